This is an optimization exercise on Yosys and OpenROAD, whose aim is small area and a short achievable clock period, not a production implementation.
Function was checked by simulation only, so behaviour that the tests miss may differ from the original.
Order is by start time. A run may have started before the one above it ended, and the first run may already hold edits.
Some runs may be left out. An edit can pass the tests and still lose a function that they never use.
Power and IR drop assume default switching activity.

$ cat flow/run.sh
#!/bin/bash
# synth_recipe.tcl (not shown) runs the flow's synth.tcl, then flattens the netlist and writes it again
# the make line also repeats each setting of config.mk as NAME=value (left out here)
make -C /OpenROAD-flow-scripts/flow DESIGN_CONFIG=/design/flow/config.mk WORK_HOME=/design/flow/orfs CLKGATE_MAP_FILE= SYNTH_SCRIPT=/design/flow/synth_recipe.tcl finish
$ cat flow/constraint.sdc
create_clock -name core_clock -period 12.0 [get_ports {CLK}]
set_input_delay 2.4000 -clock core_clock [delete_from_list [all_inputs] [get_ports {CLK}]]
set_output_delay 2.4000 -clock core_clock [all_outputs]
set_load 0.01 [all_outputs]
$ cat flow/design.v
module mips_v2_top (
   input  logic        CLK,
   input  logic        RST,
   input  logic        write,
   input  logic [31:0] INST,
   output logic        flag,
   output logic [31:0] out,
   output logic [31:0] ina,
   output logic [31:0] inb,
   output logic [31:0] ALUA,
   output logic [31:0] ALUB,
   output logic [4:0]  addr
);
   localparam int unsigned DW   = 32;
   localparam int unsigned NREG = 32;
   localparam int unsigned AW   = 5;
   logic [DW-1:0] rf_q [NREG];
   logic [DW-1:0] rf_d [NREG];
   logic          flag_q, flag_d;
   logic [DW-1:0] out_q,  out_d;
   logic [DW-1:0] ina_q,  ina_d;
   logic [DW-1:0] inb_q,  inb_d;
   logic [DW-1:0] alua_q, alua_d;
   logic [DW-1:0] alub_q, alub_d;
   logic [AW-1:0] addr_q, addr_d;
   logic [5:0]    op;
   logic [5:0]    funct;
   logic [AW-1:0] rs, rt, rd;
   logic [15:0]   imm;
   logic [DW-1:0] sext_imm, zext_imm;
   logic          valid;
   logic          wb_ok;
   logic          we;
   always_comb begin
      op       = INST[31:26];
      rs       = INST[25:21];
      rt       = INST[20:16];
      rd       = INST[15:11];
      funct    = INST[5:0];
      imm      = INST[15:0];
      sext_imm = {{16{imm[15]}}, imm};
      zext_imm = {16'h0000, imm};
      ina_d    = (rs == AW'(0)) ? '0 : rf_q[rs];
      inb_d    = (rt == AW'(0)) ? '0 : rf_q[rt];
   end
   always_comb begin
      alua_d = ina_d;
      alub_d = inb_d;
      out_d  = '0;
      addr_d = '0;
      valid  = 1'b0;
      wb_ok  = 1'b1;
      case (op)
         6'h00: begin
            addr_d = rd;
            valid  = 1'b1;
            case (funct)
               6'h20, 6'h21: out_d = alua_d + alub_d;
               6'h22, 6'h23: out_d = alua_d - alub_d;
               6'h24:        out_d = alua_d & alub_d;
               6'h25:        out_d = alua_d | alub_d;
               6'h26:        out_d = alua_d ^ alub_d;
               6'h27:        out_d = ~(alua_d | alub_d);
               6'h2A:        out_d = ($signed(alua_d) < $signed(alub_d)) ? DW'(1) : DW'(0);
               6'h2B:        out_d = (alua_d < alub_d) ? DW'(1) : DW'(0);
               6'h0A: begin
                  out_d = alua_d;
                  wb_ok = (inb_d == '0);
               end
               6'h00, 6'h02, 6'h03: begin
                  alua_d = inb_d;
                  alub_d = {27'h0, INST[10:6]};
                  if (funct == 6'h00)      out_d = alua_d << alub_d[4:0];
                  else if (funct == 6'h02) out_d = alua_d >> alub_d[4:0];
                  else                     out_d = DW'($signed(alua_d) >>> alub_d[4:0]);
               end
               6'h04, 6'h06, 6'h07: begin
                  alua_d = inb_d;
                  alub_d = ina_d;
                  if (funct == 6'h04)      out_d = alua_d << alub_d[4:0];
                  else if (funct == 6'h06) out_d = alua_d >> alub_d[4:0];
                  else                     out_d = DW'($signed(alua_d) >>> alub_d[4:0]);
               end
               default: valid = 1'b0;
            endcase
         end
         6'h08, 6'h09: begin
            addr_d = rt; valid = 1'b1; alub_d = sext_imm;
            out_d  = alua_d + alub_d;
         end
         6'h0A: begin
            addr_d = rt; valid = 1'b1; alub_d = sext_imm;
            out_d  = ($signed(alua_d) < $signed(alub_d)) ? DW'(1) : DW'(0);
         end
         6'h0C: begin
            addr_d = rt; valid = 1'b1; alub_d = zext_imm;
            out_d  = alua_d & alub_d;
         end
         6'h0D: begin
            addr_d = rt; valid = 1'b1; alub_d = zext_imm;
            out_d  = alua_d | alub_d;
         end
         6'h0E: begin
            addr_d = rt; valid = 1'b1; alub_d = zext_imm;
            out_d  = alua_d ^ alub_d;
         end
         6'h0F: begin
            addr_d = rt; valid = 1'b1; alub_d = zext_imm;
            out_d  = {imm, 16'h0000};
         end
         default: valid = 1'b0;
      endcase
      if (!valid) begin
         out_d  = '0;
         addr_d = '0;
      end
      flag_d = (out_d == '0);
   end
   always_comb begin
      we = write & valid & wb_ok & ~RST;
      for (int i = 0; i < int'(NREG); i++) rf_d[i] = rf_q[i];
      if (we && (addr_d != AW'(0))) rf_d[addr_d] = out_d;
   end
   always_ff @(posedge CLK) begin
      if (RST) begin
         for (int i = 0; i < int'(NREG); i++) rf_q[i] <= '0;
         flag_q <= 1'b0;
         out_q  <= '0;
         ina_q  <= '0;
         inb_q  <= '0;
         alua_q <= '0;
         alub_q <= '0;
         addr_q <= '0;
      end else begin
         for (int i = 0; i < int'(NREG); i++) rf_q[i] <= rf_d[i];
         flag_q <= flag_d;
         out_q  <= out_d;
         ina_q  <= ina_d;
         inb_q  <= inb_d;
         alua_q <= alua_d;
         alub_q <= alub_d;
         addr_q <= addr_d;
      end
   end
   assign flag = flag_q;
   assign out  = out_q;
   assign ina  = ina_q;
   assign inb  = inb_q;
   assign ALUA = alua_q;
   assign ALUB = alub_q;
   assign addr = addr_q;
endmodule
$ cat flow/config.mk
export PLATFORM = sky130hd
export DESIGN_NAME = mips_v2_top
export DESIGN_NICKNAME = mips_v2_top
export VERILOG_FILES = /design/flow/design.v
export SDC_FILE = /design/flow/constraint.sdc
export NUM_CORES = 4
export LEC_CHECK = 0
export CAP_MARGIN = 20
export CORE_MARGIN = 2
export CORE_UTILIZATION = 25
export SLEW_MARGIN = 20
==> notes.md, run 1 <==
synthesized area per cell: 7.54 µm²
synth unique cells: 110
CTS Buffer Depth: 3
clk root buf: clkbuf_16
Metal-1 WL: 181 mm
WL/cell: 38.3 µm
Core Area: 282000 µm²
Clk Latency, worst-skew pair: 0.87 ns
sw power: 2.70 mW
Antenna Violating Nets Remaining: 0
Crit. End Element: flip-flop
Net Count, Synth: 9622
Fill cells: 30.4k
number of buffers created by CTS: 120
vias: 87.6k
largest net degree at the start of global routing: 93
Max-cap violations: 0
final WL: 506 mm
I/O pin cnt: 201
asr flop ratio synth: 0%
vias per inst: 6.63
final setup TNS: 0 ns
DIE HEIGHT: 536 µm
die footprint: 287000 µm²
Post-synth top flop: dfxtp_1
area delta synth->final: 18.4%
post-CTS sizing: 0
Leakage: 29.6 nW
total internal power: 6.51 mW
wire length on met2: 191 mm
Starting Density: 25.1%
GRT Overall Usage: 33.4%
CTS sink count: 1158
worst-path fanout max: 12
Hold Vio Cnt, Final: 0
initial antenna violation count: 60
Hold Crit Depth: 2
combinational fraction of design power: 12.4%
total gr overflow: 0
RePlAce Congestion: 1.11
Post-synth EDFFs: 0
initial DRC count: 17.5k
met3 WL: 80.1 mm
post-DP HPWL: 347 mm
worst reg2reg startpoint: rf_q[29][4]
R2R depth: 21
Cell Area, Synth: 70700 µm²
r2r setup slk: 4.22 ns
cell mode on critical path: a2111oi_0
Seq/Total Area, Yosys: 32.8%
CTS tree: built
period utilization: 91.0%
crit path kind: primary input to flip-flop
CTS hold repair buffers: 0
critical path launch point type: primary input
CP required: 12.79 ns
setup bufs post-CTS: 0
Crit path largest cell delay: 1.00 ns
Worst VDD drop: 0.124 mV
H-tree depth reported by CTS: 3
Slew headroom: 10.8%
# setup viols final: 0
nets@finish: 9536
status: timing/DRC/antenna clean
first-pass GRT wire length: 672 mm
crit-path cells: clkdlybuf4s50_1 > or2_1 > nor2_4 > a2111oi_0 > nand4_1 > o31ai_4 > inv_1 > ha_1 > or3_1 > a2111oi_0 > buf_4 > or2_2 > o21ai_0 > xnor2_1 > o21ai_0 > a211o_1 > a211oi_1 > o31ai_1 > a2111oi_0 > nand4b_1 > or4_1 > nor2_1 > and3_1
vias in the first global route: 77.8k
clk_skew: 0.106 ns
Period minus WS final: 10.92 ns
Hold Path Sink: rf_q[26][2]
final max-slew violation count: 0
die extent in x: 536 µm
yosys warns: 3
post-place setup slack: 0.949 ns
class of the worst hold path: flip-flop to flip-flop
Mapped Cells: 9386
Switching Share: 29.3%
source of the worst hold timing path: rf_q[26][2]
max layer used: met5
Seq pwr share: 41.9%
reg2reg end: flag_q
PD cells: 110 nW/µm²
Reg clk slew, reported paths: 0.06 ns
Row Count: 195
#FFs+latches synth: 1158
fmax: 91.6 MHz
share of power burned in the clock network: 45.7%
RSZ-0062 raised after global routing: no
fraction of layout cells with a size suffix above 1: 11.5%
1st-pass router iterations: 10
Worst Setup Slack, final: 1.08 ns
slowest CP cell: o31ai_4
# DRC: 0
I/O Buffers: 200
Crit path arrival time: 11.70 ns
Slew @ Worst Pin: 1.33 ns
[worst max-delay path by stage]
stage,start,end,slack [ns],cells past startpoint
3_3_place_gp,INST[22],flag_q,1.03,23
4_1_cts,INST[22],flag_q,1.80,23
6_report,INST[22],flag_q,1.08,23
3_5_place_dp,INST[22],flag_q,0.95,23
2_1_floorplan,INST[22],rf_q[16][31],3.01,30
5_1_grt,INST[22],flag_q,1.20,23
[stage by stage]
stage | utilization (%) | instance area, µm² | instances | hold slack (ns) | power, mW
after floorplan | - | 70700 | 9386 | 0.436 | 4.48
after global placement | 28.1 | 79100 | 12900 | 0.445 | 5.01
after global routing | 29.7 | 83600 | 13200 | 0.481 | 9.33
final | 29.7 | 83700 | 13200 | 0.469 | 9.21
after CTS | 29.6 | 83500 | 13100 | 0.467 | 9.10
after detailed placement | 28.1 | 79100 | 12900 | 0.458 | 5.00
[cells in the final DEF, fill, tap and decap left out, types with 32 or more instances in the layout]
cell | synthesis | layout
nand3_1 | 301 | 300
o22ai_1 | 55 | 52
dfxtp_1 | 1158 | 1158
nand4_1 | 148 | 148
xnor2_1 | 60 | 60
a2111oi_0 | 109 | 107
ha_1 | 198 | 198
clkbuf_16 | 0 | 120
a31oi_1 | 66 | 60
diode_2 | 0 | 55
nor2_4 | 0 | 40
o211ai_1 | 72 | 72
buf_4 | 13 | 491
nand2b_1 | 32 | 32
nor4_1 | 50 | 43
nor2_1 | 1391 | 1324
mux2i_1 | 150 | 150
a211oi_1 | 651 | 648
buf_12 | 0 | 50
a21oi_1 | 649 | 634
and3_1 | 426 | 421
inv_1 | 137 | 136
a221oi_1 | 69 | 69
clkdlybuf4s50_1 | 0 | 186
nand2_1 | 998 | 995
a32oi_1 | 36 | 32
a22oi_1 | 532 | 532
a222oi_1 | 42 | 42
nor3_1 | 231 | 224
o21ai_0 | 184 | 184
[worst max-delay path, delay by kind of cell]
kind,cells,cell delay (ns)
AOI/OAI and AO/OA,9,3.88
and+or+nand+nor,9,3.38
buffers and inverters,3,1.42
adders and majority gates,1,0.38
xor gates and xnor gates,1,0.18
[layout make-up]
| cell class | instances | area [µm²] | area share (%) |
|---|---|---|---|
| Multi-Input combinational cell | 7127 | 44100 | 52.7 |
| Sequential cell | 1158 | 23200 | 27.7 |
| Timing Repair Buffer | 740 | 6640 | 7.93 |
| Tap cell | 3743 | 4680 | 5.60 |
| Clock buffer | 151 | 3320 | 3.97 |
| Clock inverter | 76 | 1050 | 1.26 |
| Inverter | 153 | 574 | 0.686 |
| Antenna cell | 55 | 138 | 0.164 |
[cells in the mapped netlist (all sizes together), types with 26 or more instances]
cell type	count	share of area [%]
nor2	1393	7.4
dfxtp	1158	33
nand2	1001	5.3
clkbuf	734	3.9
a211oi	651	6.9
a21oi	650	4.6
a22oi	535	5.7
and3	427	3.8
nand3	301	2.1
nor3	231	1.6
buf	214	1.6
ha	198	3.5
o21ai	194	1.4
mux2i	152	2.2
inv	149	0.79
nand4	148	1.3
a2111oi	115	1.5
a221oi	72	0.92
o211ai	72	0.76
a31oi	66	0.58
xnor2	60	0.74
o22ai	56	0.50
nor4	50	0.44
and2	46	0.41
a222oi	42	0.59
a32oi	38	0.51
nor2b	33	0.30
nand2b	32	0.28
o221ai	31	0.39
o31ai	27	0.31
mux4	26	0.83
[per-layer routing]
metal / GRT usage [%] / vias up
met2: 45.0 / 8865
met3: 16.0 / 2761
met4: 27.2 / 42
met5: 1.18 / -
li1: - / 34500
met1: 39.6 / 41400
[cells by family (layout without fill, tap and decap cells)]
| group | Yosys count | count (layout) | share of synthesized area [%] |
|---|---|---|---|
| DFF | 1158 | 1158 | 32.8 |
| muxes | 200 | 200 | 3.34 |
| buffers and inverters | 1101 | 1120 | 6.29 |
| AOI/OAI and AO/OA | 2820 | 2820 | 28.1 |
| other | 0 | 55 | 0 |
| xor gates and xnor gates | 76 | 76 | 0.941 |
| adders and majority gates | 201 | 201 | 3.59 |
| and+or+nand+nor | 3830 | 3830 | 25.0 |
[power by group through the flow]
stage          clock, mW  combinational [mW]  sequential [mW]
5_1_grt             4.34                1.13             3.86
4_1_cts             4.19                1.06             3.86
6_report            4.21                1.14             3.86
3_5_place_dp           0                1.05             3.94
3_3_place_gp           0                1.06             3.94
2_1_floorplan          0               0.537             3.95
[state kept, by name, summed over array words and instances (netlist names)]
| name | cells |
|---|---|
| addr_q | 5 |
| alua_q | 32 |
| alub_q | 32 |
| flag_q | 1 |
| ina_q | 32 |
| inb_q | 32 |
| out_q | 32 |
| rf_q | 992 |
==> run 2: changes to the inputs <==
==> flow/design.v (replaced) <==
module mips_v2_top (
   input  logic        CLK,
   input  logic        RST,
   input  logic        write,
   input  logic [31:0] INST,
   output logic        flag,
   output logic [31:0] out,
   output logic [31:0] ina,
   output logic [31:0] inb,
   output logic [31:0] ALUA,
   output logic [31:0] ALUB,
   output logic [4:0]  addr
);
   localparam int ADD = 0, SUB = 1, AND = 2, OR = 3, XOR = 4, NOR = 5, SLT = 6,
                  SLTU = 7, MOVZ = 8, SLL = 9, SRL = 10, SRA = 11, LUI = 12, FLG = 13;
   localparam int NOP = 14;
   logic [31:0] rf_q [1:31];
   logic [31:1] rv_q;             
   logic [31:0] ina_q, inb_q, alua_q, alub_q;
   logic [4:0]  addr_q;
   logic [NOP-1:0] op_q;          
   logic        pw_q;             
   logic [31:0] res;
   logic        zflag;
   logic        pw;               
   always_comb begin
      logic        sub;
      logic [32:0] sum;
      logic [31:0] bx;
      logic        lt, ltu;
      logic [31:0] shl, shr;
      logic [31:0] rest;
      logic        addz, eqz, restz;
      sub  = op_q[SUB] | op_q[SLT] | op_q[SLTU];
      bx   = alub_q ^ {32{sub}};
      sum  = {1'b0, alua_q} + {1'b0, bx} + {32'b0, sub};
      ltu  = ~sum[32];
      lt   = (alua_q[31] ^ alub_q[31]) ? alua_q[31] : sum[31];
      shl  = alua_q << alub_q[4:0];
      shr  = 32'($signed({op_q[SRA] & alua_q[31], alua_q}) >>> alub_q[4:0]);
      rest = ({32{op_q[AND]}}  & (alua_q & alub_q))
           | ({32{op_q[OR]}}   & (alua_q | alub_q))
           | ({32{op_q[XOR]}}  & (alua_q ^ alub_q))
           | ({32{op_q[NOR]}}  & ~(alua_q | alub_q))
           | ({32{op_q[MOVZ]}} & alua_q)
           | ({32{op_q[SLL]}}  & shl)
           | ({32{op_q[SRL] | op_q[SRA]}} & shr)
           | ({32{op_q[LUI]}}  & {alub_q[15:0], 16'h0000});
      res  = rest
           | ({32{op_q[ADD] | op_q[SUB]}} & sum[31:0])
           | {31'b0, (op_q[SLT] & lt) | (op_q[SLTU] & ltu)};
      addz  = ((alua_q ^ alub_q) == {(alua_q[30:0] | alub_q[30:0]), 1'b0});
      eqz   = (alua_q == alub_q);
      restz = (rest == 32'h0);
      zflag = op_q[ADD]  ? addz :
              op_q[SUB]  ? eqz :
              op_q[SLT]  ? ~lt :
              op_q[SLTU] ? ~ltu : restz;
      flag  = op_q[FLG] & zflag;
      pw    = pw_q & (~op_q[MOVZ] | (inb_q == 32'h0));
   end
   logic [5:0]  opc, fn;
   logic [4:0]  rs, rt, rd;
   logic [15:0] imm;
   logic [31:0] A, B, ra, rb;
   logic [31:0] alua_d, alub_d;
   logic [4:0]  addr_d;
   logic [NOP-1:0] op_d;
   logic        valid;
   assign opc = INST[31:26];
   assign rs  = INST[25:21];
   assign rt  = INST[20:16];
   assign rd  = INST[15:11];
   assign fn  = INST[5:0];
   assign imm = INST[15:0];
   always_comb begin
      ra = '0;
      rb = '0;
      for (int i = 1; i < 32; i++) begin
         ra = ra | ({32{(rs == 5'(i)) & rv_q[i]}} & rf_q[i]);
         rb = rb | ({32{(rt == 5'(i)) & rv_q[i]}} & rf_q[i]);
      end
      A = (pw && rs == addr_q) ? res : ra;
      B = (pw && rt == addr_q) ? res : rb;
   end
   always_comb begin
      logic [1:0] bsel;           
      logic       shift, shimm;
      op_d   = '0;
      valid  = 1'b1;
      bsel   = 2'd0;
      shift  = 1'b0;
      shimm  = 1'b0;
      addr_d = rt;
      case (opc)
         6'h00: begin
            addr_d = rd;
            case (fn)
               6'h20, 6'h21: op_d[ADD]  = 1'b1;
               6'h22, 6'h23: op_d[SUB]  = 1'b1;
               6'h24:        op_d[AND]  = 1'b1;
               6'h25:        op_d[OR]   = 1'b1;
               6'h26:        op_d[XOR]  = 1'b1;
               6'h27:        op_d[NOR]  = 1'b1;
               6'h2A:        op_d[SLT]  = 1'b1;
               6'h2B:        op_d[SLTU] = 1'b1;
               6'h0A:        op_d[MOVZ] = 1'b1;
               6'h00: begin op_d[SLL] = 1'b1; shift = 1'b1; shimm = 1'b1; end
               6'h02: begin op_d[SRL] = 1'b1; shift = 1'b1; shimm = 1'b1; end
               6'h03: begin op_d[SRA] = 1'b1; shift = 1'b1; shimm = 1'b1; end
               6'h04: begin op_d[SLL] = 1'b1; shift = 1'b1; bsel = 2'd1; end
               6'h06: begin op_d[SRL] = 1'b1; shift = 1'b1; bsel = 2'd1; end
               6'h07: begin op_d[SRA] = 1'b1; shift = 1'b1; bsel = 2'd1; end
               default: valid = 1'b0;
            endcase
         end
         6'h08, 6'h09: begin op_d[ADD] = 1'b1; bsel = 2'd2; end
         6'h0A:        begin op_d[SLT] = 1'b1; bsel = 2'd2; end
         6'h0C:        begin op_d[AND] = 1'b1; bsel = 2'd3; end
         6'h0D:        begin op_d[OR]  = 1'b1; bsel = 2'd3; end
         6'h0E:        begin op_d[XOR] = 1'b1; bsel = 2'd3; end
         6'h0F:        begin op_d[LUI] = 1'b1; bsel = 2'd3; end
         default:      valid = 1'b0;
      endcase
      if (!valid) addr_d = '0;
      op_d[FLG] = 1'b1;
      alua_d = shift ? B : A;
      if (shimm)             alub_d = {27'h0, INST[10:6]};
      else case (bsel)
         2'd0:    alub_d = B;
         2'd1:    alub_d = A;
         2'd2:    alub_d = {{16{imm[15]}}, imm};
         default: alub_d = {16'h0000, imm};
      endcase
   end
   always_ff @(posedge CLK) begin
      if (RST) begin
         ina_q  <= '0;
         inb_q  <= '0;
         alua_q <= '0;
         alub_q <= '0;
         addr_q <= '0;
         op_q   <= '0;
         pw_q   <= 1'b0;
      end else begin
         ina_q  <= A;
         inb_q  <= B;
         alua_q <= alua_d;
         alub_q <= alub_d;
         addr_q <= addr_d;
         op_q   <= op_d;
         pw_q   <= write & valid & (addr_d != 5'd0);
      end
   end
   always_ff @(posedge CLK) begin
      for (int i = 1; i < 32; i++) begin
         if (RST)                            rv_q[i] <= 1'b0;
         else if (pw && addr_q == 5'(i))     rv_q[i] <= 1'b1;
      end
   end
   always_ff @(posedge CLK) begin
      for (int i = 1; i < 32; i++)
         if (pw && addr_q == 5'(i)) rf_q[i] <= res;
   end
   assign out  = res;
   assign ina  = ina_q;
   assign inb  = inb_q;
   assign ALUA = alua_q;
   assign ALUB = alub_q;
   assign addr = addr_q;
endmodule
--- a/flow/config.mk
+++ b/flow/config.mk
@@ -9,3 +9,4 @@
 export CORE_MARGIN = 2
 export CORE_UTILIZATION = 25
+export SETUP_SLACK_MARGIN = 5
 export SLEW_MARGIN = 20
==> run 2 against run 1 <==
Net effect: still clean; non-clock buffer count down 286; first-iteration DRC count down 26%; maximum frequency up 51%; critical path type is now flip-flop to output pin; largest cell class is now flip-flops and latches.
==> notes.md, run 2 <==
WL/cell: 42.1 µm
vias per inst: 6.80
DIE HEIGHT: 479 µm
final setup TNS: 0 ns
critical path launch point type: flip-flop
clk root buf: clkbuf_16
I/O pin cnt: 201
period utilization: 60.1%
Core Area: 224000 µm²
CTS Buffer Depth: 3
Slew @ Worst Pin: 1.32 ns
nets@finish: 4829
asr flop ratio synth: 0%
Cell Area, Synth: 56400 µm²
# setup viols final: 0
clk_skew: 0.0887 ns
most flop-heavy register: rf_q
CP required: 9.60 ns
H-tree depth reported by CTS: 3
fmax: 139 MHz
Post-synth top flop: edfxtp_1
RSZ-0062 raised after global routing: yes
multi-input logic area: 22200 µm²
final max-slew violation count: 0
CTS hold repair buffers: 0
Antenna Violating Nets Remaining: 0
area delta synth->final: 20.6%
Worst Setup Slack, final: 4.78 ns
commonest non-fill, non-tap cells in the layout: edfxtp_1, a22oi_1, a221oi_1
final WL: 329 mm
Period minus WS final: 7.22 ns
total gr overflow: 0
RePlAce Congestion: 1.02
r2r setup slk: 6.59 ns
synthesized area per cell: 12.4 µm²
crit path kind: flip-flop to output pin
Hold Vio Cnt, Final: 0
Net Count, Synth: 4664
dominant cells by area after synthesis: edfxtp_1, dfxtp_1, a221oi_1
Crit. End Element: output pin
class of the worst hold path: flip-flop to flip-flop
1st-pass router iterations: 13
yosys warns: 2
Slew headroom: 12.1%
number of buffers created by CTS: 114
final hold slack: 0.495 ns
CTS sink count: 1171
first-pass GRT wire length: 431 mm
die footprint: 229000 µm²
fraction of layout cells with a size suffix above 1: 16.1%
share of the synthesized area in the top cell type: 52.8%
largest net degree at the start of global routing: 90
synth unique cells: 76
#FFs+latches synth: 1171
Reg clk slew, reported paths: 0.07 ns
initial DRC count: 13.0k
status: timing/DRC/antenna clean
worst-path fanout max: 10
Row Count: 174
Starting Density: 25.1%
vias in the first global route: 48.5k
post-place setup slack: 4.00 ns
Mapped Cells: 4532
initial antenna violation count: 25
Crit path arrival time: 4.82 ns
# DRC: 0
GRT Overall Usage: 27.3%
CTS tree: built
Max-cap violations: 0
top-count cell post-synth: edfxtp_1
Post-synth EDFFs: 992
post-DP HPWL: 188 mm
max FFs per register: 992
die extent in x: 479 µm
I/O Buffers: 200
vias: 53.2k
register area: 33400 µm²
commonest non-fill, non-tap cell in the layout: edfxtp_1
Synth top cells by count: edfxtp_1, a22oi_1, clkbuf_1, a221oi_1, a22o_1
Seq/Total Area, Yosys: 59.2%
area leader, netlist: edfxtp_1
Clk Latency, worst-skew pair: 0.81 ns
Fill cells: 22.4k
-- run 2: changes by cell type after synthesis, sizes merged, moves of 141 or more --
cell and change:
edfxtp +992, nor2 -1117, buf -141, nand3 -195
a22o +276, dfxtp -979, nor3 -160, nand2 -837
a21oi -552, and3 -330, a22oi -187, a221oi +234
clkbuf -399, a211oi -636
-- run 2: cell families after synthesis --
logic type      count (synthesis)  share of synthesized area, %
compound gates               1489                          20.7
buf+inv                       488                          3.34
mux                           166                          3.96
simple gates                 1028                          9.22
fa+ha+maj                      97                          2.17
xor+xnor                       93                          1.44
flops                        1171                          59.2
-- run 2: critical path, stage by stage (launching register included) --
cell and delay, ns:
dfxtp_1 0.55, buf_4 0.31, inv_1 0.08, ha_1 0.35, a22oi_1 0.17, nand3_1 0.28, a221o_1 0.45, nor3_2 0.39
nand2b_1 0.14, nor4_2 0.24, nand4_1 0.14, or4_4 0.56, a31oi_4 0.23, buf_2 0.17
-- run 2: cell type report --
class,count,area share [%]
Clock inverter,79,1.45
Clock buffer,135,4.36
Sequential cell,1171,49.1
Timing Repair inverter,1,0.00736
Inverter,80,0.447
Antenna cell,32,0.118
Timing Repair Buffer,454,6.37
Tap cell,2992,5.51
Multi-Input combinational cell,2875,32.6
-- run 2: path summary, 6_finish.rpt --
path,cells past startpoint,to,startpoint
setup / recovery,13,flag,alua_q[19]
hold / removal,1,rv_q[20],rv_q[20]
setup reg to reg,9,alub_q[5],inb_q[16]
hold reg to reg,1,rv_q[20],rv_q[20]
-- run 2: per-layer routing --
layer  GRT usage (%)  up-vias  part of all wire (%)
li1                -    19000                     -
met1            31.9    25700                    33
met2            38.4     6445                    40
met3            12.5     1971                    17
met4            21.3       18                    10
met5           0.704        -                 0.078
-- run 2: metrics by stage --
stage	std cells	util (%)	instance area [µm²]
3_5_place_dp	7512	27.9	62500
6_report	7819	30.3	68000
2_1_floorplan	4532	-	56400
3_3_place_gp	7511	27.9	62500
4_1_cts	7762	30.0	67400
5_1_grt	7795	30.3	67900
-- run 2: timing repair --
action                                  4_1_cts  5_1_grt
pin swaps                                    17       18
resized for setup                           167       57
gates cloned                                  8        1
endpoints found under the setup margin       32       22
setup buffers                                28       23
Power of run 2 is not shown: the default activity estimate is doubtful for this run.
==> run 3: changes to the inputs <==
==> flow/design.v (replaced) <==
module mips_v2_top (
   input  logic        CLK,
   input  logic        RST,
   input  logic        write,
   input  logic [31:0] INST,
   output logic        flag,
   output logic [31:0] out,
   output logic [31:0] ina,
   output logic [31:0] inb,
   output logic [31:0] ALUA,
   output logic [31:0] ALUB,
   output logic [4:0]  addr
);
   localparam int ADD = 0, SUB = 1, AND = 2, OR = 3, XOR = 4, NOR = 5, SLT = 6,
                  SLTU = 7, MOVZ = 8, SLL = 9, SRL = 10, SRA = 11, LUI = 12, FLG = 13;
   localparam int NOP = 14;
   logic [31:0] rf_q [1:31];
   logic [31:1] rv_q;             
   logic [31:0] ina_q, inb_q, alub_q;
   logic [4:0]  addr_q;
   logic [4:0]  sha_q;            
   logic        sft_q;            
   logic        sub_q;            
   logic [NOP-1:0] op_q;          
   logic        pw_q;             
   logic [31:0] res;
   logic        pw;               
   logic [31:0] sum;
   logic        cout;
   always_comb begin
      logic [31:0] a, b, p, g, gg, pp, gn, pn;
      a  = ina_q;
      b  = alub_q ^ {32{sub_q}};
      p  = a ^ b;
      g  = a & b;
      gg = g;
      pp = p;
      gg[0] = g[0] | (p[0] & sub_q);
      for (int d = 1; d < 32; d = d * 2) begin
         gn = gg;
         pn = pp;
         for (int i = d; i < 32; i++) begin
            gn[i] = gg[i] | (pp[i] & gg[i-d]);
            pn[i] = pp[i] & pp[i-d];
         end
         gg = gn;
         pp = pn;
      end
      sum  = p ^ {gg[30:0], sub_q};
      cout = gg[31];
   end
   logic [31:0] shl, shr;
   always_comb begin
      logic [31:0] l, r;
      logic        f;
      f = op_q[SRA] & inb_q[31];
      l = inb_q;
      r = inb_q;
      for (int k = 0; k < 5; k++) begin
         if (sha_q[k]) begin
            l = l << (1 << k);
            r = (r >> (1 << k)) | ~({32{1'b1}} >> (1 << k)) & {32{f}};
         end
      end
      shl = l;
      shr = r;
   end
   always_comb begin
      logic        lt, ltu;
      logic [31:0] rest;
      logic        addz, eqz, restz, zflag;
      ltu  = ~cout;
      lt   = (ina_q[31] ^ alub_q[31]) ? ina_q[31] : sum[31];
      rest = ({32{op_q[AND]}}  & (ina_q & alub_q))
           | ({32{op_q[OR]}}   & (ina_q | alub_q))
           | ({32{op_q[XOR]}}  & (ina_q ^ alub_q))
           | ({32{op_q[NOR]}}  & ~(ina_q | alub_q))
           | ({32{op_q[MOVZ]}} & ina_q)
           | ({32{op_q[SLL]}}  & shl)
           | ({32{op_q[SRL] | op_q[SRA]}} & shr)
           | ({32{op_q[LUI]}}  & {alub_q[15:0], 16'h0000});
      res  = rest
           | ({32{op_q[ADD] | op_q[SUB]}} & sum)
           | {31'b0, (op_q[SLT] & lt) | (op_q[SLTU] & ltu)};
      addz  = ((ina_q ^ alub_q) == {(ina_q[30:0] | alub_q[30:0]), 1'b0});
      eqz   = (ina_q == alub_q);
      restz = (rest == 32'h0);
      zflag = (op_q[ADD] & addz) | (op_q[SUB] & eqz) | (op_q[SLT] & ~lt) |
              (op_q[SLTU] & ~ltu) |
              (~op_q[ADD] & ~op_q[SUB] & ~op_q[SLT] & ~op_q[SLTU] & restz);
      flag  = op_q[FLG] & zflag;
      pw    = pw_q & (~op_q[MOVZ] | (inb_q == 32'h0));
   end
   logic [5:0]  opc, fn;
   logic [4:0]  rs, rt, rd, sh;
   logic [15:0] imm;
   logic [31:0] ra, rb;
   logic        ba, bb;
   assign opc = INST[31:26];
   assign rs  = INST[25:21];
   assign rt  = INST[20:16];
   assign rd  = INST[15:11];
   assign sh  = INST[10:6];
   assign fn  = INST[5:0];
   assign imm = INST[15:0];
   always_comb begin
      logic [31:0] xa, xb;
      xa = '0;
      xb = '0;
      for (int i = 1; i < 32; i++) begin
         xa = xa | ({32{(rs == 5'(i)) & rv_q[i]}} & rf_q[i]);
         xb = xb | ({32{(rt == 5'(i)) & rv_q[i]}} & rf_q[i]);
      end
      ra = xa;
      rb = xb;
   end
   assign ba = pw & (rs == addr_q);
   assign bb = pw & (rt == addr_q);
   logic [NOP-1:0] op_d;
   logic        valid, rtype, shimm, shvar, sext, zext;
   always_comb begin
      op_d   = '0;
      valid  = 1'b1;
      rtype  = 1'b0;
      shimm  = 1'b0;
      shvar  = 1'b0;
      sext   = 1'b0;
      zext   = 1'b0;
      case (opc)
         6'h00: begin
            rtype = 1'b1;
            case (fn)
               6'h20, 6'h21: op_d[ADD]  = 1'b1;
               6'h22, 6'h23: op_d[SUB]  = 1'b1;
               6'h24:        op_d[AND]  = 1'b1;
               6'h25:        op_d[OR]   = 1'b1;
               6'h26:        op_d[XOR]  = 1'b1;
               6'h27:        op_d[NOR]  = 1'b1;
               6'h2A:        op_d[SLT]  = 1'b1;
               6'h2B:        op_d[SLTU] = 1'b1;
               6'h0A:        op_d[MOVZ] = 1'b1;
               6'h00: begin op_d[SLL] = 1'b1; shimm = 1'b1; end
               6'h02: begin op_d[SRL] = 1'b1; shimm = 1'b1; end
               6'h03: begin op_d[SRA] = 1'b1; shimm = 1'b1; end
               6'h04: begin op_d[SLL] = 1'b1; shvar = 1'b1; end
               6'h06: begin op_d[SRL] = 1'b1; shvar = 1'b1; end
               6'h07: begin op_d[SRA] = 1'b1; shvar = 1'b1; end
               default: valid = 1'b0;
            endcase
         end
         6'h08, 6'h09: begin op_d[ADD] = 1'b1; sext = 1'b1; end
         6'h0A:        begin op_d[SLT] = 1'b1; sext = 1'b1; end
         6'h0C:        begin op_d[AND] = 1'b1; zext = 1'b1; end
         6'h0D:        begin op_d[OR]  = 1'b1; zext = 1'b1; end
         6'h0E:        begin op_d[XOR] = 1'b1; zext = 1'b1; end
         6'h0F:        begin op_d[LUI] = 1'b1; zext = 1'b1; end
         default:      valid = 1'b0;
      endcase
      op_d[FLG] = 1'b1;
   end
   logic        selb, sela;
   logic [31:0] ina_d, inb_d, alub_d;
   logic [4:0]  addr_d, sha_d;
   logic        sub_d;
   assign selb   = ~shimm & ~shvar & ~sext & ~zext;    
   assign sela   = shvar;                              
   assign ina_d  = ({32{~ba}} & ra) | ({32{ba}} & res);
   assign inb_d  = ({32{~bb}} & rb) | ({32{bb}} & res);
   assign alub_d = ({32{selb & ~bb}} & rb) | ({32{sela & ~ba}} & ra)
                 | ({32{(selb & bb) | (sela & ba)}} & res)
                 | {{16{sext & imm[15]}}, {16{sext | zext}} & imm}
                 | {27'h0, {5{shimm}} & sh};
   assign sha_d  = ({5{shimm}} & sh) | ({5{shvar & ~ba}} & ra[4:0])
                 | ({5{shvar & ba}} & res[4:0]);
   assign addr_d = ~valid ? 5'd0 : rtype ? rd : rt;
   assign sub_d  = op_d[SUB] | op_d[SLT] | op_d[SLTU];
   always_ff @(posedge CLK) begin
      if (RST) begin
         ina_q  <= '0;
         inb_q  <= '0;
         alub_q <= '0;
         addr_q <= '0;
         sha_q  <= '0;
         sft_q  <= 1'b0;
         sub_q  <= 1'b0;
         op_q   <= '0;
         pw_q   <= 1'b0;
      end else begin
         ina_q  <= ina_d;
         inb_q  <= inb_d;
         alub_q <= alub_d;
         addr_q <= addr_d;
         sha_q  <= sha_d;
         sft_q  <= shimm | shvar;
         sub_q  <= sub_d;
         op_q   <= op_d;
         pw_q   <= write & valid & (addr_d != 5'd0);
      end
   end
   always_ff @(posedge CLK) begin
      for (int i = 1; i < 32; i++) begin
         if (RST)                            rv_q[i] <= 1'b0;
         else if (pw && addr_q == 5'(i))     rv_q[i] <= 1'b1;
      end
   end
   always_ff @(posedge CLK) begin
      for (int i = 1; i < 32; i++)
         if (pw && addr_q == 5'(i)) rf_q[i] <= res;
   end
   assign out  = res;
   assign ina  = ina_q;
   assign inb  = inb_q;
   assign ALUA = sft_q ? inb_q : ina_q;
   assign ALUB = alub_q;
   assign addr = addr_q;
endmodule
==> flow/flow/run.sh (new file) <==
#!/bin/bash
# Own flow: the standard layout (standard.sh, unchanged synthesis), with
#  - port buffers of type buf_4 instead of the default delay-cell buffers,
#  - the resizer allowed to swap cells across footprints,
#  - timing repair aimed at 7 ns of setup slack (a 5 ns period target).
# The make output goes to flow_make.log in the work folder.
set -euo pipefail
bash standard.sh \
   MATCH_CELL_FOOTPRINT=0 \
   SETUP_SLACK_MARGIN=7 \
   "BUFFER_PORTS_ARGS=-buffer_cell sky130_fd_sc_hd__buf_4" \
   finish > flow_make.log 2>&1
test -f out/final.def
==> flow/standard.sh (new file) <==
#!/bin/bash
# synth_recipe.tcl (not shown) runs the flow's synth.tcl, then flattens the netlist and writes it again
# the make line also repeats each setting of config.mk as NAME=value (left out here)
make -C /OpenROAD-flow-scripts/flow DESIGN_CONFIG=/design/flow/config.mk WORK_HOME=/design/flow/orfs CLKGATE_MAP_FILE= SYNTH_SCRIPT=/design/flow/synth_recipe.tcl "${@:-finish}"
--- a/flow/config.mk
+++ b/flow/config.mk
@@ -8,5 +8,4 @@
 export CAP_MARGIN = 20
 export CORE_MARGIN = 2
-export CORE_UTILIZATION = 25
-export SETUP_SLACK_MARGIN = 5
+export CORE_UTILIZATION = 50
 export SLEW_MARGIN = 20
removed: flow/run.sh
==> run 3 against run 2 <==
Net effect: still clean; sequential share of layout area down 1.1 points; via count up 2.3%; critical path depth down 1; clock skew down 0.020 ns; first-iteration DRC count up 5.1%; non-clock buffer count up 176; core utilization up 32 points; critical endpoint unchanged.
==> notes.md, run 3 <==
Hold Vio Cnt, Final: 0
Slew headroom: 13.6%
source of the worst hold timing path: rv_q[18]
die extent in x: 339 µm
vias: 54.4k
Starting Density: 50.5%
worst-path fanout max: 5
area delta synth->final: 22.7%
1st-pass router iterations: 12
Post-synth EDFFs: 992
Row Count: 122
Net Count, Synth: 4716
Hold Crit Depth: 2
number of buffers created by CTS: 116
CP required: 9.60 ns
fraction of layout cells with a size suffix above 1: 26.8%
CTS Buffer Depth: 3
vias per inst: 8.31
share of the synthesized area in the top cell type: 53.2%
Synth top cells by count: edfxtp_1, a22oi_1, clkbuf_1, nand3_1, nor2_1
initial antenna violation count: 27
Seq/Total Area, Yosys: 58.7%
Period minus WS final: 6.84 ns
final max-slew violation count: 0
crit path kind: flip-flop to output pin
r2r setup slk: 7.41 ns
clk_skew: 0.0684 ns
GRT Overall Usage: 53.6%
final setup TNS: 0 ns
#FFs+latches synth: 1146
Crit. End Element: output pin
first-pass GRT wire length: 422 mm
Cell Area, Synth: 56000 µm²
RePlAce Congestion: 1.10
largest net degree at the start of global routing: 81
clk root buf: clkbuf_16
post-DP HPWL: 168 mm
Clk Latency, worst-skew pair: 0.78 ns
dominant cells by area after synthesis: edfxtp_1, a22oi_1, dfxtp_1
CTS tree: built
# DRC: 0
Post-synth top flop: edfxtp_1
Mapped Cells: 4585
Max-cap violations: 0
status: timing/DRC/antenna clean
yosys warns: 2
DIE HEIGHT: 339 µm
post-place setup slack: 4.69 ns
worst reg2reg startpoint: inb_q[6]
commonest non-fill, non-tap cells in the layout: edfxtp_1, a22oi_1, buf_4
class of the worst hold path: flip-flop to flip-flop
Reg clk slew, reported paths: 0.06 ns
Fill cells: 8680
I/O pin cnt: 201
asr flop ratio synth: 0%
synthesized area per cell: 12.2 µm²
R2R depth: 13
initial DRC count: 13.6k
# setup viols final: 0
Antenna Violating Nets Remaining: 0
nets@finish: 5067
Worst Setup Slack, final: 5.16 ns
Core Area: 111000 µm²
reg2reg end: alub_q[30]
most flop-heavy register: rf_q
final WL: 321 mm
design area: 68700 µm²
max FFs per register: 992
Hold Path Sink: rv_q[18]
critical path launch point type: flip-flop
top-count cell post-synth: edfxtp_1
period utilization: 57.0%
total gr overflow: 0
commonest non-fill, non-tap cell in the layout: edfxtp_1
area leader, netlist: edfxtp_1
DP Area: 59500 µm²
fmax: 146 MHz
H-tree depth reported by CTS: 3
CTS sink count: 1146
Crit path arrival time: 4.44 ns
Slew @ Worst Pin: 1.30 ns
final hold slack: 0.492 ns
WL/cell: 49.0 µm
vias in the first global route: 49.4k
I/O Buffers: 200
die footprint: 115000 µm²
synth unique cells: 79
RSZ-0062 raised after global routing: yes
-- run 3: cell count changes in the layout (fill, tap and decap cells not counted), moves of 115 or more --
cell | previous run | this run
nand3_1 | 100 | 253
a22o_1 | 296 | 181
a221oi_1 | 300 | 183
a22oi_1 | 348 | 607
clkdlybuf4s50_1 | 178 | 0
buf_4 | 216 | 489
-- run 3: metrics by stage --
step / utilization [%] / instances
6_report: 61.9 / 6547
5_1_grt: 61.9 / 6527
4_1_cts: 60.6 / 6435
3_5_place_dp: 53.6 / 5994
3_3_place_gp: 53.6 / 5994
2_1_floorplan: - / 4585
-- run 3: area by class of cell --
type                       instances  area (µm²)  area share [%]
clock inverter                    86        1010            1.47
timing repair buffer             630        5740            8.35
clock buffer                     134        3090            4.49
inverter                         112         607           0.883
sequential                      1146       33000            48.0
multi-input combinational       2916       23300            33.9
tap                             1488        1860            2.71
timing repair inverter            14        87.6           0.127
antenna                           21        52.6          0.0764
-- run 3: critical path: stages (launching register included) --
cell	delay [ns]
dfxtp_2	0.50
inv_1	0.24
ha_1	0.40
a22oi_1	0.16
nand4_1	0.48
a21oi_1	0.29
o211ai_1	0.16
a21oi_1	0.32
and4b_1	0.25
nand3_1	0.12
nor4_4	0.38
o31a_1	0.25
buf_6	0.13
-- run 3: how the worst max path moves through the flow --
stage	startpoint	end	cells past startpoint	slack (ns)
2_1_floorplan	sub_q	out[29]	14	6.72
3_3_place_gp	sha_q[2]	flag	11	4.67
3_5_place_dp	sha_q[2]	flag	11	4.69
4_1_cts	sha_q[2]	flag	11	5.34
5_1_grt	alub_q[2]	out[0]	16	5.20
6_report	ina_q[21]	flag	12	5.16
-- run 3: per-layer routing --
| layer | track usage, % | vias to the layer above | routed length [µm] |
|---|---|---|---|
| li1 | - | 19400 | - |
| met1 | 62.9 | 26100 | 99500 |
| met2 | 72.6 | 6689 | 124000 |
| met3 | 29.5 | 2173 | 61600 |
| met4 | 40.9 | 42 | 34700 |
| met5 | 2.79 | - | 1190 |
-- run 3: cells by family (layout without fill, tap and decap cells) --
| family | Yosys count | after routing | synth area share, % |
|---|---|---|---|
| AO/OA/AOI/OAI | 1486 | 1491 | 20.3 |
| other | 0 | 21 | 0 |
| adder cells (fa/ha/maj) | 96 | 96 | 2.16 |
| buffers and inverters | 529 | 976 | 3.64 |
| AND/OR/NAND/NOR | 1056 | 1057 | 9.41 |
| multiplexers | 184 | 184 | 4.48 |
| flip-flops | 1146 | 1146 | 58.7 |
| XOR/XNOR | 88 | 88 | 1.38 |
-- run 3: what timing repair did --
| item | CTS | global route |
|---|---|---|
| hold buffers | 0 | 0 |
| endpoints found under the setup margin | 60 | 70 |
| gates resized for setup | 446 | 168 |
| setup buffers | 187 | 83 |
| pin swaps | 103 | 87 |
| cloned | 34 | 4 |
Power of run 3 is not shown: the default activity estimate is doubtful for this run.
==> run 4: changes to the inputs <==
--- a/flow/design.v
+++ b/flow/design.v
@@ -16,5 +16,4 @@
    localparam int NOP = 14;
    logic [31:0] rf_q [1:31];
-   logic [31:1] rv_q;             
    logic [31:0] ina_q, inb_q, alub_q;
    logic [4:0]  addr_q;
@@ -109,6 +108,6 @@
       xb = '0;
       for (int i = 1; i < 32; i++) begin
-         xa = xa | ({32{(rs == 5'(i)) & rv_q[i]}} & rf_q[i]);
-         xb = xb | ({32{(rt == 5'(i)) & rv_q[i]}} & rf_q[i]);
+         xa = xa | ({32{(rs == 5'(i))}} & rf_q[i]);
+         xb = xb | ({32{(rt == 5'(i))}} & rf_q[i]);
       end
       ra = xa;
@@ -199,12 +198,6 @@
    end
    always_ff @(posedge CLK) begin
-      for (int i = 1; i < 32; i++) begin
-         if (RST)                            rv_q[i] <= 1'b0;
-         else if (pw && addr_q == 5'(i))     rv_q[i] <= 1'b1;
-      end
-   end
-   always_ff @(posedge CLK) begin
       for (int i = 1; i < 32; i++)
-         if (pw && addr_q == 5'(i)) rf_q[i] <= res;
+         if (RST || (pw && addr_q == 5'(i))) rf_q[i] <= RST ? 32'h0 : res;
    end
    assign out  = res;
==> flow/flow/run.sh (replaced) <==
#!/bin/bash
# Own flow: the standard layout (standard.sh, unchanged synthesis), with
#  - port buffers of type buf_1 (the resizer sizes them up where timing needs it)
#    instead of the default delay-cell buffers,
#  - the resizer allowed to swap cells across footprints,
#  - timing repair aimed at 5.6 ns of setup slack.
# The make output goes to flow_make.log in the work folder.
set -euo pipefail
bash standard.sh \
   MATCH_CELL_FOOTPRINT=0 \
   SETUP_SLACK_MARGIN=5.6 \
   "BUFFER_PORTS_ARGS=-buffer_cell sky130_fd_sc_hd__buf_1" \
   finish > flow_make.log 2>&1
test -f out/final.def
--- a/flow/config.mk
+++ b/flow/config.mk
@@ -9,3 +9,5 @@
 export CORE_MARGIN = 2
 export CORE_UTILIZATION = 50
+export CTS_CLUSTER_DIAMETER = 60
+export CTS_CLUSTER_SIZE = 24
 export SLEW_MARGIN = 20
==> run 4 against run 3 <==
Net effect: still clean; sequential share of layout area grew 3.5 points; hold slack better by 0.27 ns; setup slack worse by 0.089 ns; clock skew decreased by 0.030 ns; non-clock buffer count down 169.
==> notes.md, run 4 <==
Post-synth top flop: edfxtp_1
Antenna Violating Nets Remaining: 0
Hold Path Sink: ina_q[0]
commonest non-fill, non-tap cells in the layout: edfxtp_1, a22oi_1, buf_4
vias in the first global route: 46.6k
RePlAce Congestion: 1.07
Max-cap violations: 0
class of the worst hold path: flip-flop to flip-flop
Net Count, Synth: 4571
total power: 8.64 mW
PD cells: 138 nW/µm²
# DRC: 0
area leader, netlist: edfxtp_1
synthesized area per cell: 12.4 µm²
Crit path arrival time: 4.53 ns
post-synthesis compound-gate area fraction: 20.5%
final hold slack: 0.759 ns
WL/cell: 50.1 µm
1st-pass router iterations: 13
Clk Latency, worst-skew pair: 0.71 ns
Worst VDD drop: 0.168 mV
Leakage: 22.2 nW
Starting Density: 50.5%
Period minus WS final: 6.93 ns
crit path kind: flip-flop to output pin
initial DRC count: 12.2k
worst reg2reg startpoint: inb_q[25]
final max-slew violation count: 0
max FFs per register: 992
Row Count: 121
most flop-heavy register: rf_q
R2R depth: 8
fmax: 144 MHz
Synth top cells by count: edfxtp_1, a22oi_1, nor2_1, clkbuf_1, nand3_1
nets@finish: 4755
total gr overflow: 0
I/O Buffers: 200
largest family of logic cells by synthesized area: compound AO/OA/AOI/OAI gates
Slew @ Worst Pin: 1.31 ns
Reg clk slew, reported paths: 0.08 ns
number of buffers created by CTS: 75
Hold Vio Cnt, Final: 0
top-count cell post-synth: edfxtp_1
asr flop ratio synth: 0%
status: timing/DRC/antenna clean
H-tree depth reported by CTS: 3
die extent in x: 336 µm
I/O pin cnt: 201
final setup TNS: 0 ns
GRT Overall Usage: 53.0%
Fill cells: 8986
Slew headroom: 13.0%
Seq/Total Area, Yosys: 58.6%
fraction of layout cells with a size suffix above 1: 16.3%
r2r setup slk: 6.60 ns
simple-gate share of the synthesized area: 9.15%
Adder-Cell Fraction of Synth Area: 2.20%
clk_skew: 0.0381 ns
clk root buf: clkbuf_16
critical path launch point type: flip-flop
Cell Area, Synth: 55000 µm²
register area: 32300 µm²
Mapped Cells: 4440
multiplexer share of the synthesized area: 4.76%
yosys warns: 2
Hold Crit Depth: 2
synth unique cells: 85
dominant cells by area after synthesis: edfxtp_1, a22oi_1, dfxtp_1
period utilization: 57.7%
area delta synth->final: 14.2%
first-pass GRT wire length: 403 mm
vias: 51.1k
source of the worst hold timing path: op_q[7]
#FFs+latches synth: 1115
RSZ-0062 raised after global routing: yes
die footprint: 113000 µm²
Crit. End Element: output pin
post-DP HPWL: 179 mm
CTS Buffer Depth: 3
# setup viols final: 0
largest net degree at the start of global routing: 65
Post-synth EDFFs: 992
DIE HEIGHT: 336 µm
Core Area: 109000 µm²
initial antenna violation count: 21
XOR/XNOR Fraction of Synth Area: 1.40%
multi-input logic area: 22400 µm²
CTS sink count: 1115
worst-path fanout max: 32
commonest non-fill, non-tap cell in the layout: edfxtp_1
reg2reg end: rf_q[21][30]
CTS tree: built
final WL: 306 mm
share of the synthesized area in the top cell type: 54.2%
vias per inst: 8.37
CP required: 9.60 ns
[run 4: changes by cell type after synthesis, sizes merged, moves of 33 or more]
cell and change:
nand3 -78, clkbuf -64, nand4 +55, and3 -51, a22oi +42, nor2 +33
[run 4: cell families after synthesis]
logic type               count (synthesis)
AO/OA/AOI/OAI                         1474
XOR/XNOR                                88
adder cells (fa/ha/maj)                 96
buffers and inverters                  462
flip-flops                            1115
multiplexers                           192
AND/OR/NAND/NOR                       1013
[run 4: final cells by class]
cell class	instances	area share (%)
clock inverters	54	1.20
multi-input cells	2863	35.7
inverters	108	0.697
clock buffers	79	3.11
diodes	12	0.0478
well taps	1414	2.82
flip-flops and latches	1115	51.5
repair buffers	461	4.88
[run 4: report_power, final]
part	internal (mW)	switching, mW
clock network	1.40	1.54
logic	0.303	0.812
registers	4.38	0.207
[run 4: how the worst max path moves through the flow]
stage              start    to  slack [ns]  cells past startpoint
3_3_place_gp    sha_q[1]  flag        4.74                     11
2_1_floorplan      sub_q  flag        5.94                     14
4_1_cts        ina_q[15]  flag        5.33                     12
3_5_place_dp    sha_q[1]  flag        4.75                     11
5_1_grt        ina_q[28]  flag        5.20                     12
6_report         op_q[4]  flag        5.07                     11
[run 4: metal layers]
metal | global-route usage, % | vias up | share of wire [%]
li1 | - | 18500 | -
met1 | 61.3 | 24700 | 31
met2 | 74.3 | 5961 | 40
met3 | 25.5 | 1867 | 17
met4 | 42.8 | 32 | 11
met5 | 1.74 | - | 0.17
[run 4: worst max-delay path, stage by stage (launching register included)]
cell	delay, ns
dfxtp_2	0.31
buf_4	0.25
a222oi_1	1.13
o311ai_1	0.29
a21oi_1	0.23
o221ai_2	0.15
nor2_1	0.13
nand4_1	0.11
or4_4	0.55
nor4_4	0.21
o41a_1	0.28
buf_2	0.17
[run 4: per-stage QoR]
| step | instance area (µm²) | instances | util, % | setup slack [ns] |
|---|---|---|---|---|
| after floorplan | 55000 | 4440 | - | 5.94 |
| after CTS | 62200 | 6059 | 57.0 | 5.33 |
| after detailed placement | 58300 | 5875 | 53.5 | 4.75 |
| final | 62800 | 6106 | 57.6 | 5.07 |
| after global placement | 58300 | 5875 | 53.5 | 4.74 |
| after global routing | 62800 | 6096 | 57.6 | 5.20 |
[run 4: timing repair]
action,4_1_cts,5_1_grt
pin swaps,34,23
setup buffers,43,32
setup endpoints to repair,33,24
gates cloned,8,1
hold buffers,0,0
gates resized for setup,178,64
==> run 5: changes to the inputs <==
--- a/flow/design.v
+++ b/flow/design.v
@@ -25,12 +25,11 @@
    logic [31:0] res;
    logic        pw;               
-   logic [31:0] sum;
+   logic [31:0] p, g, c;
    logic        cout;
    always_comb begin
-      logic [31:0] a, b, p, g, gg, pp, gn, pn;
-      a  = ina_q;
+      logic [31:0] b, gg, pp, gn, pn;
       b  = alub_q ^ {32{sub_q}};
-      p  = a ^ b;
-      g  = a & b;
+      p  = ina_q ^ b;
+      g  = ina_q & b;
       gg = g;
       pp = p;
@@ -46,5 +45,5 @@
          pp = pn;
       end
-      sum  = p ^ {gg[30:0], sub_q};
+      c    = {gg[30:0], sub_q};
       cout = gg[31];
    end
@@ -66,27 +65,37 @@
    end
    always_comb begin
-      logic        lt, ltu;
-      logic [31:0] rest;
-      logic        addz, eqz, restz, zflag;
-      ltu  = ~cout;
-      lt   = (ina_q[31] ^ alub_q[31]) ? ina_q[31] : sum[31];
-      rest = ({32{op_q[AND]}}  & (ina_q & alub_q))
+      logic [31:0] rlog, rest, r0, r1, zmask;
+      logic        adds, shft, d31, slt1, sltc, addz, eqz, restz, shz, fe, fc;
+      adds = op_q[ADD] | op_q[SUB];
+      shft = op_q[SLL] | op_q[SRL] | op_q[SRA];
+      rlog = ({32{op_q[AND]}}  & (ina_q & alub_q))
            | ({32{op_q[OR]}}   & (ina_q | alub_q))
            | ({32{op_q[XOR]}}  & (ina_q ^ alub_q))
            | ({32{op_q[NOR]}}  & ~(ina_q | alub_q))
            | ({32{op_q[MOVZ]}} & ina_q)
+           | ({32{op_q[LUI]}}  & {alub_q[15:0], 16'h0000});
+      rest = rlog
            | ({32{op_q[SLL]}}  & shl)
-           | ({32{op_q[SRL] | op_q[SRA]}} & shr)
-           | ({32{op_q[LUI]}}  & {alub_q[15:0], 16'h0000});
-      res  = rest
-           | ({32{op_q[ADD] | op_q[SUB]}} & sum)
-           | {31'b0, (op_q[SLT] & lt) | (op_q[SLTU] & ltu)};
+           | ({32{op_q[SRL] | op_q[SRA]}} & shr);
+      d31  = ina_q[31] ^ alub_q[31];
+      slt1 = (op_q[SLT] & d31 & ina_q[31]) | (op_q[SLTU] & ~g[31] & ~p[31]);
+      sltc = (op_q[SLT] & ~d31) | (op_q[SLTU] & ~g[31]);    
+      r0   = rest | ({32{adds}} & p);
+      r1   = rest | ({32{adds}} & ~p);
+      for (int i = 1; i < 32; i++)
+         res[i] = c[i] ? r1[i] : r0[i];
+      r1[0] = rest[0] | (adds & (p[0] ^ sub_q)) | slt1;
+      res[0] = c[31] ? r1[0] : (r1[0] | sltc);
       addz  = ((ina_q ^ alub_q) == {(ina_q[30:0] | alub_q[30:0]), 1'b0});
       eqz   = (ina_q == alub_q);
-      restz = (rest == 32'h0);
-      zflag = (op_q[ADD] & addz) | (op_q[SUB] & eqz) | (op_q[SLT] & ~lt) |
-              (op_q[SLTU] & ~ltu) |
-              (~op_q[ADD] & ~op_q[SUB] & ~op_q[SLT] & ~op_q[SLTU] & restz);
-      flag  = op_q[FLG] & zflag;
+      restz = (rlog == 32'h0);
+      zmask = op_q[SLL] ? (32'hffffffff >> sha_q) : (32'hffffffff << sha_q);
+      shz   = ((inb_q & zmask) == 32'h0);
+      fe    = (op_q[ADD] & addz) | (op_q[SUB] & eqz) |
+              (op_q[SLT] & d31 & ~ina_q[31]) | (op_q[SLTU] & g[31]) |
+              (shft & shz) |
+              (~op_q[ADD] & ~op_q[SUB] & ~op_q[SLT] & ~op_q[SLTU] & ~shft & restz);
+      fc    = (op_q[SLT] & ~d31) | (op_q[SLTU] & p[31]);
+      flag  = op_q[FLG] & (fe | (fc & c[31]));
       pw    = pw_q & (~op_q[MOVZ] | (inb_q == 32'h0));
    end
==> flow/flow/run.sh (replaced) <==
#!/bin/bash
# Own flow: the standard layout (standard.sh, unchanged synthesis), with
#  - port buffers of type buf_1 (the resizer sizes them up where timing needs it)
#    instead of the default delay-cell buffers,
#  - the resizer allowed to swap cells across footprints,
#  - timing repair aimed at 5.6 ns of setup slack up to clock tree synthesis, and at
#    6.0 ns in the global-route repair, which sees the routed wires.
# Each run's make output goes to its own log file in the work folder.
set -euo pipefail
COMMON=(MATCH_CELL_FOOTPRINT=0 "BUFFER_PORTS_ARGS=-buffer_cell sky130_fd_sc_hd__buf_1")
bash standard.sh "${COMMON[@]}" SETUP_SLACK_MARGIN=5.6 cts > flow_make_cts.log 2>&1
bash standard.sh "${COMMON[@]}" SETUP_SLACK_MARGIN=6.0 finish > flow_make_finish.log 2>&1
test -f out/final.def
==> run 5 against run 4 <==
Net effect: global-route usage increased by 3.0 points; non-clock buffer count increased by 36; sequential cell count unchanged; critical endpoint unchanged.
==> notes.md, run 5 <==
status: timing/DRC/antenna clean
top-count cell post-synth: edfxtp_1
Leakage: 24.5 nW
vias: 56.6k
#FFs+latches synth: 1115
commonest non-fill, non-tap cell in the layout: edfxtp_1
share of the synthesized area in the top cell type: 51.8%
first-pass GRT wire length: 444 mm
fin util: 57.7%
RePlAce Congestion: 1.10
Slew headroom: 18.5%
yosys warns: 2
asr flop ratio synth: 0%
most flop-heavy register: rf_q
Net Count, Synth: 5072
fmax: 154 MHz
initial antenna violation count: 28
reg2reg end: rf_q[31][6]
total gr overflow: 0
Switching Share: 31.7%
total power: 9.08 mW
kind of cell adding the most delay to the critical path: compound AO/OA/AOI/OAI gates
CTS sink count: 1115
share of power burned in the clock network: 35.2%
Synth top cells by count: edfxtp_1, a22oi_1, clkbuf_1, and3_1, nor2_1
Seq pwr share: 50.3%
vias in the first global route: 51.1k
Period minus WS final: 6.49 ns
area delta synth->final: 14.7%
fraction of layout cells with a size suffix above 1: 17.1%
Max-cap violations: 0
Post-synth EDFFs: 992
# setup viols final: 0
Core Area: 114000 µm²
RSZ-0062 raised after global routing: yes
Hold Path Sink: ina_q[4]
CP Buf/Inv Count: 1
sw power: 2.87 mW
post-place setup slack: 5.29 ns
Hold Crit Depth: 6
R2R depth: 7
Crit. End Element: output pin
nets@finish: 5230
Crit path arrival time: 4.09 ns
vias per inst: 8.43
synth unique cells: 95
Cell Area, Synth: 57500 µm²
r2r setup slk: 7.15 ns
largest net degree at the start of global routing: 65
die extent in x: 343 µm
area leader, netlist: edfxtp_1
CTS tree: built
I/O Buffers: 200
PD cells: 138 nW/µm²
Slew @ Worst Pin: 1.22 ns
commonest non-fill, non-tap cells in the layout: edfxtp_1, a22oi_1, and3_1
post-DP HPWL: 205 mm
source of the worst hold timing path: rf_q[5][4]
Crit path largest cell delay: 0.52 ns
worst-path fanout max: 5
Worst VDD drop: 0.145 mV
die footprint: 118000 µm²
Starting Density: 50.4%
Reg clk slew, reported paths: 0.09 ns
Clk Latency, worst-skew pair: 0.75 ns
initial DRC count: 13.0k
Fill cells: 9608
combinational fraction of design power: 14.5%
synthesized area per cell: 11.6 µm²
CTS hold repair buffers: 0
Seq/Total Area, Yosys: 56.1%
final max-slew violation count: 0
number of buffers created by CTS: 86
final setup TNS: 0 ns
total internal power: 6.21 mW
CP required: 9.60 ns
Hold Vio Cnt, Final: 0
I/O pin cnt: 201
critical path launch point type: flip-flop
# DRC: 0
Row Count: 124
H-tree depth reported by CTS: 3
dominant cells by area after synthesis: edfxtp_1, a22oi_1, dfxtp_1
crit-path cells: ha_1 > a22oi_2 > nand2_1 > a221oi_4 > nand3_1 > nor4_2 > nand4_1 > o211ai_1 > o31a_1 > buf_1
slowest CP cell: a22oi_2
clk_skew: 0.0524 ns
WL/cell: 50.5 µm
Antenna Violating Nets Remaining: 0
worst reg2reg startpoint: inb_q[8]
DIE HEIGHT: 343 µm
Mapped Cells: 4942
final WL: 339 mm
class of the worst hold path: flip-flop to flip-flop
GRT Overall Usage: 56.0%
Worst Setup Slack, final: 5.51 ns
CTS Buffer Depth: 3
crit path kind: flip-flop to output pin
period utilization: 54.1%
1st-pass router iterations: 11
clk root buf: clkbuf_16
max FFs per register: 992
Post-synth top flop: edfxtp_1
## run 5: cell types whose count changed after synthesis, moves of 25 or more
cell       before  now
a22oi_1       649  705
a22o_1        166   43
clkbuf_1      274  333
nand3_1       180  233
nor3_1         47   72
a2111oi_0       2   88
a222oi_1       83   51
a221oi_1      170   34
o21ai_1         6   32
a21oi_1        74  113
nand2_1       178  253
and3_1         26  276
and2_1         23   52
mux2i_1       118   79
## run 5: cell families (layout without fill, tap and decap cells)
| kind of cell | count (synthesis) | in the layout | synth area share [%] |
|---|---|---|---|
| flops | 1115 | 1115 | 56.1 |
| simple gates | 1506 | 1506 | 13.8 |
| other cells | 0 | 33 | 0 |
| xor+xnor | 90 | 90 | 1.37 |
| fa+ha+maj | 95 | 95 | 2.07 |
| mux | 163 | 163 | 4.36 |
| buf+inv | 530 | 754 | 3.92 |
| compound gates | 1443 | 1443 | 18.4 |
## run 5: final cells by class
class	count	area (µm²)	area share (%)
clock inverters	60	827	1.25
inverters	102	407	0.617
repair inverters	1	7.51	0.0114
well taps	1512	1890	2.87
flip-flops and latches	1115	32400	49.1
diodes	33	82.6	0.125
clock buffers	94	2260	3.42
repair buffers	497	3230	4.91
multi-input cells	3297	24900	37.7
## run 5: through the flow
step	std cells	cell area, µm²	hold slack, ns
2_1_floorplan	4942	57500	0.589
3_3_place_gp	6448	60800	0.812
3_5_place_dp	6449	60800	0.830
4_1_cts	6624	64400	0.856
5_1_grt	6679	65900	0.926
6_report	6711	65900	0.859
## run 5: timing repair
action / CTS / global route
gates resized for setup: 79 / 219
setup endpoints to repair: 32 / 40
hold endpoints to repair: 0 / 0
setup buffers: 20 / 50
gates cloned: 1 / 1
pin swaps: 10 / 41
## run 5: worst register-to-register path: cells and delay by family (launching register included)
kind / cells / cell delay [ns]
AND/OR/NAND/NOR: 4 / 1.62
buffers and inverters: 1 / 0.69
AO/OA/AOI/OAI: 2 / 1.52
flip-flops: 1 / 0.64
## run 5: power groups by stage
stage | clock network (mW) | logic (mW) | registers [mW]
6_report | 3.20 | 1.32 | 4.57
3_3_place_gp | 0 | 1.14 | 4.63
3_5_place_dp | 0 | 1.14 | 4.63
2_1_floorplan | 0 | 0.542 | 4.56
5_1_grt | 3.29 | 1.29 | 4.57
4_1_cts | 3.15 | 1.16 | 4.54
## run 5: layer usage
metal  global-route usage, %  wire, µm  vias up  part of all wire, %
li1                        -         -    20200                    -
met1                    64.5    104000    26800                   31
met2                    75.5    132000     7173                   39
met3                    28.3     63000     2341                   19
met4                    50.3     40300       22                   12
met5                   0.641       232        -                0.068
## run 5: worst max path at each step
| stage | cells after the start | start | slack, ns | endpoint |
|---|---|---|---|---|
| 2_1_floorplan | 13 | sub_q | 6.50 | out[25] |
| 3_3_place_gp | 11 | INST[21] | 5.31 | alub_q[1] |
| 3_5_place_dp | 11 | INST[21] | 5.29 | alub_q[1] |
| 4_1_cts | 12 | sub_q | 5.41 | out[30] |
| 5_1_grt | 11 | ina_q[8] | 5.60 | flag |
| 6_report | 10 | ina_q[18] | 5.51 | flag |
==> run 6: changes to the inputs <==
--- a/flow/design.v
+++ b/flow/design.v
@@ -65,17 +65,15 @@
    end
    always_comb begin
-      logic [31:0] rlog, rest, r0, r1, zmask;
-      logic        adds, shft, d31, slt1, sltc, addz, eqz, restz, shz, fe, fc;
+      logic [31:0] rest, r0, r1;
+      logic        adds, d31, slt1, sltc, addz, eqz, restz, fe, fc;
       adds = op_q[ADD] | op_q[SUB];
-      shft = op_q[SLL] | op_q[SRL] | op_q[SRA];
-      rlog = ({32{op_q[AND]}}  & (ina_q & alub_q))
+      rest = ({32{op_q[AND]}}  & (ina_q & alub_q))
            | ({32{op_q[OR]}}   & (ina_q | alub_q))
            | ({32{op_q[XOR]}}  & (ina_q ^ alub_q))
            | ({32{op_q[NOR]}}  & ~(ina_q | alub_q))
            | ({32{op_q[MOVZ]}} & ina_q)
+           | ({32{op_q[SLL]}}  & shl)
+           | ({32{op_q[SRL] | op_q[SRA]}} & shr)
            | ({32{op_q[LUI]}}  & {alub_q[15:0], 16'h0000});
-      rest = rlog
-           | ({32{op_q[SLL]}}  & shl)
-           | ({32{op_q[SRL] | op_q[SRA]}} & shr);
       d31  = ina_q[31] ^ alub_q[31];
       slt1 = (op_q[SLT] & d31 & ina_q[31]) | (op_q[SLTU] & ~g[31] & ~p[31]);
@@ -89,11 +87,8 @@
       addz  = ((ina_q ^ alub_q) == {(ina_q[30:0] | alub_q[30:0]), 1'b0});
       eqz   = (ina_q == alub_q);
-      restz = (rlog == 32'h0);
-      zmask = op_q[SLL] ? (32'hffffffff >> sha_q) : (32'hffffffff << sha_q);
-      shz   = ((inb_q & zmask) == 32'h0);
+      restz = (rest == 32'h0);
       fe    = (op_q[ADD] & addz) | (op_q[SUB] & eqz) |
               (op_q[SLT] & d31 & ~ina_q[31]) | (op_q[SLTU] & g[31]) |
-              (shft & shz) |
-              (~op_q[ADD] & ~op_q[SUB] & ~op_q[SLT] & ~op_q[SLTU] & ~shft & restz);
+              (~op_q[ADD] & ~op_q[SUB] & ~op_q[SLT] & ~op_q[SLTU] & restz);
       fc    = (op_q[SLT] & ~d31) | (op_q[SLTU] & p[31]);
       flag  = op_q[FLG] & (fe | (fc & c[31]));
==> run 6 against run 5 <==
Net effect: clock-buffer cell count fell by 6; die area fell by 4.4%; clock skew rose by 0.013 ns; sequential power barely moved; final cell count fell by 7.0%; largest power group unchanged.
==> notes.md, run 6 <==
status: timing/DRC/antenna clean
critical path launch point type: flip-flop
Post-synth top flop: edfxtp_1
CTS sink count: 1115
Period minus WS final: 6.56 ns
Cell Area, Synth: 55000 µm²
largest net degree at the start of global routing: 65
Hold Vio Cnt, Final: 0
Crit path arrival time: 4.16 ns
commonest non-fill, non-tap cells in the layout: edfxtp_1, a22oi_1, nand2_1
die extent in x: 336 µm
commonest non-fill, non-tap cell in the layout: edfxtp_1
total gr overflow: 0
r2r setup slk: 7.72 ns
CTS Buffer Depth: 3
worst-path fanout max: 5
Row Count: 121
crit path kind: flip-flop to output pin
CP Launch Point: ina_q[1]
Mapped Cells: 4550
Slew headroom: 17.9%
Worst VDD drop: 0.156 mV
class of the worst hold path: flip-flop to flip-flop
fmax: 153 MHz
period utilization: 54.6%
fraction of layout cells with a size suffix above 1: 16.9%
initial DRC count: 11.6k
Antenna Violating Nets Remaining: 0
RSZ-0062 raised after global routing: yes
nets@finish: 4873
initial antenna violation count: 18
yosys warns: 2
final setup TNS: 0 ns
vias per inst: 8.15
share of the synthesized area in the top cell type: 54.2%
DIE HEIGHT: 336 µm
Net Count, Synth: 4680
post-DP HPWL: 173 mm
#FFs+latches synth: 1115
clk_skew: 0.0656 ns
clk root buf: clkbuf_16
worst reg2reg startpoint: inb_q[24]
Reg clk slew, reported paths: 0.08 ns
CP required: 9.60 ns
WL/cell: 48.4 µm
synth unique cells: 87
vias in the first global route: 46.4k
RePlAce Congestion: 1.05
Starting Density: 50.4%
Seq/Total Area, Yosys: 58.7%
Synth top cells by count: edfxtp_1, a22oi_1, nand2_1, clkbuf_1, nor2_1
asr flop ratio synth: 0%
final hold slack: 0.836 ns
CTS tree: built
placed instance count: 5981
final max-slew violation count: 0
Leakage: 22.7 nW
dominant cells by area after synthesis: edfxtp_1, a22oi_1, dfxtp_1
max FFs per register: 992
crit path to: flag
# setup viols final: 0
Core Area: 109000 µm²
H-tree depth reported by CTS: 3
PD cells: 141 nW/µm²
area leader, netlist: edfxtp_1
I/O pin cnt: 201
GRT Overall Usage: 52.5%
Post-synth EDFFs: 992
synthesized area per cell: 12.1 µm²
area delta synth->final: 15.2%
reg2reg end: rf_q[31][8]
top-count cell post-synth: edfxtp_1
number of buffers created by CTS: 86
total power: 8.95 mW
Max-cap violations: 0
Crit. End Element: output pin
1st-pass router iterations: 10
R2R depth: 9
most flop-heavy register: rf_q
final std cells w/o fill: 6244
final WL: 303 mm
Worst Setup Slack, final: 5.44 ns
post-place setup slack: 4.80 ns
Slew @ Worst Pin: 1.23 ns
# DRC: 0
Clk Latency, worst-skew pair: 0.76 ns
CTS hold repair buffers: 0
vias: 50.9k
first-pass GRT wire length: 399 mm
I/O Buffers: 200
die footprint: 113000 µm²
[run 6: cell count changes in the layout (fill, tap and decap cells not counted), sizes merged, moves of 36 or more]
| cell | change |
|---|---|
| and2 | -36 |
| a22oi | +226 |
| nand3 | -156 |
| nand2 | +168 |
| or4 | -36 |
| buf | -41 |
| a2111oi | -91 |
| and3 | -260 |
| o21ai | -41 |
[run 6: area by class of cell]
class	count	area (µm²)
Fill cell	8963	45700
Sequential cell	1115	32300
Multi-Input combinational cell	2977	22500
Timing Repair Buffer	460	3070
Clock buffer	88	2180
Tap cell	1414	1770
Clock inverter	69	993
Inverter	103	405
Antenna cell	18	45.0
[run 6: timing repair]
item / 4_1_cts / 5_1_grt
setup endpoints to repair: 33 / 32
gates resized for setup: 126 / 142
gates cloned: 3 / 1
pin swaps: 17 / 58
setup buffers: 33 / 49
[run 6: worst max-delay path, stage by stage, from the launching register on]
cell and delay (ns):
dfxtp_1 0.59, inv_1 0.20, ha_1 0.28, xor2_1 0.37
nand4_1 0.41, nor4_1 0.44, nand4_1 0.40, nand3_1 0.24
o21ai_0 0.17, o21ai_2 0.14, buf_2 0.18
[run 6: layer usage]
layer | wire (µm) | GRT usage, %
met4 | 32400 | 42.1
met1 | 94200 | 61.0
met3 | 52300 | 24.0
met5 | 495 | 2.04
met2 | 123000 | 74.2
[run 6: through the flow]
stage	area, µm²	utilization (%)
after detailed placement	58300	53.4
after CTS	62300	57.2
final	63300	58.1
after global placement	58200	53.4
after floorplan	55000	-
after global routing	63300	58.0
[run 6: where the power goes]
group	switching, mW	total [mW]	internal [mW]	leakage, nW
clock	1.69	3.25	1.56	1.55
sequential	0.172	4.55	4.38	11.3
combinational	0.841	1.15	0.306	9.85
[run 6: worst min-delay path by stage]
| stage | from | end | slack, ns | cells after the start |
|---|---|---|---|---|
| floorplan | rf_q[13][20] | inb_q[20] | 0.68 | 6 |
| global placement | rf_q[8][8] | inb_q[8] | 0.79 | 5 |
| detailed placement | rf_q[12][18] | ina_q[18] | 0.79 | 6 |
| CTS | rf_q[12][18] | ina_q[18] | 0.83 | 6 |
| global route | rf_q[30][8] | inb_q[8] | 0.89 | 5 |
| finish | rf_q[20][8] | inb_q[8] | 0.84 | 5 |
[run 6: cells by family (layout without fill, tap and decap cells)]
family                     count (synthesis)  count (layout)  synth area share, %
adders and majority gates                 95              95                 2.16
DFF                                     1115            1115                 58.7
muxes                                    176             176                 4.76
xor gates and xnor gates                  93              93                 1.48
and+or+nand+nor                         1132            1132                 9.86
AOI/OAI and AO/OA                       1481            1481                 19.8
buffers and inverters                    458             720                 3.32
other                                      0              18                    0
==> run 7: changes to the inputs <==
--- a/flow/design.v
+++ b/flow/design.v
@@ -65,15 +65,17 @@
    end
    always_comb begin
-      logic [31:0] rest, r0, r1;
-      logic        adds, d31, slt1, sltc, addz, eqz, restz, fe, fc;
+      logic [31:0] rlog, rest, r0, r1, zmask;
+      logic        adds, shft, d31, slt1, sltc, addz, eqz, restz, shz, fe, fc;
       adds = op_q[ADD] | op_q[SUB];
-      rest = ({32{op_q[AND]}}  & (ina_q & alub_q))
+      shft = op_q[SLL] | op_q[SRL] | op_q[SRA];
+      rlog = ({32{op_q[AND]}}  & (ina_q & alub_q))
            | ({32{op_q[OR]}}   & (ina_q | alub_q))
            | ({32{op_q[XOR]}}  & (ina_q ^ alub_q))
            | ({32{op_q[NOR]}}  & ~(ina_q | alub_q))
            | ({32{op_q[MOVZ]}} & ina_q)
+           | ({32{op_q[LUI]}}  & {alub_q[15:0], 16'h0000});
+      rest = rlog
            | ({32{op_q[SLL]}}  & shl)
-           | ({32{op_q[SRL] | op_q[SRA]}} & shr)
-           | ({32{op_q[LUI]}}  & {alub_q[15:0], 16'h0000});
+           | ({32{op_q[SRL] | op_q[SRA]}} & shr);
       d31  = ina_q[31] ^ alub_q[31];
       slt1 = (op_q[SLT] & d31 & ina_q[31]) | (op_q[SLTU] & ~g[31] & ~p[31]);
@@ -87,8 +89,11 @@
       addz  = ((ina_q ^ alub_q) == {(ina_q[30:0] | alub_q[30:0]), 1'b0});
       eqz   = (ina_q == alub_q);
-      restz = (rest == 32'h0);
+      restz = (rlog == 32'h0);
+      zmask = op_q[SLL] ? (32'hffffffff >> sha_q) : (32'hffffffff << sha_q);
+      shz   = ((inb_q & zmask) == 32'h0);
       fe    = (op_q[ADD] & addz) | (op_q[SUB] & eqz) |
               (op_q[SLT] & d31 & ~ina_q[31]) | (op_q[SLTU] & g[31]) |
-              (~op_q[ADD] & ~op_q[SUB] & ~op_q[SLT] & ~op_q[SLTU] & restz);
+              (shft & shz) |
+              (~op_q[ADD] & ~op_q[SUB] & ~op_q[SLT] & ~op_q[SLTU] & ~shft & restz);
       fc    = (op_q[SLT] & ~d31) | (op_q[SLTU] & p[31]);
       flag  = op_q[FLG] & (fe | (fc & c[31]));
==> flow/flow/run.sh (replaced) <==
#!/bin/bash
# Own flow: the standard layout (standard.sh, unchanged synthesis), with
#  - port buffers of type buf_1 (the resizer sizes them up where timing needs it)
#    instead of the default delay-cell buffers,
#  - the resizer allowed to swap cells across footprints,
#  - timing repair aimed at 5.8 ns of setup slack up to clock tree synthesis, and at
#    6.4 ns in the global-route repair, which sees the routed wires.
# Each run's make output goes to its own log file in the work folder.
set -euo pipefail
COMMON=(MATCH_CELL_FOOTPRINT=0 "BUFFER_PORTS_ARGS=-buffer_cell sky130_fd_sc_hd__buf_1")
bash standard.sh "${COMMON[@]}" SETUP_SLACK_MARGIN=5.8 cts > flow_make_cts.log 2>&1
bash standard.sh "${COMMON[@]}" SETUP_SLACK_MARGIN=6.4 finish > flow_make_finish.log 2>&1
test -f out/final.def
==> run 7 against run 6 <==
Net effect: combinational power grew 21%; global-route usage grew 3.7 points; first-iteration DRC count grew 14%; final area grew 6.1%; largest cell class unchanged; core utilization grew 0.74 points; non-clock buffer count grew 79.
==> notes.md, run 7 <==
Clk Latency, worst-skew pair: 0.74 ns
# setup viols final: 0
first-pass GRT wire length: 445 mm
total gr overflow: 0
I/O Buffers: 200
design area: 67200 µm²
Row Count: 124
Mapped Cells: 4942
Cell Area, Synth: 57500 µm²
number of buffers created by CTS: 86
Starting Density: 50.4%
clk root buf: clkbuf_16
die footprint: 118000 µm²
synth unique cells: 95
DIE HEIGHT: 343 µm
Crit path largest cell delay: 0.69 ns
Hold Vio Cnt, Final: 0
vias in the first global route: 51.3k
final std cells w/o fill: 6751
CP Buf/Inv Count: 4
initial antenna violation count: 28
vias: 57.0k
final WL: 341 mm
CTS hold repair buffers: 0
CTS tree: built
Reg clk slew, reported paths: 0.09 ns
CTS Buffer Depth: 3
1st-pass router iterations: 14
yosys warns: 2
Worst VDD drop: 0.147 mV
post-DP HPWL: 205 mm
DP Area: 60800 µm²
area leader, netlist: edfxtp_1
RePlAce Congestion: 1.10
status: timing/DRC/antenna clean
critical path launch point type: flip-flop
H-tree depth reported by CTS: 3
final setup TNS: 0 ns
fraction of layout cells with a size suffix above 1: 19.6%
die extent in x: 343 µm
fin util: 58.8%
most flop-heavy register: rf_q
Post-synth top flop: edfxtp_1
synthesized area per cell: 11.6 µm²
Antenna Violating Nets Remaining: 0
cell mode on critical path: buf_6
dominant cells by area after synthesis: edfxtp_1, a22oi_1, dfxtp_1
commonest non-fill, non-tap cells in the layout: edfxtp_1, a22oi_1, buf_4
clk_skew: 0.0459 ns
Max-cap violations: 0
largest net degree at the start of global routing: 65
Slew @ Worst Pin: 1.21 ns
initial DRC count: 13.2k
share of the synthesized area in the top cell type: 51.8%
# DRC: 0
crit-path cells: xor2_2 > ha_4 > buf_6 > buf_6 > nand2_1 > o21a_1 > nor3_2 > a211oi_2 > o2111ai_4 > a41oi_1 > o31a_1 > inv_1 > buf_1
final hold slack: 0.871 ns
crit path kind: flip-flop to output pin
Slew headroom: 19.5%
Period minus WS final: 6.22 ns
commonest non-fill, non-tap cell in the layout: edfxtp_1
class of the worst hold path: flip-flop to flip-flop
Worst Setup Slack, final: 5.78 ns
Synth top cells by count: edfxtp_1, a22oi_1, clkbuf_1, and3_1, nor2_1
I/O pin cnt: 201
period utilization: 51.8%
asr flop ratio synth: 0%
slowest CP cell: dfxtp_1
Net Count, Synth: 5072
area delta synth->final: 16.8%
PD cells: 136 nW/µm²
GRT Overall Usage: 56.1%
RSZ-0062 raised after global routing: yes
placed instance count: 6449
CP required: 9.60 ns
top-count cell post-synth: edfxtp_1
Core Area: 114000 µm²
post-place setup slack: 5.29 ns
#FFs+latches synth: 1115
WL/cell: 50.6 µm
total power: 9.15 mW
nets@finish: 5272
vias per inst: 8.45
final max-slew violation count: 0
fmax: 161 MHz
Seq/Total Area, Yosys: 56.1%
Fill cells: 9475
Leakage: 24.8 nW
worst-path fanout max: 5
kind of cell adding the most delay to the critical path: compound AO/OA/AOI/OAI gates
Crit. End Element: output pin
Post-synth EDFFs: 992
Crit path arrival time: 3.82 ns
CTS sink count: 1115
max FFs per register: 992
-- run 7: cell count changes after synthesis, sizes merged, moves of 41 or more --
cell	before	now
a2111oi	2	93
a22oi	932	706
and3	16	276
clkbuf	256	339
nand2	421	253
nand3	77	233
o21ai	127	168
-- run 7: logic make-up after synthesis --
kind of cell / after synthesis / share of synthesized area, %
flip-flops: 1115 / 56.1
AO/OA/AOI/OAI: 1443 / 18.4
adder cells (fa/ha/maj): 95 / 2.07
buffers and inverters: 530 / 3.92
XOR/XNOR: 90 / 1.37
multiplexers: 163 / 4.36
AND/OR/NAND/NOR: 1506 / 13.8
-- run 7: path summary, 6_finish.rpt --
path	slack (ns)	endpoint	depth (start not counted)	start
setup / recovery	5.78	out[17]	13	alub_q[15]
hold / removal	0.87	ina_q[4]	6	rf_q[5][4]
setup reg to reg	7.19	rf_q[31][6]	8	inb_q[19]
hold reg to reg	0.87	ina_q[4]	6	rf_q[5][4]
-- run 7: tightest hold or removal path, delay by kind of cell (launching register included) --
family,cells,cell delay (ns)
flip-flops,1,0.36
AO/OA/AOI/OAI,1,0.09
AND/OR/NAND/NOR,5,0.39
-- run 7: layout make-up --
class                      instances  area [µm²]  area share, %
antenna                           31        77.6          0.115
clock buffer                      94        2260           3.36
clock inverter                    60         827           1.23
inverter                         102         419          0.624
multi-input combinational       3297       25600           38.1
sequential                      1115       32400           48.2
tap                             1512        1890           2.82
timing repair buffer             539        3700           5.51
timing repair inverter             1        5.00        0.00745
-- run 7: power breakdown --
part           internal [mW]  switching (mW)
sequential              4.38           0.188
combinational          0.378            1.01
clock                   1.49            1.71
total                   6.25            2.91
-- run 7: what timing repair did --
| item | 4_1_cts | 5_1_grt |
|---|---|---|
| pin swaps | 17 | 78 |
| setup buffers | 36 | 72 |
| endpoints found under the hold margin | 0 | 0 |
| endpoints found under the setup margin | 33 | 118 |
| gates resized for setup | 148 | 336 |
| gates cloned | 1 | 4 |
-- run 7: per-layer routing --
metal  vias up  global-route usage [%]  routed length [µm]  part of all wire [%]
li1      20300                       -                   -                     -
met1     27000                    64.5              105000                    31
met2      7260                    76.0              133000                    39
met3      2453                    28.5               62600                    18
met4        26                    50.0               40700                    12
met5         -                   0.841                 369                  0.11
==> run 8: changes to the inputs <==
--- a/flow/design.v
+++ b/flow/design.v
@@ -65,17 +65,15 @@
    end
    always_comb begin
-      logic [31:0] rlog, rest, r0, r1, zmask;
-      logic        adds, shft, d31, slt1, sltc, addz, eqz, restz, shz, fe, fc;
+      logic [31:0] rest, r0, r1;
+      logic        adds, d31, slt1, sltc, addz, eqz, restz, fe, fc;
       adds = op_q[ADD] | op_q[SUB];
-      shft = op_q[SLL] | op_q[SRL] | op_q[SRA];
-      rlog = ({32{op_q[AND]}}  & (ina_q & alub_q))
+      rest = ({32{op_q[AND]}}  & (ina_q & alub_q))
            | ({32{op_q[OR]}}   & (ina_q | alub_q))
            | ({32{op_q[XOR]}}  & (ina_q ^ alub_q))
            | ({32{op_q[NOR]}}  & ~(ina_q | alub_q))
            | ({32{op_q[MOVZ]}} & ina_q)
+           | ({32{op_q[SLL]}}  & shl)
+           | ({32{op_q[SRL] | op_q[SRA]}} & shr)
            | ({32{op_q[LUI]}}  & {alub_q[15:0], 16'h0000});
-      rest = rlog
-           | ({32{op_q[SLL]}}  & shl)
-           | ({32{op_q[SRL] | op_q[SRA]}} & shr);
       d31  = ina_q[31] ^ alub_q[31];
       slt1 = (op_q[SLT] & d31 & ina_q[31]) | (op_q[SLTU] & ~g[31] & ~p[31]);
@@ -89,11 +87,8 @@
       addz  = ((ina_q ^ alub_q) == {(ina_q[30:0] | alub_q[30:0]), 1'b0});
       eqz   = (ina_q == alub_q);
-      restz = (rlog == 32'h0);
-      zmask = op_q[SLL] ? (32'hffffffff >> sha_q) : (32'hffffffff << sha_q);
-      shz   = ((inb_q & zmask) == 32'h0);
+      restz = (rest == 32'h0);
       fe    = (op_q[ADD] & addz) | (op_q[SUB] & eqz) |
               (op_q[SLT] & d31 & ~ina_q[31]) | (op_q[SLTU] & g[31]) |
-              (shft & shz) |
-              (~op_q[ADD] & ~op_q[SUB] & ~op_q[SLT] & ~op_q[SLTU] & ~shft & restz);
+              (~op_q[ADD] & ~op_q[SUB] & ~op_q[SLT] & ~op_q[SLTU] & restz);
       fc    = (op_q[SLT] & ~d31) | (op_q[SLTU] & p[31]);
       flag  = op_q[FLG] & (fe | (fc & c[31]));
==> run 8 against run 7 <==
Net effect: critical path type unchanged; synthesized cell count fell by 7.9%; still clean; maximum frequency shrank 2.5%; core utilization shrank 0.071 points.
==> notes.md, run 8 <==
Max-cap violations: 0
commonest non-fill, non-tap cells in the layout: edfxtp_1, a22oi_1, nand2_1
Crit path arrival time: 3.98 ns
fraction of layout cells with a size suffix above 1: 18.8%
multi-input logic area: 22900 µm²
reg2reg end: rf_q[31][8]
post-synthesis compound-gate area fraction: 19.8%
Leakage: 23.0 nW
Slew headroom: 15.9%
yosys warns: 2
max FFs per register: 992
post-DP HPWL: 173 mm
die extent in x: 336 µm
GRT Overall Usage: 52.7%
Synth top cells by count: edfxtp_1, a22oi_1, nand2_1, clkbuf_1, nor2_1
CP Launch Point: sha_q[1]
period utilization: 53.2%
synth unique cells: 87
clk_skew: 0.0635 ns
multiplexer share of the synthesized area: 4.76%
RSZ-0062 raised after global routing: yes
Starting Density: 50.4%
I/O pin cnt: 201
top-count cell post-synth: edfxtp_1
H-tree depth reported by CTS: 3
initial DRC count: 11.9k
final setup TNS: 0 ns
Row Count: 121
number of buffers created by CTS: 86
# DRC: 0
Post-synth EDFFs: 992
# setup viols final: 0
total power: 8.98 mW
asr flop ratio synth: 0%
r2r setup slk: 7.74 ns
Seq pwr share: 50.7%
XOR/XNOR Fraction of Synth Area: 1.48%
Crit. End Element: output pin
status: timing/DRC/antenna clean
worst reg2reg startpoint: inb_q[17]
Period minus WS final: 6.38 ns
Reg clk slew, reported paths: 0.08 ns
crit path kind: flip-flop to output pin
largest family of logic cells by synthesized area: compound AO/OA/AOI/OAI gates
CP required: 9.60 ns
DIE HEIGHT: 336 µm
share of the synthesized area in the top cell type: 54.2%
total gr overflow: 0
final WL: 305 mm
RePlAce Congestion: 1.05
Worst VDD drop: 0.157 mV
vias in the first global route: 46.8k
Switching Share: 30.2%
#FFs+latches synth: 1115
dominant cells by area after synthesis: edfxtp_1, a22oi_1, dfxtp_1
Hold Vio Cnt, Final: 0
I/O Buffers: 200
area delta synth->final: 16.5%
worst-path fanout max: 7
Adder-Cell Fraction of Synth Area: 2.16%
nets@finish: 4915
Net Count, Synth: 4680
final max-slew violation count: 0
crit path to: flag
class of the worst hold path: flip-flop to flip-flop
PD cells: 140 nW/µm²
most flop-heavy register: rf_q
Seq/Total Area, Yosys: 58.7%
sw power: 2.72 mW
commonest non-fill, non-tap cell in the layout: edfxtp_1
vias per inst: 8.16
critical path launch point type: flip-flop
Post-synth top flop: edfxtp_1
1st-pass router iterations: 11
first-pass GRT wire length: 401 mm
Mapped Cells: 4550
synthesized area per cell: 12.1 µm²
Clk Latency, worst-skew pair: 0.75 ns
CTS sink count: 1115
combinational fraction of design power: 13.2%
total internal power: 6.27 mW
vias: 51.3k
CTS tree: built
largest net degree at the start of global routing: 65
Fill cells: 8881
CTS Buffer Depth: 3
fmax: 157 MHz
register area: 32400 µm²
R2R depth: 9
share of power burned in the clock network: 36.1%
Antenna Violating Nets Remaining: 0
simple-gate share of the synthesized area: 9.86%
area leader, netlist: edfxtp_1
Core Area: 109000 µm²
WL/cell: 48.6 µm
die footprint: 113000 µm²
clk root buf: clkbuf_16
Slew @ Worst Pin: 1.26 ns
initial antenna violation count: 16
Cell Area, Synth: 55000 µm²
run 8: worst max-delay path: stages (launching register included):
cell	delay (ns)
dfxtp_4	0.45
buf_4	0.24
mux2i_1	0.33
o22ai_1	0.26
nand2_1	0.23
nand4_1	0.31
a221oi_1	0.34
o21ai_1	0.30
nor4_1	0.30
nand4_1	0.14
o21ai_2	0.21
buf_2	0.18
run 8: layer usage:
metal / part of all wire, % / vias to the layer above / global-route usage, % / routed length (µm)
met5: 0.16 / - / 1.82 / 480
met4: 11 / 23 / 43.0 / 32900
met3: 18 / 1816 / 24.5 / 53500
met2: 40 / 5973 / 74.1 / 123000
met1: 31 / 24600 / 61.3 / 95000
li1: - / 18800 / - / -
run 8: timing repair:
action | 4_1_cts | 5_1_grt
pin swaps | 50 | 70
cloned | 4 | 4
setup buffers | 65 | 55
resized for setup | 201 | 158
endpoints found under the setup margin | 33 | 36
hold buffers | 0 | 0
run 8: cell type report:
class | instances | area share [%]
timing repair buffer | 502 | 5.35
sequential | 1115 | 50.6
multi-input combinational | 2977 | 35.7
tap | 1414 | 2.76
clock buffer | 88 | 3.40
antenna | 15 | 0.0586
inverter | 103 | 0.633
clock inverter | 69 | 1.55
run 8: cell families after synthesis:
| logic type | Yosys count |
|---|---|
| AOI/OAI and AO/OA | 1481 |
| xor gates and xnor gates | 93 |
| adders and majority gates | 95 |
| buffers and inverters | 458 |
| DFF | 1115 |
| muxes | 176 |
| and+or+nand+nor | 1132 |
run 8: worst min path at each step:
stage                            to  cells past startpoint    startpoint
after CTS                 ina_q[18]                      6  rf_q[12][18]
after global routing       inb_q[8]                      5   rf_q[30][8]
final                      inb_q[1]                      6   rf_q[31][1]
after floorplan           inb_q[20]                      6  rf_q[13][20]
after global placement     inb_q[8]                      5    rf_q[8][8]
after detailed placement  ina_q[18]                      6  rf_q[12][18]
run 8: through the flow:
stage / hold WS, ns / instances / worst slack [ns] / util, % / instance area [µm²]
floorplan: 0.685 / 4550 / 6.13 / - / 55000
detailed placement: 0.792 / 5981 / 4.80 / 53.4 / 58300
finish: 0.834 / 6283 / 5.62 / 58.8 / 64000
global placement: 0.795 / 5980 / 4.78 / 53.4 / 58200
CTS: 0.825 / 6207 / 5.68 / 57.7 / 62900
global route: 0.885 / 6268 / 5.64 / 58.7 / 64000
run 8: power groups by stage:
stage / combinational, mW / sequential [mW] / clock [mW]
global route: 1.17 / 4.56 / 3.37
floorplan: 0.492 / 4.57 / 0
finish: 1.18 / 4.55 / 3.25
detailed placement: 1.01 / 4.62 / 0
CTS: 1.06 / 4.54 / 3.22
global placement: 1.02 / 4.62 / 0
==> run 9: changes to the inputs <==
--- a/flow/config.mk
+++ b/flow/config.mk
@@ -8,5 +8,5 @@
 export CAP_MARGIN = 20
 export CORE_MARGIN = 2
-export CORE_UTILIZATION = 50
+export CORE_UTILIZATION = 58
 export CTS_CLUSTER_DIAMETER = 60
 export CTS_CLUSTER_SIZE = 24
==> run 9 against run 8 <==
Net effect: still clean on timing, DRC and antenna; synthesized area stayed put; first-iteration DRC count grew 17%; core utilization up 8.1 points; clock skew increased by 0.0038 ns; clock-buffer cell count shrank 11; non-clock buffer count shrank 25; sequential power is essentially flat; global-route usage grew 3.3 points; setup slack better by 0.055 ns; routed wire length shrank 7.5%; largest power group unchanged; highest routed layer unchanged.
==> notes.md, run 9 <==
status: timing/DRC/antenna clean
XOR/XNOR Fraction of Synth Area: 1.48%
dominant cells by area after synthesis: edfxtp_1, a22oi_1, dfxtp_1
nets@finish: 4873
max FFs per register: 992
# setup viols final: 0
synthesized area per cell: 12.1 µm²
initial DRC count: 13.9k
Net Count, Synth: 4680
post-DP HPWL: 157 mm
Cell Area, Synth: 55000 µm²
Period minus WS final: 6.32 ns
final hold slack: 0.803 ns
die footprint: 97300 µm²
CTS tree: built
post-synthesis compound-gate area fraction: 19.8%
Core Area: 93600 µm²
vias per inst: 8.47
#FFs+latches synth: 1115
worst-path fanout max: 5
Mapped Cells: 4550
Post-synth top flop: edfxtp_1
total gr overflow: 0
WL/cell: 46.7 µm
grt peak-use layer: met2
CTS Buffer Depth: 3
CP Launch Point: sub_q
Antenna Violating Nets Remaining: 0
synth unique cells: 87
area leader, netlist: edfxtp_1
DIE HEIGHT: 312 µm
RePlAce Congestion: 1.13
Slew @ Worst Pin: 1.21 ns
Slew headroom: 19.4%
worst reg2reg startpoint: inb_q[18]
GRT Overall Usage: 56.0%
asr flop ratio synth: 0%
vias: 51.2k
Max-cap violations: 0
commonest non-fill, non-tap cells in the layout: edfxtp_1, a22oi_1, nand2_1
M3 GR Usage: 29.6%
most flop-heavy register: rf_q
final setup TNS: 0 ns
critical path launch point type: flip-flop
Synth top cells by count: edfxtp_1, a22oi_1, nand2_1, clkbuf_1, nor2_1
vias in the first global route: 46.5k
yosys warns: 2
Crit. End Element: output pin
number of buffers created by CTS: 68
final max-slew violation count: 0
share of the synthesized area in the top cell type: 54.2%
simple-gate share of the synthesized area: 9.86%
source of the worst hold timing path: rf_q[9][16]
clk_skew: 0.0673 ns
fraction of layout cells with a size suffix above 1: 17.4%
fmax: 158 MHz
Reg clk slew, reported paths: 0.09 ns
top-count cell post-synth: edfxtp_1
Starting Density: 58.7%
largest net degree at the start of global routing: 74
area delta synth->final: 13.8%
class of the worst hold path: flip-flop to flip-flop
met1 usage: 64.3%
1st-pass router iterations: 15
die extent in x: 312 µm
period utilization: 52.7%
RSZ-0062 raised after global routing: yes
Fill cells: 7001
clk root buf: clkbuf_16
commonest non-fill, non-tap cell in the layout: edfxtp_1
Post-synth EDFFs: 992
CTS sink count: 1115
register area: 32400 µm²
met2 Use GR: 76.8%
I/O pin cnt: 201
final WL: 282 mm
Row Count: 112
# DRC: 0
Adder-Cell Fraction of Synth Area: 2.16%
first-pass GRT wire length: 375 mm
Crit path arrival time: 3.92 ns
Leakage: 22.4 nW
crit path kind: flip-flop to output pin
Hold Vio Cnt, Final: 0
CP required: 9.60 ns
largest family of logic cells by synthesized area: compound AO/OA/AOI/OAI gates
Worst VDD drop: 0.169 mV
PD cells: 132 nW/µm²
I/O Buffers: 200
initial antenna violation count: 18
Clk Latency, worst-skew pair: 0.69 ns
multiplexer share of the synthesized area: 4.76%
CTS hold repair buffers: 0
multi-input logic area: 22800 µm²
Seq/Total Area, Yosys: 58.7%
H-tree depth reported by CTS: 3
==> run 9: cell counts after synthesis <==
No cell type changed its count.
==> run 9: worst paths after layout <==
kind,endpoint,slack (ns),depth (start not counted)
worst max-delay path,out[31],5.68,14
worst min-delay path,ina_q[16],0.80,5
worst max register to register,alub_q[17],7.68,10
worst min register to register,ina_q[16],0.80,5
==> run 9: cells by family after synthesis <==
group / count (synthesis)
flip-flops: 1115
XOR/XNOR: 93
buffers and inverters: 458
AND/OR/NAND/NOR: 1132
adder cells (fa/ha/maj): 95
AO/OA/AOI/OAI: 1481
multiplexers: 176
==> run 9: layer usage <==
metal / share of wire (%) / vias to the layer above
met3: 19 / 2128
met5: 0.16 / -
met1: 29 / 23900
met2: 39 / 6566
met4: 12 / 28
li1: - / 18700
==> run 9: power breakdown <==
part	total, mW	leakage [nW]	switching (mW)	internal [mW]
sequential	4.58	11.3	0.200	4.38
combinational	1.12	10.1	0.800	0.318
clock	2.55	1.04	1.38	1.17
total	8.25	22.4	2.38	5.86
==> run 9: cell type report <==
class | count | area share, %
antenna | 15 | 0.0600
clock buffer | 77 | 2.88
tap | 1254 | 2.51
inverter | 103 | 0.642
timing repair inverter | 1 | 0.0120
timing repair buffer | 477 | 5.12
clock inverter | 33 | 0.574
multi-input combinational | 2977 | 36.5
sequential | 1115 | 51.7
==> run 9: timing repair <==
item                                    4_1_cts  5_1_grt
pin swaps                                    28       79
cloned                                        3        2
endpoints found under the setup margin       33       34
resized for setup                           144      234
setup buffers                                27      103
==> run 9: per-stage QoR <==
stage | total power, mW | cell area, µm² | setup slack (ns) | cells | util [%]
after floorplan | 5.06 | 55000 | 6.13 | 4550 | -
after global placement | 5.58 | 57800 | 5.07 | 5792 | 61.7
after detailed placement | 5.59 | 57800 | 5.12 | 5792 | 61.7
after CTS | 8.03 | 60800 | 5.67 | 5932 | 65.0
after global routing | 8.32 | 62500 | 5.54 | 6038 | 66.8
final | 8.25 | 62600 | 5.68 | 6052 | 66.9
==> run 9: critical path, cell delays in order, from the launching register on <==
cell and delay (ns):
dfxtp_4 0.39, buf_6 0.15, xor2_1 0.16, ha_1 0.44, a211oi_2 0.12, nor2_2 0.24
o221ai_2 0.15, a211o_1 0.36, buf_6 0.15, nand3_4 0.13, nor2_2 0.07, a221oi_4 0.43
o21ba_4 0.27, inv_1 0.07, buf_1 0.13
==> run 10: changes to the inputs <==
==> flow/flow/run.sh (replaced) <==
#!/bin/bash
# Own flow: the standard layout (standard.sh, unchanged synthesis), with
#  - port buffers of type buf_1 (the resizer sizes them up where timing needs it)
#    instead of the default delay-cell buffers,
#  - the resizer allowed to swap cells across footprints,
#  - timing repair aimed at 6.0 ns of setup slack up to clock tree synthesis, and at
#    6.6 ns in the global-route repair, which sees the routed wires.
# Each run's make output goes to its own log file in the work folder.
set -euo pipefail
COMMON=(MATCH_CELL_FOOTPRINT=0 "BUFFER_PORTS_ARGS=-buffer_cell sky130_fd_sc_hd__buf_1")
bash standard.sh "${COMMON[@]}" SETUP_SLACK_MARGIN=6.0 cts > flow_make_cts.log 2>&1
bash standard.sh "${COMMON[@]}" SETUP_SLACK_MARGIN=6.6 finish > flow_make_finish.log 2>&1
test -f out/final.def
--- a/flow/config.mk
+++ b/flow/config.mk
@@ -8,5 +8,5 @@
 export CAP_MARGIN = 20
 export CORE_MARGIN = 2
-export CORE_UTILIZATION = 58
+export CORE_UTILIZATION = 50
 export CTS_CLUSTER_DIAMETER = 60
 export CTS_CLUSTER_SIZE = 24
==> run 10 against run 9 <==
Net effect: still clean; core utilization down 7.7 points; highest routed layer unchanged; critical endpoint is now flag; sequential power about the same; global-route usage down 3.2 points; critical path depth down 4; synthesized area unchanged; sequential cell count unchanged; routed wire length up 8.1%; final area up 3.1%; maximum frequency down 5.7%; sequential share of layout area down 1.5 points; clock power up 27%.
==> notes.md, run 10 <==
status: timing/DRC/antenna clean
GRT Overall Usage: 52.7%
Max-cap violations: 0
H-tree depth reported by CTS: 3
largest family of logic cells by synthesized area: compound AO/OA/AOI/OAI gates
Post-synth top flop: edfxtp_1
Net Count, Synth: 4680
#FFs+latches synth: 1115
top-count cell post-synth: edfxtp_1
CTS Buffer Depth: 3
crit path kind: flip-flop to output pin
vias: 51.3k
final WL: 305 mm
nets@finish: 4955
DIE HEIGHT: 336 µm
critical path launch point type: flip-flop
worst-path fanout max: 5
final max-slew violation count: 0
post-synthesis compound-gate area fraction: 19.8%
CTS sink count: 1115
RePlAce Congestion: 1.05
final setup TNS: 0 ns
slowest CP cell: dfxtp_1
total power: 8.99 mW
Post-synth EDFFs: 992
area delta synth->final: 17.4%
multiplexer share of the synthesized area: 4.76%
WL/cell: 48.4 µm
area leader, netlist: edfxtp_1
Slew headroom: 16.4%
clk root buf: clkbuf_16
# setup viols final: 0
largest net degree at the start of global routing: 65
# DRC: 0
kind of cell adding the most delay to the critical path: simple AND/OR/NAND/NOR gates
CP required: 9.60 ns
fraction of layout cells with a size suffix above 1: 19.8%
Hold Vio Cnt, Final: 0
die extent in x: 336 µm
vias per inst: 8.13
Fill cells: 8845
CTS tree: built
Clk Latency, worst-skew pair: 0.75 ns
asr flop ratio synth: 0%
clk_skew: 0.0680 ns
XOR/XNOR Fraction of Synth Area: 1.48%
simple-gate share of the synthesized area: 9.86%
DP Area: 58300 µm²
1st-pass router iterations: 8
fin util: 59.2%
Antenna Violating Nets Remaining: 0
Core Area: 109000 µm²
Synth top cells by count: edfxtp_1, a22oi_1, nand2_1, clkbuf_1, nor2_1
CP Buf/Inv Count: 2
Period minus WS final: 6.71 ns
CTS hold repair buffers: 0
Crit path arrival time: 4.31 ns
first-pass GRT wire length: 401 mm
number of buffers created by CTS: 86
commonest non-fill, non-tap cells in the layout: edfxtp_1, a22oi_1, nand2_1
post-DP HPWL: 173 mm
PD cells: 139 nW/µm²
I/O Buffers: 200
fmax: 149 MHz
synthesized area per cell: 12.1 µm²
most flop-heavy register: rf_q
Slew @ Worst Pin: 1.25 ns
vias in the first global route: 46.9k
crit-path cells: inv_1 > ha_1 > a22oi_1 > nand3_1 > nor2_1 > nand3_2 > and4b_1 > nand4_1 > o21ai_2 > buf_2
synth unique cells: 87
total gr overflow: 0
design area: 64500 µm²
max FFs per register: 992
yosys warns: 2
period utilization: 55.9%
Starting Density: 50.4%
I/O pin cnt: 201
Seq/Total Area, Yosys: 58.7%
initial antenna violation count: 17
class of the worst hold path: flip-flop to flip-flop
Leakage: 23.3 nW
final hold slack: 0.837 ns
Crit path largest cell delay: 0.55 ns
Row Count: 121
Crit. End Element: output pin
share of the synthesized area in the top cell type: 54.2%
RSZ-0062 raised after global routing: yes
initial DRC count: 11.9k
commonest non-fill, non-tap cell in the layout: edfxtp_1
Cell Area, Synth: 55000 µm²
dominant cells by area after synthesis: edfxtp_1, a22oi_1, dfxtp_1
die footprint: 113000 µm²
Worst VDD drop: 0.156 mV
Mapped Cells: 4550
Reg clk slew, reported paths: 0.08 ns
Adder-Cell Fraction of Synth Area: 2.16%
[run 10: cell counts after synthesis]
No cell type changed its count.
[run 10: kinds of logic after synthesis]
logic type      count (synthesis)
compound gates               1481
simple gates                 1132
flops                        1115
buf+inv                       458
mux                           176
fa+ha+maj                      95
xor+xnor                       93
[run 10: metrics by stage]
step / setup slack (ns) / cells
floorplan: 6.13 / 4550
global placement: 4.78 / 5980
detailed placement: 4.80 / 5981
CTS: 5.73 / 6235
global route: 5.42 / 6309
finish: 5.29 / 6315
[run 10: worst paths after layout]
check | start | endpoint | slack (ns) | depth (start not counted)
max | ina_q[23] | flag | 5.29 | 10
min | rf_q[20][1] | inb_q[1] | 0.84 | 6
max reg2reg | sub_q | rf_q[5][17] | 7.76 | 14
min reg2reg | rf_q[20][1] | inb_q[1] | 0.84 | 6
[run 10: report_power, final]
part           internal, mW  switching [mW]
sequential             4.38           0.173
clock                  1.56            1.69
combinational         0.332           0.861
[run 10: per-layer routing]
layer  up-vias  global-route usage (%)  part of all wire (%)
li1      18900                       -                     -
met1     24500                    61.0                    31
met3      1802                    24.6                    18
met2      6085                    74.5                    40
met4        26                    42.8                    11
met5         -                    1.82                  0.14
[run 10: area by class of cell]
cell class | instances | area [µm²] | share of cell area [%]
clock buffer | 88 | 2180 | 3.38
multi-input combinational | 2977 | 22900 | 35.6
inverter | 103 | 405 | 0.628
timing repair buffer | 542 | 3840 | 5.96
tap | 1414 | 1770 | 2.74
antenna | 7 | 17.5 | 0.0271
clock inverter | 69 | 993 | 1.54
sequential | 1115 | 32400 | 50.2
[run 10: repair_timing]
action                                  4_1_cts  5_1_grt
pin swaps                                    73       61
gates resized for setup                     259      154
gates cloned                                  4        2
hold endpoints to repair                      0        0
endpoints found under the setup margin       33       44
setup buffers                                93       68
[run 10: worst min-delay path: stages (launching register included)]
cell and delay, ns:
edfxtp_1 0.35, a22oi_1 0.07, nand2_1 0.06, nor3_1 0.06, a21oi_1 0.14, a21oi_1 0.05
nor2_1 0.07
==> run 11: changes to the inputs <==
==> flow/flow/run.sh (replaced) <==
#!/bin/bash
# Own flow: the standard layout (standard.sh, unchanged synthesis), with
#  - port buffers of type buf_1 (the resizer sizes them up where timing needs it)
#    instead of the default delay-cell buffers,
#  - the resizer allowed to swap cells across footprints,
#  - timing repair aimed at 5.8 ns of setup slack up to clock tree synthesis, and at
#    6.2 ns in the global-route repair, which sees the routed wires.
# Each run's make output goes to its own log file in the work folder.
set -euo pipefail
COMMON=(MATCH_CELL_FOOTPRINT=0 "BUFFER_PORTS_ARGS=-buffer_cell sky130_fd_sc_hd__buf_1")
bash standard.sh "${COMMON[@]}" SETUP_SLACK_MARGIN=5.8 cts > flow_make_cts.log 2>&1
bash standard.sh "${COMMON[@]}" SETUP_SLACK_MARGIN=6.2 finish > flow_make_finish.log 2>&1
test -f out/final.def
==> run 11 against run 10 <==
Net effect: highest routed layer unchanged; still clean; die area unchanged; core utilization fell by 0.62 points; final area shrank 1.0%; critical endpoint unchanged; setup slack better by 0.24 ns; sequential cell count did not move; maximum frequency up 3.7%; critical path type unchanged; final cell count decreased by 0.76%.
==> notes.md, run 11 <==
status: timing/DRC/antenna clean
area leader, netlist: edfxtp_1
final hold slack: 0.838 ns
Hold Path Sink: inb_q[1]
crit path kind: flip-flop to output pin
r2r setup slk: 7.77 ns
WL/cell: 48.6 µm
I/O Buffers: 200
Max-cap violations: 0
I/O pin cnt: 201
Row Count: 121
Seq/Total Area, Yosys: 58.7%
synthesized area per cell: 12.1 µm²
most flop-heavy register: rf_q
Fill cells: 8900
total power: 8.98 mW
Antenna Violating Nets Remaining: 0
placed instance count: 5981
clk root buf: clkbuf_16
first-pass GRT wire length: 401 mm
commonest non-fill, non-tap cell in the layout: edfxtp_1
final WL: 305 mm
commonest non-fill, non-tap cells in the layout: edfxtp_1, a22oi_1, nand2_1
fmax: 155 MHz
asr flop ratio synth: 0%
final max-slew violation count: 0
reg2reg end: rf_q[20][25]
GRT Overall Usage: 52.7%
number of buffers created by CTS: 86
clk_skew: 0.0657 ns
max FFs per register: 992
initial DRC count: 11.9k
synth unique cells: 87
final setup TNS: 0 ns
vias: 51.0k
# setup viols final: 0
CTS tree: built
yosys warns: 2
source of the worst hold timing path: rf_q[20][1]
largest net degree at the start of global routing: 65
Crit path arrival time: 4.06 ns
Worst VDD drop: 0.157 mV
Synth top cells by count: edfxtp_1, a22oi_1, nand2_1, clkbuf_1, nor2_1
class of the worst hold path: flip-flop to flip-flop
fraction of layout cells with a size suffix above 1: 18.3%
total gr overflow: 0
share of power burned in the clock network: 36.2%
sw power: 2.71 mW
top-count cell post-synth: edfxtp_1
RePlAce Congestion: 1.05
Hold Vio Cnt, Final: 0
H-tree depth reported by CTS: 3
Core Area: 109000 µm²
die extent in x: 336 µm
Worst Setup Slack, final: 5.54 ns
Post-synth top flop: edfxtp_1
Switching Share: 30.2%
share of the synthesized area in the top cell type: 54.2%
RSZ-0062 raised after global routing: yes
DIE HEIGHT: 336 µm
total internal power: 6.26 mW
CTS sink count: 1115
period utilization: 53.9%
die footprint: 113000 µm²
1st-pass router iterations: 10
Slew @ Worst Pin: 1.30 ns
Leakage: 22.9 nW
critical path launch point type: flip-flop
Cell Area, Synth: 55000 µm²
CP Launch Point: op_q[8]
dominant cells by area after synthesis: edfxtp_1, a22oi_1, dfxtp_1
# DRC: 0
post-place setup slack: 4.80 ns
CTS Buffer Depth: 3
Net Count, Synth: 4680
Period minus WS final: 6.46 ns
register area: 32400 µm²
Starting Density: 50.4%
final std cells w/o fill: 6267
PD cells: 141 nW/µm²
Clk Latency, worst-skew pair: 0.76 ns
worst reg2reg startpoint: inb_q[1]
Mapped Cells: 4550
Reg clk slew, reported paths: 0.08 ns
vias in the first global route: 46.8k
Seq pwr share: 50.7%
area delta synth->final: 16.2%
vias per inst: 8.14
worst-path fanout max: 33
nets@finish: 4903
#FFs+latches synth: 1115
Slew headroom: 13.3%
combinational fraction of design power: 13.1%
initial antenna violation count: 16
R2R depth: 9
post-DP HPWL: 173 mm
CP required: 9.60 ns
Hold Crit Depth: 6
multi-input logic area: 22800 µm²
Crit. End Element: output pin
Post-synth EDFFs: 992
## run 11: cell counts after synthesis
Identical to the previous run, type by type.
## run 11: metrics by stage
| step | instance area (µm²) | util [%] |
|---|---|---|
| finish | 63900 | 58.6 |
| global route | 63800 | 58.6 |
| CTS | 62900 | 57.7 |
| detailed placement | 58300 | 53.4 |
| global placement | 58200 | 53.4 |
| floorplan | 55000 | - |
## run 11: cell families (layout without fill, tap and decap cells)
kind of cell    count (synthesis)  after routing  share of synthesized area, %
buf+inv                       458            750                          3.32
flops                        1115           1115                          58.7
mux                           176            176                          4.76
xor+xnor                       93             93                          1.48
simple gates                 1132           1132                          9.86
other cells                     0             11                             0
fa+ha+maj                      95             95                          2.16
compound gates               1481           1481                          19.8
## run 11: layout make-up
class	count	share of cell area, %
multi-input combinational	2977	35.7
tap	1414	2.77
timing repair buffer	490	5.18
clock inverter	69	1.56
antenna	11	0.0431
inverter	103	0.631
sequential	1115	50.7
clock buffer	88	3.42
## run 11: how the worst max path moves through the flow
| stage | slack [ns] | endpoint | cells after the start |
|---|---|---|---|
| floorplan | 6.13 | out[28] | 13 |
| global placement | 4.78 | out[30] | 10 |
| detailed placement | 4.80 | out[30] | 10 |
| CTS | 5.68 | out[13] | 12 |
| global route | 5.63 | out[30] | 11 |
| finish | 5.54 | flag | 9 |
## run 11: timing repair
action | 4_1_cts | 5_1_grt
hold buffers | 0 | 0
hold endpoints to repair | 0 | 0
pin swaps | 50 | 65
setup endpoints to repair | 33 | 34
setup buffers | 65 | 43
gates resized for setup | 201 | 131
cloned | 4 | 4
## run 11: critical path, stage by stage (launching register included)
cell and delay [ns]:
dfxtp_1 0.30, buf_4 0.28, a222oi_1 1.18, o311a_1 0.42, nand3_4 0.14, nor4_2 0.22
and4b_1 0.22, nand4_1 0.12, o21ai_2 0.23, buf_2 0.18
## run 11: power by group through the flow
stage	combinational (mW)	sequential (mW)	clock, mW
6_report	1.18	4.55	3.24
2_1_floorplan	0.492	4.57	0
3_3_place_gp	1.02	4.62	0
4_1_cts	1.06	4.54	3.22
5_1_grt	1.17	4.56	3.37
3_5_place_dp	1.01	4.62	0
## run 11: metal layers
metal	track usage (%)	vias to the layer above	wire, µm
met5	1.82	-	391
met4	43.0	22	32600
met3	24.5	1733	53700
met2	74.1	5965	123000
met1	61.3	24500	95100
li1	-	18800	-
==> run 12: changes to the inputs <==
==> flow/flow/run.sh (replaced) <==
#!/bin/bash
# Own flow: the standard layout (standard.sh, unchanged synthesis), with
#  - port buffers of type buf_1 (the resizer sizes them up where timing needs it)
#    instead of the default delay-cell buffers,
#  - the resizer allowed to swap cells across footprints,
#  - timing repair aimed at 5.6 ns of setup slack up to clock tree synthesis, and at
#    6.0 ns in the global-route repair, which sees the routed wires.
# Each run's make output goes to its own log file in the work folder.
set -euo pipefail
COMMON=(MATCH_CELL_FOOTPRINT=0 "BUFFER_PORTS_ARGS=-buffer_cell sky130_fd_sc_hd__buf_1")
bash standard.sh "${COMMON[@]}" SETUP_SLACK_MARGIN=5.6 cts > flow_make_cts.log 2>&1
bash standard.sh "${COMMON[@]}" SETUP_SLACK_MARGIN=6.0 finish > flow_make_finish.log 2>&1
test -f out/final.def
--- a/flow/config.mk
+++ b/flow/config.mk
@@ -8,5 +8,5 @@
 export CAP_MARGIN = 20
 export CORE_MARGIN = 2
-export CORE_UTILIZATION = 50
+export CORE_UTILIZATION = 58
 export CTS_CLUSTER_DIAMETER = 60
 export CTS_CLUSTER_SIZE = 24
==> run 12 against run 11 <==
Net effect: still clean on timing, DRC and antenna; core utilization is 7.4 points higher; maximum frequency is 0.54% higher; sequential share of layout area is 1.6 points higher; synthesized cell count stayed put; clock skew is 0.0020 ns higher; power is 8.4% lower; first-iteration DRC count is 15% higher; final area is 3.2% lower; via count is 0.59% higher; setup slack better by 0.035 ns; largest power group unchanged.
==> notes.md, run 12 <==
I/O Buffers: 200
Row Count: 112
initial antenna violation count: 21
RSZ-0062 raised after global routing: yes
register area: 32300 µm²
synthesized area per cell: 12.1 µm²
Seq/Total Area, Yosys: 58.7%
# setup viols final: 0
Post-synth top flop: edfxtp_1
worst-path fanout max: 5
first-pass GRT wire length: 374 mm
Leakage: 22.0 nW
max FFs per register: 992
final setup TNS: 0 ns
Mapped Cells: 4550
Post-synth EDFFs: 992
Antenna Violating Nets Remaining: 0
Synth top cells by count: edfxtp_1, a22oi_1, nand2_1, clkbuf_1, nor2_1
commonest non-fill, non-tap cell in the layout: edfxtp_1
area delta synth->final: 12.4%
die extent in x: 312 µm
clk root buf: clkbuf_16
post-DP HPWL: 157 mm
most flop-heavy register: rf_q
WL/cell: 46.9 µm
#FFs+latches synth: 1115
Fill cells: 7074
final max-slew violation count: 0
Hold Vio Cnt, Final: 0
GRT Overall Usage: 55.9%
crit path kind: flip-flop to output pin
yosys warns: 2
nets@finish: 4823
die footprint: 97300 µm²
Reg clk slew, reported paths: 0.08 ns
dominant cells by area after synthesis: edfxtp_1, a22oi_1, dfxtp_1
fraction of layout cells with a size suffix above 1: 15.5%
CTS sink count: 1115
PD cells: 133 nW/µm²
# DRC: 0
status: timing/DRC/antenna clean
total power: 8.22 mW
CTS Buffer Depth: 3
period utilization: 53.6%
RePlAce Congestion: 1.13
Core Area: 93600 µm²
H-tree depth reported by CTS: 3
CTS tree: built
asr flop ratio synth: 0%
area leader, netlist: edfxtp_1
Net Count, Synth: 4680
CP required: 9.60 ns
Cell Area, Synth: 55000 µm²
multi-input logic area: 22600 µm²
Crit path arrival time: 4.03 ns
Worst VDD drop: 0.169 mV
final WL: 282 mm
Slew @ Worst Pin: 1.26 ns
I/O pin cnt: 201
vias: 51.3k
1st-pass router iterations: 14
vias in the first global route: 46.3k
share of the synthesized area in the top cell type: 54.2%
DIE HEIGHT: 312 µm
Period minus WS final: 6.43 ns
initial DRC count: 13.7k
Clk Latency, worst-skew pair: 0.69 ns
CTS hold repair buffers: 0
clk_skew: 0.0677 ns
largest net degree at the start of global routing: 74
fin util: 66.0%
number of buffers created by CTS: 68
Crit. End Element: output pin
Max-cap violations: 0
Starting Density: 58.7%
fmax: 156 MHz
synth unique cells: 87
critical path launch point type: flip-flop
commonest non-fill, non-tap cells in the layout: edfxtp_1, a22oi_1, nand2_1
vias per inst: 8.54
Slew headroom: 16.2%
class of the worst hold path: flip-flop to flip-flop
top-count cell post-synth: edfxtp_1
total gr overflow: 0
-- run 12: cell counts after synthesis --
No cell type changed its count.
-- run 12: path summary, 6_finish.rpt --
path                                    from         end  slack [ns]  cells past startpoint
worst min register to register  rf_q[31][16]   inb_q[16]        0.81                      5
worst max register to register     inb_q[17]  alub_q[17]        7.74                     10
worst max-delay path               ina_q[10]        flag        5.57                     10
worst min-delay path            rf_q[31][16]   inb_q[16]        0.81                      5
-- run 12: kinds of logic (layout without fill, tap and decap cells) --
family          after synthesis  after routing  share of synthesized area, %
other cells                   0             22                             0
buf+inv                     458            641                          3.32
compound gates             1481           1481                          19.8
fa+ha+maj                    95             95                          2.16
mux                         176            176                          4.76
simple gates               1132           1132                          9.86
xor+xnor                     93             93                          1.48
flops                      1115           1115                          58.7
-- run 12: critical path, cell delays in order (launching register included) --
cell	delay, ns
dfxtp_2	0.46
inv_1	0.13
ha_1	0.44
a222oi_1	0.83
nand3_1	0.19
a221oi_2	0.27
o21ai_2	0.27
nor3_1	0.30
nand3b_1	0.12
o21ai_2	0.17
buf_2	0.16
-- run 12: metal layers --
metal	track usage, %	vias to the layer above	routed length [µm]
met4	46.7	36	33000
met1	64.5	23900	82900
li1	-	18600	-
met2	76.4	6570	110000
met5	1.88	-	411
met3	28.9	2152	55200
-- run 12: final cells by class --
type / instances / share of cell area [%]
Timing Repair Buffer: 427 / 4.36
Tap cell: 1254 / 2.54
Antenna cell: 22 / 0.0891
Clock inverter: 33 / 0.581
Multi-Input combinational cell: 2977 / 36.5
Inverter: 103 / 0.656
Clock buffer: 77 / 2.91
Sequential cell: 1115 / 52.3
Timing Repair inverter: 1 / 0.00810
-- run 12: repair_timing --
item	in CTS	in global routing
endpoints found under the setup margin	33	33
pin swaps	7	66
endpoints found under the hold margin	0	0
cloned	2	1
gates resized for setup	66	218
setup buffers	17	65
-- run 12: power by group --
group	switching, mW	internal [mW]	leakage, nW
Sequential	0.204	4.38	11.3
Combinational	0.787	0.303	9.69
Clock	1.38	1.17	1.04
-- run 12: per-stage QoR --
stage               hold WS [ns]  cells  instance area (µm²)  setup WS [ns]
finish                     0.813   6009                61800           5.57
global route               0.848   5990                61700           5.59
CTS                        0.780   5921                60400           5.56
detailed placement         0.767   5792                57800           5.12
global placement           0.734   5792                57800           5.07
floorplan                  0.685   4550                55000           6.13

-- re-timing with driven ports --
How much do the figures lean on ideal ports? The routed layouts below were timed once more, with nothing changed but the port constraints. Step 1, drivers: a clkbuf_16 drives CLK and a buf_2 each remaining input, both assumed. Step 2, shift: input delay + t, output delay - t, t = (earliest + latest rising clock arrival at the registers) / 2. This alone moves slack from input paths to output paths. Slacks: ideal / step 1 / step 2; pairs: ideal / step 1.
run	t (ns)	slack for setup (ns)	hold slack, ns	cell pins on the clock port's net
run 1	0.916	1.082 / 1.126 / 0.210	0.469 / 0.469 / 0.469	1
run 2	0.861	4.784 / 4.692 / 4.787	0.495 / 0.495 / 0.495	1
run 3	0.820	5.161 / 5.083 / 5.903	0.492 / 0.492 / 0.492	1
run 4	0.769	5.072 / 4.994 / 4.987	0.759 / 0.759 / 0.759	1
run 5	0.797	5.507 / 5.436 / 5.048	0.859 / 0.859 / 0.859	1
run 6	0.800	5.445 / 5.372 / 5.204	0.836 / 0.836 / 0.836	1
run 7	0.792	5.778 / 5.707 / 5.426	0.871 / 0.871 / 0.871	1
run 8	0.791	5.621 / 5.549 / 5.413	0.834 / 0.834 / 0.834	1
run 9	0.724	5.676 / 5.607 / 5.536	0.803 / 0.803 / 0.803	1
run 10	0.790	5.295 / 5.223 / 5.599	0.837 / 0.837 / 0.837	1
run 11	0.795	5.535 / 5.463 / 5.321	0.838 / 0.838 / 0.838	1
run 12	0.722	5.570 / 5.500 / 5.543	0.813 / 0.813 / 0.813	1
After both steps setup and hold are still met in every run listed. The setup slack of run 1, which loses most, moves by +0.044 ns with the drivers and by -0.872 ns with both steps.
